This is an optimization exercise on Yosys and OpenROAD, whose aim is small area and a short achievable clock period, not a production implementation.
At most, simulation tests tie the RTL to the original design; equivalence was not proved.
The runs stand in the order in which they began. Some may have run side by side, so a run need not build on the results above it, and the first need not be the original design.
The series may have gaps, and a smaller design here may also do less where the tests do not look.
The RTL of runs 4, 5 and 7 was laid out without a check of its function.
Power is estimated from default activity; no workload was simulated.

File: constraint.sdc
create_clock -name core_clock -period 8.0 [get_ports {clk}]
set_input_delay 1.6000 -clock core_clock [delete_from_list [all_inputs] [get_ports {clk}]]
set_output_delay 1.6000 -clock core_clock [all_outputs]
set_load 0.01 [all_outputs]
File: config.mk
export PLATFORM = sky130hd
export DESIGN_NAME = bpu_predictor
export DESIGN_NICKNAME = bpu_predictor
export VERILOG_FILES = /design/flow/design.v
export SDC_FILE = /design/flow/constraint.sdc
export NUM_CORES = 4
export LEC_CHECK = 0
export CAP_MARGIN = 20
export CORE_MARGIN = 2
export CORE_UTILIZATION = 40
export SLEW_MARGIN = 20
File: design.v
module bpu_predictor #(
   parameter int INDEX_BITS = 6,
   parameter int TAG_BITS   = 8
) (
   input  logic        clk,
   input  logic        reset,
   input  logic [31:0] pc_in,
   output logic        pred_taken,
   output logic [31:0] pred_imm,
   output logic        pred_hit,
   output logic        ready,
   input  logic        upd_valid,
   input  logic [31:0] upd_pc,
   input  logic        upd_taken,
   input  logic [31:0] upd_imm
);
   localparam int ENTRIES = 1 << INDEX_BITS;
   localparam int TAG_MSB = INDEX_BITS + TAG_BITS - 1;
   typedef enum logic {INIT, RUN} state_t;
   state_t                state;
   logic [INDEX_BITS-1:0] sweep_ptr;
   logic                  tbl_valid [ENTRIES];
   logic [TAG_BITS-1:0]   tbl_tag   [ENTRIES];
   logic [1:0]            tbl_ctr   [ENTRIES];
   logic [31:0]           tbl_imm   [ENTRIES];
   logic [INDEX_BITS-1:0] lk_idx;
   logic [TAG_BITS-1:0]   lk_tag;
   logic                  lk_hit;
   logic [INDEX_BITS-1:0] upd_idx;
   logic [TAG_BITS-1:0]   upd_tag;
   logic                  upd_hit;
   logic unused_pc_bits;
   assign unused_pc_bits = ^{pc_in[31:TAG_MSB+1], upd_pc[31:TAG_MSB+1]};
   always_ff @(posedge clk) begin
      if (reset) begin
         state     <= INIT;
         sweep_ptr <= '0;
      end else if (state == INIT) begin
         sweep_ptr <= sweep_ptr + INDEX_BITS'(1);
         if (sweep_ptr == '1) begin
            state <= RUN;
         end
      end
   end
   assign ready = (state == RUN);
   assign upd_idx = upd_pc[INDEX_BITS-1:0];
   assign upd_tag = upd_pc[TAG_MSB:INDEX_BITS];
   assign upd_hit = tbl_valid[upd_idx] && (tbl_tag[upd_idx] == upd_tag);
   always_ff @(posedge clk) begin
      if (!reset && state == INIT) begin
         tbl_valid[sweep_ptr] <= 1'b0;
         tbl_tag[sweep_ptr]   <= '0;
         tbl_ctr[sweep_ptr]   <= 2'b01;
         tbl_imm[sweep_ptr]   <= '0;
      end else if (!reset && state == RUN && upd_valid) begin
         if (upd_hit) begin
            if (upd_taken) begin
               if (tbl_ctr[upd_idx] != 2'b11) begin
                  tbl_ctr[upd_idx] <= tbl_ctr[upd_idx] + 2'd1;
               end
               tbl_imm[upd_idx] <= upd_imm;
            end else if (tbl_ctr[upd_idx] != 2'b00) begin
               tbl_ctr[upd_idx] <= tbl_ctr[upd_idx] - 2'd1;
            end
         end else if (upd_taken) begin
            tbl_valid[upd_idx] <= 1'b1;
            tbl_tag[upd_idx]   <= upd_tag;
            tbl_ctr[upd_idx]   <= 2'b10;
            tbl_imm[upd_idx]   <= upd_imm;
         end
      end
   end
   assign lk_idx     = pc_in[INDEX_BITS-1:0];
   assign lk_tag     = pc_in[TAG_MSB:INDEX_BITS];
   assign lk_hit     = tbl_valid[lk_idx] && (tbl_tag[lk_idx] == lk_tag);
   assign pred_hit   = ready && lk_hit;
   assign pred_taken = pred_hit && tbl_ctr[lk_idx][1];
   assign pred_imm   = pred_taken ? tbl_imm[lk_idx] : 32'd0;
endmodule
File: run.sh
#!/bin/bash
# synth_recipe.tcl (not shown) runs the flow's synth.tcl, then flattens the netlist and writes it again
# the make line also repeats each setting of config.mk as NAME=value (left out here)
make -C /OpenROAD-flow-scripts/flow DESIGN_CONFIG=/design/flow/config.mk WORK_HOME=/design/flow/orfs CLKGATE_MAP_FILE= SYNTH_SCRIPT=/design/flow/synth_recipe.tcl finish
==> results of run 1 <==
## layout by cell type (no fill, tap or decap), types with 7 or more instances in the layout
cell type / instances
nor2b_1: 43
nand2_1: 45
nor3_1: 13
dfxtp_1: 7
o22ai_1: 10
mux2_2: 19
o21ai_0: 12
clkdlybuf4s50_1: 88
clkinv_1: 83
a22oi_1: 156
xnor2_1: 13
a221oi_1: 7
nor4_1: 7
clkinv_2: 45
a211oi_1: 8
clkbuf_16: 302
xor2_1: 7
bufinv_16: 15
and3_4: 38
buf_4: 205
nor2_1: 84
a21oi_1: 37
nor2_4: 65
edfxtp_1: 2752
clkinv_16: 7
nand3_1: 39
clkbuf_1: 64
nand4_1: 17
clkinv_8: 7
nand2b_1: 7
diode_2: 8
buf_12: 46
a31oi_1: 7
mux4_2: 954
nor2_2: 9
mux2i_1: 226
## critical path, delay by kind of cell
| family | cells | cell delay, ps |
|---|---|---|
| mux | 3 | 1650 |
| buf+inv | 4 | 1160 |
| simple gates | 2 | 1000 |
| compound gates | 2 | 540 |
| xor+xnor | 1 | 140 |
## logic make-up after synthesis
kind of cell,Yosys count,share of synthesized area (%)
muxes,1201,21.3
xor gates and xnor gates,20,0.156
buffers and inverters,323,1.40
AOI/OAI and AO/OA,286,1.79
DFF,2759,73.5
adders and majority gates,1,0.0111
and+or+nand+nor,408,1.79
## area by class of cell
class,instances,area share (%)
antenna,8,0.0155
inverter,8,0.0232
timing repair buffer,347,2.66
tap,3724,3.60
clock buffer,368,6.05
multi-input combinational,1916,22.4
clock inverter,171,1.16
sequential,2759,64.0
## per-layer routing
layer,vias up,global-route usage [%],wire (µm)
li1,22300,-,-
met1,30900,29.8,125000
met2,2507,34.1,148000
met3,489,3.75,24100
met4,2,7.24,10900
met5,-,0,10
## state kept, by name (all words and copies together), names as in the netlist
register,count
tbl_imm,2048
state,1
tbl_valid,64
tbl_ctr,128
tbl_tag,512
sweep_ptr,6
## power by group through the flow
| stage | Clock, µW | Sequential, µW | Combinational [µW] |
|---|---|---|---|
| 2_1_floorplan | 0 | 16000 | 745 |
| 3_3_place_gp | 0 | 16000 | 1180 |
| 3_5_place_dp | 0 | 16000 | 1180 |
| 4_1_cts | 13400 | 15700 | 1190 |
| 5_1_grt | 14000 | 15700 | 1230 |
| 6_report | 13200 | 15700 | 1180 |
## path summary, 6_finish.rpt
kind                                    end  cells after the start
setup / recovery               pred_imm[24]                     12
hold reg to reg   sweep_ptr[1]$_SDFFE_PP0N_                      2
setup reg to reg   tbl_ctr[13][0]$_DFFE_PP_                      9
hold / removal    sweep_ptr[1]$_SDFFE_PP0N_                      2
## metrics by stage
step | total power (µW) | instances | instance area [µm²] | utilization (%)
after floorplan | 16800 | 4998 | 113000 | -
final | 30100 | 9301 | 129000 | 46.2
after CTS | 30300 | 9293 | 129000 | 46.2
after global routing | 30900 | 9294 | 129000 | 46.2
after detailed placement | 17200 | 8754 | 120000 | 42.8
after global placement | 17200 | 8751 | 120000 | 42.8
## timing repair
item | 4_1_cts | 5_1_grt
gates resized for setup | 0 | 1
endpoints found under the setup margin | 0 | 8
endpoints found under the hold margin | 0 | 0
==> results.txt, run 1 <==
* Fin crit period at just under 8000 ps
* Top_reg_cell synth: edfxtp_1
* Initial Utilization at 40.3%
* Yosys top cell area share at roughly three quarters
* DIE HEIGHT at around 530 µm
* Cells after Synth at between 4000 and 5000
* CP max FO at 34
* Sw Pwr at approximately 6500 µW
* Final WL at roughly 310000 µm
* Area contributors post-synth: edfxtp_1 (73%), mux4_2 (19%), mux2i_1 (2.0%), a22oi_1 (1.0%), clkbuf_1 (0.56%)
* Initial DRC count at 7012
* Share of layout cells above drive strength 1 at approximately a third
* # port buffers at roughly 100
* Status: finished clean
* Clock transition at path regs at roughly 60 ps
* Multi-input gate area at 29000 µm²
* Top-Level Pins at 135
* Congestion Overflow GR at 0
* Reg-to-Reg Start: tbl_tag[19][7]$_DFFE_PP_
* Max-cap viol count at 0
* Critical path arrival at between 6000 and 7000 ps
* CTS Sinks at around 2800
* Fmax at roughly 130 MHz
* Postcts setup bufs at 0
* CP Data Required Time at 6400 ps
* Total GRT Usage at 21.3%
* Slew Limit Fails at 0
* Most frequent cell after synthesis: edfxtp_1
* Hold Path Class: reg -> reg
* Sequential cell area at roughly 83000 µm²
* CTS Buffer Depth at 4
* Sequential Power Share at 52.2%
* Top cells by count, synth: edfxtp_1 (2752), mux4_2 (954), mux2i_1 (228)
* Layout area overhead at 14.8%
* Worst Setup Start Kind: primary input
* Final period util at a little over nine tenths
* Max VDD drop at approximately 0.17 mV
* CTS Hold Buffers Added at 0
* Core footprint at about 280000 µm²
* Clock share of power at 43.9%
* Via count at approximately 56000
* Number of global-route vias before repair at about 57000
* Root Driver: clkbuf_16
* RSZ-0062 raised after global routing: false
* Worst path cell trace: buf_8 > buf_12 > mux4_2 > mux4_2 > mux4_2 > xnor2_1 > nand4_1 > or4_1 > a211o_2 > buf_12 > a211oi_2 > clkdlybuf4s50_1
* Post-DP HPWL at 178000 µm
* Pre-CTS setup slack at around 97 ps
* Final Hold Fails at 0
* Comb pwr share at roughly 3.9%
* Switching power share of the total at 21.4%
* Synth Register Bits at 2759
* Vias per Instance at 6.05
* Leakage power at between 0.04 and 0.05 µW
* Final setup fails at 0
* Internal at between 20000 and 25000 µW
* Post-synth EDFFs at between 2000 and 3000
* Crit end category: primary output
* DR pass1 iterations at 5
* First-pass GRT wire length at 434000 µm
* Crit-path slowest cell: or4_1
* Worst Hold Slack at 659 ps
* Row Count at ~190
* Most frequent CP cell: mux4_2
* CP max stage delay at 740 ps
* Crit path kind: in -> out
* Die Width at 534 µm
* Inserted Clock Buffers at 298
* Layout Nets at approximately 5400
* Distinct cell type count after synthesis at 57
* Sequential area share after synthesis at approximately three quarters
* Gpl congestion at between 0.8 and 0.9
* Largest net degree at the start of global routing at around 150
* # DRC at 0
* ANT nets after route at 0
* Worst slew pin tran at between 1000 and 1500 ps
* Htree depth at 5
* Worst Setup SP: pc_in[0]
* Avg WL per Cell at 33.1 µm
* Fillers at ~23000
* Antenna violations before repair at 16
* Hold Path Origin: sweep_ptr[1]$_SDFFE_PP0N_
* CTS tree: done
* Die ar. at about 290000 µm²
* Setup WS post-layout at roughly 160 ps
* Post-synthesis cell area at ~110000 µm²
* Pwr dens at 233 nW/µm²
* Rel. slew slack at a little under a quarter
* Clock latency (worst-skew pair) at about 930 ps
* Reg2Reg Setup Slack at between 2000 and 3000 ps
* Syn nets at around 5100
* Worst Clk Skew at approximately 93 ps
* TNS Setup at 0 ps
* Yosys top cell by area: edfxtp_1
* Yosys warns at 1
* Avg Cell Area, Syn at 22.5 µm²
* Async set-reset flop share out of synthesis at 0%
==> run 2, diff against run 1 <==
==> design.v (replaced) <==
module bpu_predictor #(
   parameter int INDEX_BITS = 6,
   parameter int TAG_BITS   = 8
) (
   input  logic        clk,
   input  logic        reset,
   input  logic [31:0] pc_in,
   output logic        pred_taken,
   output logic [31:0] pred_imm,
   output logic        pred_hit,
   output logic        ready,
   input  logic        upd_valid,
   input  logic [31:0] upd_pc,
   input  logic        upd_taken,
   input  logic [31:0] upd_imm
);
   localparam int ENTRIES = 1 << INDEX_BITS;
   localparam int TAG_MSB = INDEX_BITS + TAG_BITS - 1;
   logic                  ready_q;
   logic [INDEX_BITS-1:0] sweep_cnt;
   logic [ENTRIES-1:0]               tbl_valid;
   logic [ENTRIES-1:0][TAG_BITS-1:0] tbl_tag;
   logic [ENTRIES-1:0][1:0]          tbl_ctr;
   logic [ENTRIES-1:0][31:0]         tbl_imm;
   logic [INDEX_BITS-1:0] lk_idx;
   logic [TAG_BITS-1:0]   lk_tag;
   logic [INDEX_BITS-1:0] upd_idx;
   logic [TAG_BITS-1:0]   upd_tag;
   logic                  upd_hit;
   logic                  upd_act;
   logic [1:0]            upd_ctr;
   logic [1:0]            new_ctr;
   logic [ENTRIES-1:0]    row_hit;
   logic [ENTRIES-1:0]    row_tk;
   logic [ENTRIES-1:0]    upd_sel;
   logic unused_pc_bits;
   assign unused_pc_bits = ^{pc_in[31:TAG_MSB+1], upd_pc[31:TAG_MSB+1]};
   always_ff @(posedge clk) begin
      if (reset) begin
         ready_q   <= 1'b0;
         sweep_cnt <= '0;
      end else if (!ready_q) begin
         sweep_cnt <= sweep_cnt + INDEX_BITS'(1);
         if (sweep_cnt == '1) ready_q <= 1'b1;
      end
   end
   assign ready = ready_q;
   assign upd_idx = upd_pc[INDEX_BITS-1:0];
   assign upd_tag = upd_pc[TAG_MSB:INDEX_BITS];
   assign upd_ctr = tbl_ctr[upd_idx];
   assign upd_hit = tbl_valid[upd_idx] && (tbl_tag[upd_idx] == upd_tag);
   assign upd_act = ready_q && !reset && upd_valid;
   always_comb begin
      if (upd_hit) begin
         if (upd_taken) new_ctr = (upd_ctr == 2'b11) ? 2'b11 : upd_ctr + 2'd1;
         else           new_ctr = (upd_ctr == 2'b00) ? 2'b00 : upd_ctr - 2'd1;
      end else begin
         new_ctr = upd_taken ? 2'b10 : upd_ctr;
      end
   end
   assign lk_idx = pc_in[INDEX_BITS-1:0];
   assign lk_tag = pc_in[TAG_MSB:INDEX_BITS];
   for (genvar r = 0; r < ENTRIES; r++) begin : g_row
      assign upd_sel[r] = (upd_idx == INDEX_BITS'(r));
      always_ff @(posedge clk) begin
         if (reset) tbl_valid[r] <= 1'b0;
         else if (upd_act && upd_taken && upd_sel[r]) tbl_valid[r] <= 1'b1;
      end
      always_ff @(posedge clk) begin
         if (upd_act && upd_taken && upd_sel[r]) begin
            tbl_tag[r] <= upd_tag;
            tbl_imm[r] <= upd_imm;
         end
         if (upd_act && upd_sel[r]) tbl_ctr[r] <= new_ctr;
      end
      assign row_hit[r] = ready_q && (lk_idx == INDEX_BITS'(r)) && tbl_valid[r] && (tbl_tag[r] == lk_tag);
      assign row_tk[r]  = row_hit[r] && tbl_ctr[r][1];
   end
   assign pred_hit   = |row_hit;
   assign pred_taken = |row_tk;
   always_comb begin
      pred_imm = '0;
      for (int r = 0; r < ENTRIES; r++) pred_imm = pred_imm | (tbl_imm[r] & {32{row_tk[r]}});
   end
endmodule
--- a/config.mk
+++ b/config.mk
@@ -9,3 +9,4 @@
 export CORE_MARGIN = 2
 export CORE_UTILIZATION = 40
+export SETUP_SLACK_MARGIN = 2.5
 export SLEW_MARGIN = 20
==> run 2 against run 1 <==
Still clean; clock power hardly changed; non-clock buffer count is 599 higher; critical path depth up 2; final area is 4.8% higher; critical path type unchanged; largest power group unchanged.
==> results.txt, run 2 <==
* Rel. slew slack at 14.9%
* # DRC at 0
* CP max FO at 19
* Compound-gate portion of the synthesized area at 9.22%
* Root Driver: clkbuf_16
* Adder-Cell Fraction of Synth Area at 0.0325%
* Reg2Reg Capture Point: tbl_imm[257]$_DFFE_PP_
* Worst Clk Skew at about 110 ps
* Yosys top cell by area: edfxtp_1
* Fin crit period at around 6400 ps
* Antenna violations before repair at 34
* Final Hold Fails at 0
* Worst Setup SP: pc_in[0]
* Final setup fails at 0
* Critical Path End: pred_imm[24]
* Initial DRC count at about 16000
* ANT nets after route at 0
* Hold Path Class: reg -> reg
* Worst Hold Slack at 504 ps
* Yosys top cell area share at 74.8%
* First-pass GRT wire length at between 600000 and 700000 µm
* Top-Level Pins at ~140
* Top_reg_cell synth: edfxtp_1
* # port buffers at 98
* Simple-Gate Fraction of Synth Area at under 10%
* Post-synthesis cell area at about 110000 µm²
* Sequential area share after synthesis at between 70% and 80%
* DIE HEIGHT at between 500 and 600 µm
* Mux share of post-synthesis cell area at 4.07%
* Clock transition at path regs at about 50 ps
* Congestion Overflow GR at 0
* Number of global-route vias before repair at 67200
* Distinct cell type count after synthesis at 69
* Top reg by flops: tbl_imm
* Clock latency (worst-skew pair) at 1000 ps
* Gpl congestion at 0.958
* Worst slew pin tran at 1280 ps
* Top cells by count, synth: edfxtp_1 (2688), a221oi_1 (518), a22o_1 (513)
* DR pass1 iterations at 12
* Most frequent cells in the layout: edfxtp_1 (2688), a22o_1 (506), buf_4 (480)
* Async set-reset flop share out of synthesis at 0%
* Inserted Clock Buffers at 297
* Crit path kind: in -> out
* CTS Buffer Depth at 4
* Syn nets at roughly 6100
* Row Count at 190
* Leakage power at about 0.044 µW
* CTS Hold Buffers Added at 0
* Via count at 73900
* XOR/XNOR share of the synthesized area at 4.27%
* CTS Sinks at around 2800
* Layout Nets at around 7000
* Core footprint at roughly 270000 µm²
* Status: finished clean
* Worst Setup Start Kind: primary input
* R2R depth at 6
* Post-DP HPWL at approximately 260000 µm
* CP Data Required Time at between 6000 and 7000 ps
* Largest registers: tbl_imm x2048, tbl_tag x512, tbl_ctr x128
* Avg Cell Area, Syn at 18.0 µm²
* Share of layout cells above drive strength 1 at between 20 and 30%
* Initial Utilization at ~40%
* Reg2Reg Setup Slack at ~3200 ps
* Reg-to-Reg Start: ready_q$_SDFF_PP0_
* Final WL at 477000 µm
* Cells after Synth at ~6000
* Max-cap viol count at 0
* Vias per Instance at approximately 7.0
* Die ar. at approximately 270000 µm²
* Max reg flops at 2048
* Avg WL per Cell at approximately 45 µm
* Post-synth EDFFs at 2688
* Fmax at ~160 MHz
* Post-Route Utilization at 50.5%
* Synth Register Bits at approximately 2800
* Crit end category: primary output
* Htree depth at 5
* Largest net degree at the start of global routing at 72
* Layout area overhead at 25.5%
* Largest family of logic cells by synthesized area: compound AO/OA/AOI/OAI gates
* Max VDD drop at 0.254 mV
* Area contributors post-synth: edfxtp_1 (75%), a221oi_1 (4.2%), a22o_1 (4.2%), xnor2_1 (4.0%), mux4_2 (3.2%)
* Final period util at between 80% and 90%
* Slew Limit Fails at 0
* Total GRT Usage at between 30% and 40%
* Pwr dens at approximately 220 nW/µm²
* RSZ-0062 raised after global routing: true
* Critical path arrival at 4810 ps
* Most frequent cell after synthesis: edfxtp_1
* Yosys warns at 1
* CTS tree: done
* Die Width at approximately 520 µm
* Most common cell after layout, fill and taps aside: edfxtp_1
==> run 2: changes by cell type in the layout (fill, tap and decap cells not counted), moves of 130 or more <==
| cell | delta |
|---|---|
| buf_12 | +171 |
| mux2i_1 | -143 |
| a22o_1 | +506 |
| a22oi_1 | -130 |
| a221oi_1 | +231 |
| a221oi_2 | +263 |
| xnor2_1 | +464 |
| buf_4 | +275 |
| nand4_1 | +202 |
| mux4_2 | -802 |
==> run 2: kinds of logic after synthesis <==
kind of cell,count (synthesis)
flip-flops,2759
AND/OR/NAND/NOR,906
multiplexers,247
AO/OA/AOI/OAI,1150
XOR/XNOR,526
adder cells (fa/ha/maj),3
buffers and inverters,412
==> run 2: cell type report <==
| class | instances | area, µm² |
|---|---|---|
| Clock inverter | 145 | 1330 |
| Timing Repair Buffer | 946 | 12100 |
| Tap cell | 3552 | 4440 |
| Sequential cell | 2759 | 82100 |
| Fill cell | 21400 | 133000 |
| Inverter | 11 | 45.0 |
| Antenna cell | 24 | 60.1 |
| Clock buffer | 355 | 7860 |
| Multi-Input combinational cell | 2836 | 27400 |
==> run 2: critical path, cell delays in order <==
cell and delay (ps):
buf_12 120, buf_4 160, nor3_1 410, buf_4 240, nand4_1 140, nor3_2 390, and2_4 400, buf_12 330
buf_4 190, a221oi_2 60, nand4_1 150, or4_4 170, buf_12 130, dlygate4sd2_1 270
==> run 2: repair_timing <==
| action | 4_1_cts | 5_1_grt |
|---|---|---|
| endpoints found under the setup margin | 74 | 138 |
| endpoints found under the hold margin | 0 | 0 |
| cloned | 43 | 17 |
| setup buffers | 216 | 113 |
| resized for setup | 582 | 324 |
| pin swaps | 137 | 163 |
==> run 2: how the worst min path moves through the flow <==
stage | endpoint | depth (start not counted) | start | slack, ps
floorplan | tbl_valid[51]$_SDFFE_PP0P_ | 2 | tbl_valid[51]$_SDFFE_PP0P_ | 450
global placement | tbl_valid[10]$_SDFFE_PP0P_ | 2 | tbl_valid[10]$_SDFFE_PP0P_ | 480
detailed placement | tbl_valid[35]$_SDFFE_PP0P_ | 2 | tbl_valid[35]$_SDFFE_PP0P_ | 490
CTS | tbl_valid[35]$_SDFFE_PP0P_ | 2 | tbl_valid[35]$_SDFFE_PP0P_ | 500
global route | tbl_valid[10]$_SDFFE_PP0P_ | 2 | tbl_valid[10]$_SDFFE_PP0P_ | 520
finish | tbl_valid[56]$_SDFFE_PP0P_ | 2 | tbl_valid[56]$_SDFFE_PP0P_ | 500
==> run 2: power by group <==
group          leakage, µW  internal (µW)  switching [µW]
logic               0.0145            351             668
registers           0.0247          15900            1.18
clock network      0.00451           7710            5700
total               0.0437          23900            6370
==> run 2: routing by layer <==
layer / share of wire, % / global-route usage, %
met3: 17 / 12.4
met2: 42 / 48.2
met1: 33 / 43.3
met4: 7.9 / 20.1
met5: 0.046 / 0
==> run 2: metrics by stage <==
stage	cell area [µm²]	total power, µW	instances	worst slack [ps]	TNS [ps]
detailed placement	117000	17000	9712	-69.3	-316
floorplan	108000	16600	6003	2510	0
global route	135000	30800	10600	1690	0
CTS	132000	30200	10500	1770	0
global placement	117000	17000	9709	-49.6	-161
finish	135000	30300	10600	1590	0
==> run 3, diff against run 2 <==
--- a/config.mk
+++ b/config.mk
@@ -8,5 +8,8 @@
 export CAP_MARGIN = 20
 export CORE_MARGIN = 2
-export CORE_UTILIZATION = 40
+export CORE_UTILIZATION = 55
+export CTS_BUF_LIST = sky130_fd_sc_hd__clkbuf_8 sky130_fd_sc_hd__clkbuf_16
+export CTS_CLUSTER_DIAMETER = 60
+export CTS_CLUSTER_SIZE = 30
 export SETUP_SLACK_MARGIN = 2.5
 export SLEW_MARGIN = 20
==> run 3 against run 2 <==
Setup slack improved by 170 ps; global-route usage increased by 13 points; sequential share of layout area increased by 2.2 points; critical path type unchanged.
==> results.txt, run 3 <==
* Reg2Reg Setup Slack at 3500 ps
* Row Count at around 160
* Crit-path slowest cell: or4_4
* Crit path kind: in -> out
* Worst path cell trace: buf_12 > buf_8 > nand4_1 > buf_6 > buf_8 > buf_8 > nor4_4 > and2_4 > buf_6 > buf_8 > a22o_1 > a221oi_2 > nand4_1 > or4_4 > buf_6
* Yosys top cell area share at around three quarters
* Most common cell after layout, fill and taps aside: edfxtp_1
* Post-DP HPWL at 249000 µm
* Total GRT Usage at between 40% and 50%
* DR pass1 iterations at 9
* R2R depth at 6
* Most frequent cells in the layout: edfxtp_1 (2688), a22o_1 (509), xnor2_1 (480)
* Critical path arrival at approximately 4700 ps
* Syn nets at 6104
* Leakage power at 0.0420 µW
* Final period util at approximately 80%
* Root Driver: clkbuf_16
* Via count at 73200
* Avg Cell Area, Syn at approximately 18 µm²
* ANT nets after route at 0
* Status: finished clean
* CTS Buffer Depth at 3
* Reg-to-Reg Start: ready_q$_SDFF_PP0_
* Pwr dens at between 200 and 250 nW/µm²
* CTS tree: done
* Die Width at 447 µm
* DIE HEIGHT at between 400 and 500 µm
* Most frequent cell after synthesis: edfxtp_1
* Async set-reset flop share out of synthesis at 0%
* CTS Hold Buffers Added at 0
* Top cells by count, synth: edfxtp_1 (2688), a221oi_1 (518), a22o_1 (513)
* Post-synthesis cell area at ~110000 µm²
* Fin crit period at between 6000 and 7000 ps
* Avg WL per Cell at around 50 µm
* # DRC at 0
* Max-cap viol count at 0
* # port buffers at 98
* CP Data Required Time at 6400 ps
* Area after DPL at between 100000 and 150000 µm²
* Layout area overhead at 21.1%
* Yosys top cell by area: edfxtp_1
* Fmax at 160 MHz
* TNS Setup at 0 ps
* Worst slew pin tran at about 1200 ps
* Final setup fails at 0
* Share of layout cells above drive strength 1 at between 20% and 30%
* Post-synth EDFFs at approximately 2700
* WHS Path Cells at 2
* CP max stage delay at approximately 640 ps
* CTS Sinks at 2759
* Distinct cell type count after synthesis at just under 70
* Hold EP: tbl_valid[1]$_SDFFE_PP0P_
* Worst Hold Slack at just over 500 ps
* Number of global-route vias before repair at between 60000 and 70000
* Congestion Overflow GR at 0
* Antenna violations before repair at 39
* Most frequent CP cell: buf_8
* Crit end category: primary output
* Inserted Clock Buffers at ~170
* Initial Utilization at between 50% and 60%
* Final Hold Fails at 0
* Layout Nets at 6813
* Reg2Reg Capture Point: tbl_imm[1037]$_DFFE_PP_
* CP top delay family: simple AND/OR/NAND/NOR gates
* Vias per Instance at around 7.7
* Area contributors post-synth: edfxtp_1 (75%), a221oi_1 (4.2%), a22o_1 (4.2%), xnor2_1 (4.0%), mux4_2 (3.2%)
* CP max FO at 6
* Hold Path Origin: tbl_valid[1]$_SDFFE_PP0P_
* Htree depth at 4
* Sequential area share after synthesis at approximately 76%
* Top reg by flops: tbl_imm
* Largest net degree at the start of global routing at 76
* Initial DRC count at about 15000
* Fin area at 131000 µm²
* Slew Limit Fails at 0
* Worst path bufs/invs at 8
* Top_reg_cell synth: edfxtp_1
* Worst Setup Start Kind: primary input
* Yosys warns at 1
* Gpl congestion at approximately 0.98
* RSZ-0062 raised after global routing: true
* First-pass GRT wire length at just over 600000 µm
* Worst Clk Skew at between 60 and 70 ps
* Largest registers: tbl_imm x2048, tbl_tag x512, tbl_ctr x128
* Tot Pwr at between 20000 and 30000 µW
* Cells after Synth at 6003
* Rel. slew slack at between 10% and 20%
* Top-Level Pins at ~140
* Hold Path Class: reg -> reg
* Final WL at 477000 µm
* Clock latency (worst-skew pair) at about 920 ps
* Synth Register Bits at 2759
* Max reg flops at roughly 2000
* Core footprint at slightly below 200000 µm²
* Die ar. at 200000 µm²
* Max VDD drop at roughly 0.24 mV
* Worst Setup SP: pc_in[0]
* Clock transition at path regs at around 80 ps
* Worst path depth at 15
[run 3: kinds of logic after synthesis]
kind of cell | synth area share (%)
flops | 76.1
compound gates | 9.22
simple gates | 4.47
xor+xnor | 4.27
buf+inv | 1.81
mux | 4.07
fa+ha+maj | 0.0325
[run 3: how the worst max path moves through the flow]
stage,end,slack (ps)
after global routing,pred_imm[5],1750
final,pred_imm[29],1750
after global placement,pred_imm[26],180
after CTS,pred_imm[24],1870
after floorplan,pred_imm[16],2510
after detailed placement,pred_imm[5],190
[run 3: report_power, final]
| part | internal [µW] | leakage [µW] | switching (µW) |
|---|---|---|---|
| Combinational | 354 | 0.0144 | 666 |
| Sequential | 15800 | 0.0247 | 1.19 |
| Clock | 4460 | 0.00292 | 5410 |
| Total | 20600 | 0.0420 | 6080 |
[run 3: timing repair]
item	4_1_cts	5_1_grt
endpoints found under the setup margin	98	133
pin swaps	178	135
setup buffers	272	86
resized for setup	730	185
cloned	54	14
[run 3: area by class of cell]
class	count	area [µm²]
Timing Repair Buffer	936	12100
Antenna cell	27	67.6
Tap cell	2624	3280
Clock buffer	177	4420
Sequential cell	2759	82100
Fill cell	13100	64300
Clock inverter	139	1510
Multi-Input combinational cell	2835	27200
Inverter	11	41.3
[run 3: tightest hold or removal path, cell delays in order, from the launching register on]
cell and delay (ps):
dfxtp_1 350, nor2_1 50, nor2_1 70
[run 3: metrics by stage]
step | instances | util [%] | worst slack, ps
2_1_floorplan | 6003 | - | 2510
3_3_place_gp | 8738 | 59.2 | 183
3_5_place_dp | 8738 | 59.2 | 191
4_1_cts | 9380 | 65.9 | 1870
5_1_grt | 9484 | 67.0 | 1750
6_report | 9508 | 67.0 | 1750
[run 3: routing by layer]
layer / GRT usage [%] / vias up / routed length [µm]
met3: 15.4 / 2038 / 73700
met5: 0.366 / - / 366
met2: 68.5 / 7525 / 206000
li1: - / 26400 / -
met4: 34.0 / 37 / 43400
met1: 59.0 / 37100 / 153000
==> run 4, diff against run 3 <==
--- a/design.v
+++ b/design.v
@@ -1,2 +1,56 @@
+module bpu_ao22 (input logic a1, a2, b1, b2, output logic y);
+   assign y = (a1 & a2) | (b1 & b2);
+endmodule
+module bpu_aoi22 (input logic a1, a2, b1, b2, output logic y);
+   assign y = !((a1 & a2) | (b1 & b2));
+endmodule
+module bpu_aoi21 (input logic a1, a2, b1, output logic y);
+   assign y = !((a1 & a2) | b1);
+endmodule
+module bpu_nand4 (input logic a, b, c, d, output logic y);
+   assign y = !(a & b & c & d);
+endmodule
+module bpu_nor4 (input logic a, b, c, d, output logic y);
+   assign y = !(a | b | c | d);
+endmodule
+module bpu_nand3 (input logic a, b, c, output logic y);
+   assign y = !(a & b & c);
+endmodule
+module bpu_and4 (input logic a, b, c, d, output logic y);
+   assign y = a & b & c & d;
+endmodule
+module bpu_xnor2 (input logic a, b, output logic y);
+   assign y = !(a ^ b);
+endmodule
+module bpu_inv (input logic a, output logic y);
+   assign y = !a;
+endmodule
+module bpu_or64n (input logic [63:0] tn, output logic y);
+   logic [15:0] o4;
+   logic [3:0]  o16n;
+   for (genvar i = 0; i < 16; i++) begin : g_l1
+      bpu_nand4 u (.a(tn[4*i]), .b(tn[4*i+1]), .c(tn[4*i+2]), .d(tn[4*i+3]), .y(o4[i]));
+   end
+   for (genvar i = 0; i < 4; i++) begin : g_l2
+      bpu_nor4 u (.a(o4[4*i]), .b(o4[4*i+1]), .c(o4[4*i+2]), .d(o4[4*i+3]), .y(o16n[i]));
+   end
+   bpu_nand4 u_l3 (.a(o16n[0]), .b(o16n[1]), .c(o16n[2]), .d(o16n[3]), .y(y));
+endmodule
+module bpu_sel_bit (input logic [63:0] sel, input logic [63:0] data, input logic en_n,
+                    output logic y);
+   logic [31:0] p2n;
+   logic [7:0]  p8;
+   logic [1:0]  p32n;
+   for (genvar i = 0; i < 32; i++) begin : g_l1
+      bpu_aoi22 u (.a1(sel[2*i]), .a2(data[2*i]), .b1(sel[2*i+1]), .b2(data[2*i+1]), .y(p2n[i]));
+   end
+   for (genvar i = 0; i < 8; i++) begin : g_l2
+      bpu_nand4 u (.a(p2n[4*i]), .b(p2n[4*i+1]), .c(p2n[4*i+2]), .d(p2n[4*i+3]), .y(p8[i]));
+   end
+   for (genvar i = 0; i < 2; i++) begin : g_l3
+      bpu_nor4 u (.a(p8[4*i]), .b(p8[4*i+1]), .c(p8[4*i+2]), .d(p8[4*i+3]), .y(p32n[i]));
+   end
+   bpu_aoi21 u_l4 (.a1(p32n[0]), .a2(p32n[1]), .b1(en_n), .y(y));
+endmodule
 module bpu_predictor #(
    parameter int INDEX_BITS = 6,
@@ -31,7 +85,10 @@
    logic [1:0]            upd_ctr;
    logic [1:0]            new_ctr;
-   logic [ENTRIES-1:0]    row_hit;
-   logic [ENTRIES-1:0]    row_tk;
+   logic [ENTRIES-1:0]    row_hitn;
+   logic [ENTRIES-1:0]    row_tkn;
+   logic [ENTRIES-1:0]    lk_sel;
    logic [ENTRIES-1:0]    upd_sel;
+   logic [ENTRIES-1:0]    we_t, hd_t, we_c, hd_c;
+   logic                  taken, taken_n, hit;
    logic unused_pc_bits;
    assign unused_pc_bits = ^{pc_in[31:TAG_MSB+1], upd_pc[31:TAG_MSB+1]};
@@ -62,24 +119,52 @@
    assign lk_tag = pc_in[TAG_MSB:INDEX_BITS];
    for (genvar r = 0; r < ENTRIES; r++) begin : g_row
+      logic [TAG_BITS-1:0] match;
+      logic                eq_lo, eq_hi, sv, svc;
       assign upd_sel[r] = (upd_idx == INDEX_BITS'(r));
+      assign lk_sel[r]  = ready_q && (lk_idx == INDEX_BITS'(r));
+      assign we_t[r]    = upd_act && upd_taken && upd_sel[r];
+      assign hd_t[r]    = !we_t[r];
+      assign we_c[r]    = upd_act && upd_sel[r];
+      assign hd_c[r]    = !we_c[r];
       always_ff @(posedge clk) begin
          if (reset) tbl_valid[r] <= 1'b0;
-         else if (upd_act && upd_taken && upd_sel[r]) tbl_valid[r] <= 1'b1;
+         else if (we_t[r]) tbl_valid[r] <= 1'b1;
       end
-      always_ff @(posedge clk) begin
-         if (upd_act && upd_taken && upd_sel[r]) begin
-            tbl_tag[r] <= upd_tag;
-            tbl_imm[r] <= upd_imm;
-         end
-         if (upd_act && upd_sel[r]) tbl_ctr[r] <= new_ctr;
+      for (genvar b = 0; b < TAG_BITS; b++) begin : g_tag
+         logic nq;
+         bpu_ao22 u_hold (.a1(tbl_tag[r][b]), .a2(hd_t[r]), .b1(upd_tag[b]), .b2(we_t[r]), .y(nq));
+         always_ff @(posedge clk) tbl_tag[r][b] <= nq;
       end
-      assign row_hit[r] = ready_q && (lk_idx == INDEX_BITS'(r)) && tbl_valid[r] && (tbl_tag[r] == lk_tag);
-      assign row_tk[r]  = row_hit[r] && tbl_ctr[r][1];
+      for (genvar b = 0; b < 32; b++) begin : g_imm
+         logic nq;
+         bpu_ao22 u_hold (.a1(tbl_imm[r][b]), .a2(hd_t[r]), .b1(upd_imm[b]), .b2(we_t[r]), .y(nq));
+         always_ff @(posedge clk) tbl_imm[r][b] <= nq;
+      end
+      for (genvar b = 0; b < 2; b++) begin : g_ctr
+         logic nq;
+         bpu_ao22 u_hold (.a1(tbl_ctr[r][b]), .a2(hd_c[r]), .b1(new_ctr[b]), .b2(we_c[r]), .y(nq));
+         always_ff @(posedge clk) tbl_ctr[r][b] <= nq;
+      end
+      for (genvar b = 0; b < TAG_BITS; b++) begin : g_cmp
+         bpu_xnor2 u_x (.a(tbl_tag[r][b]), .b(lk_tag[b]), .y(match[b]));
+      end
+      bpu_and4 u_eq_lo (.a(match[0]), .b(match[1]), .c(match[2]), .d(match[3]), .y(eq_lo));
+      bpu_and4 u_eq_hi (.a(match[4]), .b(match[5]), .c(match[6]), .d(match[7]), .y(eq_hi));
+      assign sv  = lk_sel[r] && tbl_valid[r];
+      assign svc = lk_sel[r] && tbl_valid[r] && tbl_ctr[r][1];
+      bpu_nand3 u_hit (.a(sv),  .b(eq_lo), .c(eq_hi), .y(row_hitn[r]));
+      bpu_nand3 u_tk  (.a(svc), .b(eq_lo), .c(eq_hi), .y(row_tkn[r]));
    end
-   assign pred_hit   = |row_hit;
-   assign pred_taken = |row_tk;
-   always_comb begin
-      pred_imm = '0;
-      for (int r = 0; r < ENTRIES; r++) pred_imm = pred_imm | (tbl_imm[r] & {32{row_tk[r]}});
+   bpu_or64n u_or_hit (.tn(row_hitn), .y(hit));
+   bpu_or64n u_or_tk  (.tn(row_tkn),  .y(taken));
+   bpu_inv   u_tk_n   (.a(taken), .y(taken_n));
+   assign pred_hit   = hit;
+   assign pred_taken = taken;
+   for (genvar b = 0; b < 32; b++) begin : g_bit
+      logic [ENTRIES-1:0] col;
+      for (genvar r = 0; r < ENTRIES; r++) begin : g_col
+         assign col[r] = tbl_imm[r][b];
+      end
+      bpu_sel_bit u_bit (.sel(lk_sel), .data(col), .en_n(taken_n), .y(pred_imm[b]));
    end
 endmodule
--- a/config.mk
+++ b/config.mk
@@ -14,2 +14,3 @@
 export SETUP_SLACK_MARGIN = 2.5
 export SLEW_MARGIN = 20
+export SYNTH_HIERARCHICAL = 1
==> run 4 against run 3 <==
Hold slack got worse by 25 ps; non-clock buffer count decreased by 264; sequential share of layout area decreased by 20 points; core utilization decreased by 2.7 points; maximum frequency decreased by 1.4%; synthesized cell count increased by 47%; setup slack got worse by 91 ps; register-to-register slack improved by 500 ps; clock power increased by 7%; critical endpoint is now pred_imm[15].
==> results.txt, run 4 <==
* Htree depth at 4
* Final period util at 79.2%
* Die Width at 451 µm
* Fmax at between 150 and 200 MHz
* Max-cap viol count at 0
* Simple-Gate Fraction of Synth Area at between 6 and 7%
* Worst slew pin tran at 1220 ps
* Die ar. at 204000 µm²
* Fillers at ~15000
* Status: finished clean
* Total GRT Usage at a little over two fifths
* Clock transition at path regs at 90 ps
* Largest net degree at the start of global routing at between 70 and 80
* Top-Level Pins at ~140
* Compound-gate portion of the synthesized area at between 30 and 40%
* # DRC at 0
* CTS Buffer Depth at 3
* DR pass1 iterations at 8
* Layout area overhead at 16.4%
* Post-synthesis cell area at 110000 µm²
* Initial Utilization at 55.2%
* Hold Path Class: reg -> reg
* Sequential Power Share at between 50% and 60%
* Comb pwr share at approximately 3.9%
* Worst path cell trace: buf_12 > buf_8 > buf_4 > nand3_4 > nor3_2 > and2_1 > nand3_1 > nand4_1 > nor4_4 > nand4_1 > buf_6 > clkinvlp_4 > buf_12 > buf_6 > buf_12 > buf_16 > a21oi_4 > buf_6
* Gpl congestion at slightly above 1
* Worst Clk Skew at between 30 and 40 ps
* Sw Pwr at about 6400 µW
* Avg WL per Cell at 35.8 µm
* Root Driver: clkbuf_16
* Clock share of power at 41.8%
* Distinct cell type count after synthesis at 66
* First-pass GRT wire length at 632000 µm
* Switching power share of the total at between 20 and 30%
* Yosys top cell area share at 50.2%
* CTS Sinks at about 2800
* Core footprint at ~200000 µm²
* Layout Nets at between 9000 and 10000
* Avg Cell Area, Syn at between 10 and 15 µm²
* Inserted Clock Buffers at roughly 180
* CP Data Required Time at approximately 6400 ps
* Clock latency (worst-skew pair) at between 800 and 900 ps
* ANT nets after route at 0
* Initial DRC count at around 11000
* Area contributors post-synth: dfxtp_1 (50%), a22o_1 (21%), a22oi_2 (12%), xnor2_1 (4.1%), mux4_2 (3.1%)
* Post-Route Utilization at between 60% and 70%
* DR top layer: met5
* Critical path arrival at between 4000 and 5000 ps
* Syn nets at 8935
* Post-synth EDFFs at 0
* Most frequent cell after synthesis: dfxtp_1
* Mux share of post-synthesis cell area at under 10%
* XOR/XNOR share of the synthesized area at under 10%
* Worst Setup Start Kind: primary input
* Largest family of logic cells by synthesized area: compound AO/OA/AOI/OAI gates
* CTS Hold Buffers Added at 0
* Crit path kind: in -> out
* Cells after Synth at 8834
* Vias per Instance at 7.28
* Top cells by count, synth: dfxtp_1 (2759), a22o_1 (2688), a22oi_2 (1024)
* Yosys top cell by area: dfxtp_1
* Slew Limit Fails at 0
* CP max stage delay at ~400 ps
* DIE HEIGHT at between 400 and 500 µm
* # port buffers at 98
* Adder-Cell Fraction of Synth Area at less than 1%
* Number of global-route vias before repair at 85700
* Internal at 18900 µW
* Yosys warns at 7
* Final Hold Fails at 0
* Antenna violations before repair at 17
* Final WL at between 400000 and 500000 µm
* CTS tree: done
* Top_reg_cell synth: dfxtp_1
* Final setup fails at 0
* Via count at 90400
* Rel. slew slack at 18.5%
* RSZ-0062 raised after global routing: true
* CP max FO at 5
* TNS Setup at 0 ps
* Async set-reset flop share out of synthesis at 0%
* Crit-path slowest cell: nor4_4
* Max reg flops at between 2000 and 2500
* Pwr dens at 198 nW/µm²
* Leakage power at ~0.046 µW
* Sequential area share after synthesis at 50.2%
* Most frequent cells in the layout: dfxtp_1 (2759), a22o_1 (2688), a22oi_2 (1024)
* Row Count at about 160
* Congestion Overflow GR at 0
* Synth Register Bits at approximately 2800
* Met2 WL at between 150000 and 200000 µm
* Crit end category: primary output
* Top reg by flops: tbl_imm
* Most common cell after layout, fill and taps aside: dfxtp_1
* Post-DP HPWL at about 280000 µm
* WL met1 at about 180000 µm
* Met3 wire length at around 47000 µm
* Fin crit period at 6340 ps
* Share of layout cells above drive strength 1 at a little over a quarter
* Max VDD drop at about 0.24 mV
* Largest registers: tbl_imm x2048, tbl_tag x512, tbl_ctr x128
## run 4: changes by cell type after synthesis, sizes merged, moves of 146 or more
| cell | delta |
|---|---|
| a22oi | +1007 |
| inv | +189 |
| edfxtp | -2688 |
| a221oi | -515 |
| clkbuf | -211 |
| dfxtp | +2688 |
| nor2 | -146 |
| a22o | +2175 |
## run 4: critical path: cells and delay by family
family                 cells  cell delay [ps]
buffers and inverters     10             1430
AO/OA/AOI/OAI              1               70
AND/OR/NAND/NOR            7             1570
## run 4: path summary, 6_finish.rpt
| path | from | end | slack [ps] | depth (start not counted) |
|---|---|---|---|---|
| max | pc_in[3] | pred_imm[15] | 1660 | 18 |
| max reg2reg | tbl_tag[340]$_DFF_P_ | tbl_ctr[39]$_DFF_P_ | 4000 | 10 |
| min reg2reg | tbl_valid[60]$_SDFFE_PP0P_ | tbl_valid[60]$_SDFFE_PP0P_ | 480 | 2 |
| min | tbl_valid[60]$_SDFFE_PP0P_ | tbl_valid[60]$_SDFFE_PP0P_ | 480 | 2 |
## run 4: repair_timing
action	CTS	global route
endpoints found under the setup margin	34	34
pin swaps	60	26
setup buffers	121	24
gates cloned	16	1
resized for setup	397	45
## run 4: layout make-up
cell class                      count  area (µm²)  area share [%]
Clock buffer                      187        4600            3.59
Inverter                          198         757           0.591
Timing Repair Buffer              672        7000            5.46
Tap cell                         2656        3320            2.59
Clock inverter                    147        2010            1.57
Sequential cell                  2759       55200            43.1
Multi-Input combinational cell   5783       55200            43.1
Antenna cell                        4        10.0         0.00781
## run 4: routing by layer
layer | vias up | track usage (%)
met2 | 5327 | 60.9
met4 | 4 | 24.6
li1 | 37800 | -
met3 | 1041 | 8.82
met1 | 46200 | 57.9
met5 | - | 0
## run 4: modules after synthesis (local to each module, per instance), a selection
module | copies in the design | cells inside | cell area, µm² | flip-flops and latches
bpu_nand4 | 290 | 1 | 6.26 | 0
bpu_nand3 | 128 | 1 | 5.00 | 0
bpu_xnor2 | 512 | 1 | 8.76 | 0
bpu_nor4 | 72 | 1 | 12.5 | 0
bpu_predictor | 1 | 3959 | 64500 | 2759
bpu_and4 | 128 | 1 | 8.76 | 0
bpu_inv | 1 | 1 | 3.75 | 0
bpu_aoi22 | 1024 | 1 | 12.5 | 0
bpu_ao22 | 2688 | 1 | 8.76 | 0
bpu_aoi21 | 32 | 1 | 8.76 | 0
## run 4: power groups by stage
stage / sequential (µW) / clock, µW / combinational, µW
2_1_floorplan: 14100 / 0 / 313
3_3_place_gp: 14100 / 0 / 873
3_5_place_dp: 14100 / 0 / 882
4_1_cts: 13800 / 10600 / 949
5_1_grt: 13800 / 11100 / 1000
6_report: 13800 / 10600 / 989
## run 4: cells by family (layout without fill, tap and decap cells)
kind of cell | Yosys count | count (layout)
other | 0 | 4
flip-flops | 2759 | 2759
adder cells (fa/ha/maj) | 2 | 2
AND/OR/NAND/NOR | 1098 | 1102
XOR/XNOR | 525 | 525
AO/OA/AOI/OAI | 3913 | 3913
buffers and inverters | 296 | 1204
multiplexers | 241 | 241
## run 4: metrics by stage
step                      worst slack, ps  std cells  hold WS (ps)  instance area (µm²)  power (µW)
final                                1660      12400           478               128000       25300
after global routing                 1730      12400           498               128000       25900
after CTS                            1810      12400           476               128000       25300
after detailed placement              261      11900           461               118000       15000
after global placement                242      11900           451               118000       14900
after floorplan                      2500       8834           444               111000       14400
==> run 5, diff against run 4 <==
--- a/design.v
+++ b/design.v
@@ -2,6 +2,12 @@
    assign y = (a1 & a2) | (b1 & b2);
 endmodule
-module bpu_aoi22 (input logic a1, a2, b1, b2, output logic y);
-   assign y = !((a1 & a2) | (b1 & b2));
+module bpu_oai22 (input logic a1, a2, b1, b2, output logic y);
+   assign y = !((a1 | a2) & (b1 | b2));
+endmodule
+module bpu_nor2 (input logic a, b, output logic y);
+   assign y = !(a | b);
+endmodule
+module bpu_nor3 (input logic a, b, c, output logic y);
+   assign y = !(a | b | c);
 endmodule
 module bpu_aoi21 (input logic a1, a2, b1, output logic y);
@@ -17,7 +23,4 @@
    assign y = !(a & b & c);
 endmodule
-module bpu_and4 (input logic a, b, c, d, output logic y);
-   assign y = a & b & c & d;
-endmodule
 module bpu_xnor2 (input logic a, b, output logic y);
    assign y = !(a ^ b);
@@ -26,30 +29,35 @@
    assign y = !a;
 endmodule
-module bpu_or64n (input logic [63:0] tn, output logic y);
-   logic [15:0] o4;
-   logic [3:0]  o16n;
+module bpu_nor64 (input logic [63:0] t, output logic y);
+   logic [15:0] o4n;
+   logic [3:0]  o16;
    for (genvar i = 0; i < 16; i++) begin : g_l1
-      bpu_nand4 u (.a(tn[4*i]), .b(tn[4*i+1]), .c(tn[4*i+2]), .d(tn[4*i+3]), .y(o4[i]));
+      bpu_nor4 u (.a(t[4*i]), .b(t[4*i+1]), .c(t[4*i+2]), .d(t[4*i+3]), .y(o4n[i]));
    end
    for (genvar i = 0; i < 4; i++) begin : g_l2
-      bpu_nor4 u (.a(o4[4*i]), .b(o4[4*i+1]), .c(o4[4*i+2]), .d(o4[4*i+3]), .y(o16n[i]));
+      bpu_nand4 u (.a(o4n[4*i]), .b(o4n[4*i+1]), .c(o4n[4*i+2]), .d(o4n[4*i+3]), .y(o16[i]));
    end
-   bpu_nand4 u_l3 (.a(o16n[0]), .b(o16n[1]), .c(o16n[2]), .d(o16n[3]), .y(y));
+   bpu_nor4 u_l3 (.a(o16[0]), .b(o16[1]), .c(o16[2]), .d(o16[3]), .y(y));
 endmodule
-module bpu_sel_bit (input logic [63:0] sel, input logic [63:0] data, input logic en_n,
+module bpu_sel_bit (input logic [63:0] sel_n, input logic [63:0] data_n, input logic en_n,
                     output logic y);
-   logic [31:0] p2n;
-   logic [7:0]  p8;
+   logic [31:0] p2;
+   logic [15:0] p4n;
+   logic [3:0]  p16;
    logic [1:0]  p32n;
    for (genvar i = 0; i < 32; i++) begin : g_l1
-      bpu_aoi22 u (.a1(sel[2*i]), .a2(data[2*i]), .b1(sel[2*i+1]), .b2(data[2*i+1]), .y(p2n[i]));
+      bpu_oai22 u (.a1(sel_n[2*i]), .a2(data_n[2*i]), .b1(sel_n[2*i+1]), .b2(data_n[2*i+1]),
+                   .y(p2[i]));
    end
-   for (genvar i = 0; i < 8; i++) begin : g_l2
-      bpu_nand4 u (.a(p2n[4*i]), .b(p2n[4*i+1]), .c(p2n[4*i+2]), .d(p2n[4*i+3]), .y(p8[i]));
+   for (genvar i = 0; i < 16; i++) begin : g_l2
+      bpu_nor2 u (.a(p2[2*i]), .b(p2[2*i+1]), .y(p4n[i]));
    end
-   for (genvar i = 0; i < 2; i++) begin : g_l3
-      bpu_nor4 u (.a(p8[4*i]), .b(p8[4*i+1]), .c(p8[4*i+2]), .d(p8[4*i+3]), .y(p32n[i]));
+   for (genvar i = 0; i < 4; i++) begin : g_l3
+      bpu_nand4 u (.a(p4n[4*i]), .b(p4n[4*i+1]), .c(p4n[4*i+2]), .d(p4n[4*i+3]), .y(p16[i]));
    end
-   bpu_aoi21 u_l4 (.a1(p32n[0]), .a2(p32n[1]), .b1(en_n), .y(y));
+   for (genvar i = 0; i < 2; i++) begin : g_l4
+      bpu_nor2 u (.a(p16[2*i]), .b(p16[2*i+1]), .y(p32n[i]));
+   end
+   bpu_aoi21 u_l5 (.a1(p32n[0]), .a2(p32n[1]), .b1(en_n), .y(y));
 endmodule
 module bpu_predictor #(
@@ -76,5 +84,6 @@
    logic [ENTRIES-1:0][TAG_BITS-1:0] tbl_tag;
    logic [ENTRIES-1:0][1:0]          tbl_ctr;
-   logic [ENTRIES-1:0][31:0]         tbl_imm;
+   logic [ENTRIES-1:0][31:0]         tbl_imm_n;    
+   logic [31:0]                      upd_imm_n;
    logic [INDEX_BITS-1:0] lk_idx;
    logic [TAG_BITS-1:0]   lk_tag;
@@ -85,10 +94,11 @@
    logic [1:0]            upd_ctr;
    logic [1:0]            new_ctr;
-   logic [ENTRIES-1:0]    row_hitn;
-   logic [ENTRIES-1:0]    row_tkn;
+   logic [ENTRIES-1:0]    row_hit;
+   logic [ENTRIES-1:0]    row_tk;
    logic [ENTRIES-1:0]    lk_sel;
+   logic [ENTRIES-1:0]    lk_sel_n;
    logic [ENTRIES-1:0]    upd_sel;
    logic [ENTRIES-1:0]    we_t, hd_t, we_c, hd_c;
-   logic                  taken, taken_n, hit;
+   logic                  taken_n, hit_n;
    logic unused_pc_bits;
    assign unused_pc_bits = ^{pc_in[31:TAG_MSB+1], upd_pc[31:TAG_MSB+1]};
@@ -116,11 +126,13 @@
       end
    end
+   assign upd_imm_n = ~upd_imm;
    assign lk_idx = pc_in[INDEX_BITS-1:0];
    assign lk_tag = pc_in[TAG_MSB:INDEX_BITS];
    for (genvar r = 0; r < ENTRIES; r++) begin : g_row
       logic [TAG_BITS-1:0] match;
-      logic                eq_lo, eq_hi, sv, svc;
+      logic                ne_lo, ne_hi, sv_n, svc_n;
       assign upd_sel[r] = (upd_idx == INDEX_BITS'(r));
       assign lk_sel[r]  = ready_q && (lk_idx == INDEX_BITS'(r));
+      assign lk_sel_n[r] = !lk_sel[r];
       assign we_t[r]    = upd_act && upd_taken && upd_sel[r];
       assign hd_t[r]    = !we_t[r];
@@ -138,6 +150,6 @@
       for (genvar b = 0; b < 32; b++) begin : g_imm
          logic nq;
-         bpu_ao22 u_hold (.a1(tbl_imm[r][b]), .a2(hd_t[r]), .b1(upd_imm[b]), .b2(we_t[r]), .y(nq));
-         always_ff @(posedge clk) tbl_imm[r][b] <= nq;
+         bpu_ao22 u_hold (.a1(tbl_imm_n[r][b]), .a2(hd_t[r]), .b1(upd_imm_n[b]), .b2(we_t[r]), .y(nq));
+         always_ff @(posedge clk) tbl_imm_n[r][b] <= nq;
       end
       for (genvar b = 0; b < 2; b++) begin : g_ctr
@@ -149,22 +161,21 @@
          bpu_xnor2 u_x (.a(tbl_tag[r][b]), .b(lk_tag[b]), .y(match[b]));
       end
-      bpu_and4 u_eq_lo (.a(match[0]), .b(match[1]), .c(match[2]), .d(match[3]), .y(eq_lo));
-      bpu_and4 u_eq_hi (.a(match[4]), .b(match[5]), .c(match[6]), .d(match[7]), .y(eq_hi));
-      assign sv  = lk_sel[r] && tbl_valid[r];
-      assign svc = lk_sel[r] && tbl_valid[r] && tbl_ctr[r][1];
-      bpu_nand3 u_hit (.a(sv),  .b(eq_lo), .c(eq_hi), .y(row_hitn[r]));
-      bpu_nand3 u_tk  (.a(svc), .b(eq_lo), .c(eq_hi), .y(row_tkn[r]));
+      bpu_nand4 u_eq_lo (.a(match[0]), .b(match[1]), .c(match[2]), .d(match[3]), .y(ne_lo));
+      bpu_nand4 u_eq_hi (.a(match[4]), .b(match[5]), .c(match[6]), .d(match[7]), .y(ne_hi));
+      assign sv_n  = !(lk_sel[r] && tbl_valid[r]);
+      assign svc_n = !(lk_sel[r] && tbl_valid[r] && tbl_ctr[r][1]);
+      bpu_nor3 u_hit (.a(sv_n),  .b(ne_lo), .c(ne_hi), .y(row_hit[r]));
+      bpu_nor3 u_tk  (.a(svc_n), .b(ne_lo), .c(ne_hi), .y(row_tk[r]));
    end
-   bpu_or64n u_or_hit (.tn(row_hitn), .y(hit));
-   bpu_or64n u_or_tk  (.tn(row_tkn),  .y(taken));
-   bpu_inv   u_tk_n   (.a(taken), .y(taken_n));
-   assign pred_hit   = hit;
-   assign pred_taken = taken;
+   bpu_nor64 u_or_hit (.t(row_hit), .y(hit_n));
+   bpu_nor64 u_or_tk  (.t(row_tk),  .y(taken_n));
+   bpu_inv   u_hit    (.a(hit_n),   .y(pred_hit));
+   bpu_inv   u_taken  (.a(taken_n), .y(pred_taken));
    for (genvar b = 0; b < 32; b++) begin : g_bit
-      logic [ENTRIES-1:0] col;
+      logic [ENTRIES-1:0] col_n;
       for (genvar r = 0; r < ENTRIES; r++) begin : g_col
-         assign col[r] = tbl_imm[r][b];
+         assign col_n[r] = tbl_imm_n[r][b];
       end
-      bpu_sel_bit u_bit (.sel(lk_sel), .data(col), .en_n(taken_n), .y(pred_imm[b]));
+      bpu_sel_bit u_bit (.sel_n(lk_sel_n), .data_n(col_n), .en_n(taken_n), .y(pred_imm[b]));
    end
 endmodule
--- a/config.mk
+++ b/config.mk
@@ -8,5 +8,5 @@
 export CAP_MARGIN = 20
 export CORE_MARGIN = 2
-export CORE_UTILIZATION = 55
+export CORE_UTILIZATION = 65
 export CTS_BUF_LIST = sky130_fd_sc_hd__clkbuf_8 sky130_fd_sc_hd__clkbuf_16
 export CTS_CLUSTER_DIAMETER = 60
==> run 5 against run 4 <==
Core utilization increased by 11 points; largest cell class unchanged; critical endpoint is now pred_imm[3]; still clean; global-route usage grew 6.4 points; combinational power up 6%; flip-flop and latch count stayed put; cell count decreased by 0.58%; final area fell by 5.7%; clock skew grew 25 ps; via count rose by 3.4%; synthesized cell count increased by 5.0%; non-clock buffer count is 26 higher.
==> results.txt, run 5 <==
* CP top delay family: buffers and inverters
* Vias per Instance at between 7 and 8
* Congestion Overflow GR at 0
* Clock transition at path regs at 80 ps
* Pwr dens at approximately 200 nW/µm²
* Leakage power at around 0.046 µW
* Row Count at ~150
* Grt met2 use at 67.1%
* Fin crit period at 6020 ps
* Via count at around 93000
* CTS Sinks at ~2800
* Antenna violations before repair at 18
* Clock latency (worst-skew pair) at 840 ps
* Share of layout cells above drive strength 1 at between 10% and 20%
* Top cells by count, synth: dfxtp_1 (2759), a22o_1 (2693), o22ai_1 (1035)
* Max-cap viol count at 0
* Worst slew pin tran at about 1200 ps
* Async set-reset flop share out of synthesis at 0%
* First-pass GRT wire length at between 500000 and 600000 µm
* Most frequent cells in the layout: dfxtp_1 (2758), a22o_1 (2693), o22ai_1 (1029)
* Sw Pwr at between 5000 and 6000 µW
* Critical path arrival at 4420 ps
* # port buffers at 98
* Max reg flops at about 2000
* Area after DPL at ~110000 µm²
* Die Width at ~400 µm
* Distinct cell type count after synthesis at 61
* Initial Utilization at between 60% and 70%
* Internal at roughly 18000 µW
* Crit-path slowest cell: nand4_1
* Fmax at 166 MHz
* Most frequent cell after synthesis: dfxtp_1
* Layout Nets at about 10000
* Switching power share of the total at roughly a quarter
* Crit path kind: in -> out
* TNS Setup at 0 ps
* Avg Cell Area, Syn at between 10 and 15 µm²
* Cells after Synth at 9272
* Clock share of power at approximately 39%
* Worst Setup Start Kind: primary input
* Layout area overhead at 15.3%
* Inserted Clock Buffers at 152
* Top-Level Pins at ~140
* CP Data Required Time at 6400 ps
* Initial DRC count at approximately 14000
* Gpl congestion at between 1 and 1.5
* Number of global-route vias before repair at ~88000
* RSZ-0062 raised after global routing: true
* CP max FO at 13
* Met1 Usage GRT at between 60 and 70%
* Top reg by flops: tbl_imm_n
* Hold Path Class: reg -> reg
* Largest net degree at the start of global routing at between 80 and 90
* Crit end category: primary output
* Area contributors post-synth: dfxtp_1 (53%), a22o_1 (22%), o22ai_1 (6.2%), xnor2_1 (4.3%), mux4_2 (2.9%)
* Yosys top cell area share at 52.7%
* DR pass1 iterations at 9
* Max VDD drop at about 0.23 mV
* Syn nets at 9373
* Final period util at between 70% and 80%
* CP max stage delay at about 440 ps
* Top_reg_cell synth: dfxtp_1
* Avg WL per Cell at roughly 34 µm
* Post-synth EDFFs at 0
* Worst Clk Skew at 60.3 ps
* Largest registers: tbl_imm_n x2048, tbl_tag x512, tbl_ctr x128
* Post-synthesis cell area at 105000 µm²
* Yosys top cell by area: dfxtp_1
* Most used routing layer: met2
* Sequential Power Share at between 50 and 60%
* Most frequent CP cell: buf_4
* Final WL at a little over 400000 µm
* Die ar. at roughly 160000 µm²
* Sequential area share after synthesis at between 50% and 60%
* Yosys warns at 7
* CTS Buffer Depth at 3
* Synth Register Bits at between 2000 and 3000
* Worst path bufs/invs at 7
* Total GRT Usage at between 40% and 50%
* Fin area at approximately 120000 µm²
* Rel. slew slack at 16.7%
* Final setup fails at 0
* DIE HEIGHT at between 400 and 500 µm
* Slew Limit Fails at 0
* Core footprint at between 150000 and 200000 µm²
* Comb pwr share at 4.4%
* Fillers at between 10000 and 15000
* Most common cell after layout, fill and taps aside: dfxtp_1
* # DRC at 0
* Worst path cell trace: buf_8 > nor2_4 > buf_4 > nand2_8 > buf_4 > nor2_2 > inv_1 > buf_4 > o22ai_1 > nor2_1 > nand4_1 > nor2_1 > buf_4 > a21oi_2 > buf_2
* Post-DP HPWL at between 200000 and 250000 µm
* Root Driver: clkbuf_16
* ANT nets after route at 0
* CTS tree: done
* Status: finished clean
* CTS Hold Buffers Added at 0
* Final Hold Fails at 0
* Htree depth at 4
* GR Util met3 at 18.2%
run 5: cell types whose count changed after synthesis, moves of 28 or more:
| cell | change |
|---|---|
| a22oi_2 | -1024 |
| o22ai_1 | +1000 |
| nor2_1 | +623 |
| and4_1 | -128 |
| nor3_2 | +128 |
| nand2_1 | +67 |
| inv_1 | +66 |
| nor3_1 | -66 |
| nand3_1 | -65 |
| and2_1 | -63 |
| nor4_2 | -38 |
| nand4_1 | -28 |
run 5: power by group through the flow:
stage	Combinational [µW]	Clock, µW	Sequential [µW]
after floorplan	415	0	14100
after global placement	834	0	14100
after detailed placement	846	0	14100
after CTS	965	9380	13800
after global routing	1050	9880	13800
final	1050	9430	13800
run 5: final cells by class:
type                       count  area [µm²]  share of cell area, %
inverter                     264        1130                  0.933
antenna                        6        15.0                 0.0124
clock buffer                 166        4020                   3.33
timing repair buffer         698        7240                   5.99
timing repair inverter         9        67.6                 0.0559
clock inverter               115        1460                   1.20
sequential                  2759       55200                   45.7
tap                         2160        2700                   2.24
multi-input combinational   6157       49000                   40.5
run 5: final timing paths:
check / end / slack, ps / start / cells after the start
setup reg to reg: tbl_ctr[83]$_DFF_P_ / 3750 / tbl_tag[62]$_DFF_P_ / 10
setup / recovery: pred_imm[3] / 1980 / pc_in[1] / 15
hold / removal: tbl_valid[47]$_SDFFE_PP0P_ / 490 / tbl_valid[47]$_SDFFE_PP0P_ / 2
hold reg to reg: tbl_valid[47]$_SDFFE_PP0P_ / 490 / tbl_valid[47]$_SDFFE_PP0P_ / 2
run 5: metal layers:
layer | part of all wire, % | vias up
li1 | - | 38700
met1 | 37 | 45700
met2 | 40 | 7450
met3 | 16 | 1537
met4 | 7.3 | 24
met5 | 0.063 | -
run 5: Yosys stat by module, one instance, submodules excluded, a selection:
| module | cells | cell area (µm²) | flops+latches | copies in the design |
|---|---|---|---|---|
| bpu_oai22 | 1 | 6.26 | 0 | 1024 |
| bpu_ao22 | 1 | 8.76 | 0 | 2688 |
| bpu_aoi21 | 1 | 8.76 | 0 | 32 |
| bpu_xnor2 | 1 | 8.76 | 0 | 512 |
| bpu_nand4 | 1 | 6.26 | 0 | 264 |
| bpu_predictor | 4012 | 64600 | 2759 | 1 |
| bpu_nor3 | 1 | 10.0 | 0 | 128 |
run 5: what timing repair did:
| action | CTS | global route |
|---|---|---|
| gates cloned | 36 | 3 |
| resized for setup | 484 | 92 |
| endpoints found under the setup margin | 172 | 181 |
| setup buffers | 169 | 42 |
| pin swaps | 101 | 44 |
run 5: cell families after synthesis:
kind of cell | share of synthesized area (%)
AOI/OAI and AO/OA | 29.7
xor gates and xnor gates | 4.39
adders and majority gates | 0.0334
buffers and inverters | 1.54
DFF | 52.7
muxes | 4.26
and+or+nand+nor | 7.41
run 5: tightest hold or removal path: stages, from the launching register on:
cell	delay, ps
dfxtp_1	340
inv_1	60
a21oi_1	50
run 5: through the flow:
| step | setup WS [ps] | std cells | total power [µW] | hold slack [ps] | utilization (%) |
|---|---|---|---|---|---|
| floorplan | 1960 | 9272 | 14500 | 447 | - |
| global placement | 630 | 11800 | 14900 | 458 | 69.2 |
| detailed placement | 575 | 11800 | 14900 | 466 | 69.2 |
| CTS | 2170 | 12300 | 24100 | 480 | 74.8 |
| global route | 2030 | 12300 | 24700 | 497 | 75.4 |
| finish | 1980 | 12300 | 24200 | 487 | 75.4 |
==> run 6, diff against run 5 <==
--- a/design.v
+++ b/design.v
@@ -4,4 +4,7 @@
 module bpu_oai22 (input logic a1, a2, b1, b2, output logic y);
    assign y = !((a1 | a2) & (b1 | b2));
+endmodule
+module bpu_nand2 (input logic a, b, output logic y);
+   assign y = !(a & b);
 endmodule
 module bpu_nor2 (input logic a, b, output logic y);
@@ -29,14 +32,18 @@
    assign y = !a;
 endmodule
-module bpu_nor64 (input logic [63:0] t, output logic y);
-   logic [15:0] o4n;
-   logic [3:0]  o16;
+module bpu_or32 (input logic [31:0] t, output logic y);
+   logic [15:0] o2n;
+   logic [7:0]  o4;
+   logic [3:0]  o8n;
    for (genvar i = 0; i < 16; i++) begin : g_l1
-      bpu_nor4 u (.a(t[4*i]), .b(t[4*i+1]), .c(t[4*i+2]), .d(t[4*i+3]), .y(o4n[i]));
+      bpu_nor2 u (.a(t[2*i]), .b(t[2*i+1]), .y(o2n[i]));
    end
-   for (genvar i = 0; i < 4; i++) begin : g_l2
-      bpu_nand4 u (.a(o4n[4*i]), .b(o4n[4*i+1]), .c(o4n[4*i+2]), .d(o4n[4*i+3]), .y(o16[i]));
+   for (genvar i = 0; i < 8; i++) begin : g_l2
+      bpu_nand2 u (.a(o2n[2*i]), .b(o2n[2*i+1]), .y(o4[i]));
    end
-   bpu_nor4 u_l3 (.a(o16[0]), .b(o16[1]), .c(o16[2]), .d(o16[3]), .y(y));
+   for (genvar i = 0; i < 4; i++) begin : g_l3
+      bpu_nor2 u (.a(o4[2*i]), .b(o4[2*i+1]), .y(o8n[i]));
+   end
+   bpu_nand4 u_l4 (.a(o8n[0]), .b(o8n[1]), .c(o8n[2]), .d(o8n[3]), .y(y));
 endmodule
 module bpu_sel_bit (input logic [63:0] sel_n, input logic [63:0] data_n, input logic en_n,
@@ -168,8 +175,17 @@
       bpu_nor3 u_tk  (.a(svc_n), .b(ne_lo), .c(ne_hi), .y(row_tk[r]));
    end
-   bpu_nor64 u_or_hit (.t(row_hit), .y(hit_n));
-   bpu_nor64 u_or_tk  (.t(row_tk),  .y(taken_n));
-   bpu_inv   u_hit    (.a(hit_n),   .y(pred_hit));
-   bpu_inv   u_taken  (.a(taken_n), .y(pred_taken));
+   logic [1:0] hit_h, tk_h;
+   logic [3:0] taken_nc;
+   bpu_or32 u_or_hit0 (.t(row_hit[31:0]),  .y(hit_h[0]));
+   bpu_or32 u_or_hit1 (.t(row_hit[63:32]), .y(hit_h[1]));
+   bpu_or32 u_or_tk0  (.t(row_tk[31:0]),   .y(tk_h[0]));
+   bpu_or32 u_or_tk1  (.t(row_tk[63:32]),  .y(tk_h[1]));
+   bpu_nor2 u_hit_n   (.a(hit_h[0]), .b(hit_h[1]), .y(hit_n));
+   bpu_nor2 u_taken_n (.a(tk_h[0]),  .b(tk_h[1]),  .y(taken_n));
+   bpu_inv  u_hit     (.a(hit_n),    .y(pred_hit));
+   bpu_inv  u_taken   (.a(taken_n),  .y(pred_taken));
+   for (genvar k = 0; k < 4; k++) begin : g_tkc
+      bpu_nor2 u_tkc (.a(tk_h[0]), .b(tk_h[1]), .y(taken_nc[k]));
+   end
    for (genvar b = 0; b < 32; b++) begin : g_bit
       logic [ENTRIES-1:0] col_n;
@@ -177,5 +193,5 @@
          assign col_n[r] = tbl_imm_n[r][b];
       end
-      bpu_sel_bit u_bit (.sel_n(lk_sel_n), .data_n(col_n), .en_n(taken_n), .y(pred_imm[b]));
+      bpu_sel_bit u_bit (.sel_n(lk_sel_n), .data_n(col_n), .en_n(taken_nc[b/8]), .y(pred_imm[b]));
    end
 endmodule
==> run 6 against run 5 <==
Sequential power barely moved; final area rose by 2.9%; clock skew decreased by 18 ps; non-clock buffer count up 87; die area is essentially flat; sequential share of layout area fell by 1.3 points; largest cell class unchanged; highest routed layer unchanged.
==> results.txt, run 6 <==
* Rel. slew slack at a little under a tenth
* Avg Cell Area, Syn at ~11 µm²
* WHS Path Cells at 1
* Top cells by count, synth: dfxtp_1 (2759), a22o_1 (2693), o22ai_1 (1035)
* Status: finished clean
* Gpl congestion at approximately 1.0
* Synth Register Bits at 2759
* Worst Setup Start Kind: primary input
* Met2 WL at 168000 µm
* Post-synthesis cell area at 105000 µm²
* Antenna violations before repair at 18
* Sw Pwr at 6230 µW
* Clock share of power at 39.8%
* Yosys top cell by area: dfxtp_1
* Max reg flops at between 2000 and 2500
* Hold Path Class: reg -> reg
* Clock transition at path regs at approximately 80 ps
* Cells after Synth at ~9400
* Initial DRC count at about 15000
* Top_reg_cell synth: dfxtp_1
* Most frequent cells in the layout: dfxtp_1 (2758), a22o_1 (2693), o22ai_1 (904)
* Most frequent cell after synthesis: dfxtp_1
* Fmax at approximately 170 MHz
* Final period util at between 70 and 80%
* RSZ-0062 raised after global routing: true
* CP top delay family: simple AND/OR/NAND/NOR gates
* ANT nets after route at 0
* Most frequent CP cell: buf_12
* Final WL at 420000 µm
* Row Count at 147
* Tot Pwr at 24600 µW
* Htree depth at 4
* Congestion Overflow GR at 0
* DIE HEIGHT at 406 µm
* Worst Clk Skew at about 42 ps
* Layout Nets at ~10000
* DR top layer: met5
* Via count at roughly 95000
* Slew Limit Fails at 0
* Largest net degree at the start of global routing at between 70 and 80
* Adder-Cell Fraction of Synth Area at less than 1%
* Post-Route Utilization at ~78%
* Worst Hold Slack at around 480 ps
* Final Hold Fails at 0
* Mux share of post-synthesis cell area at around 4.3%
* Die ar. at between 150000 and 200000 µm²
* Sequential cell area at around 55000 µm²
* Cells after DPL at 11900
* Total GRT Usage at 48.9%
* Clock latency (worst-skew pair) at approximately 850 ps
* Initial Utilization at 65.4%
* Multi-input gate area at 50400 µm²
* Worst path cell trace: buf_12 > nor2b_4 > buf_12 > nand2_8 > buf_4 > nor2_4 > inv_4 > buf_12 > o22ai_2 > nor2_2 > nand4_1 > nor2_1 > buf_4 > a21oi_4 > buf_6
* CTS Buffer Depth at 3
* Vias per Instance at 7.56
* Max-cap viol count at 0
* Met3 wire length at 73400 µm
* Most common cell after layout, fill and taps aside: dfxtp_1
* TNS Setup at 0 ps
* Fin crit period at slightly below 6000 ps
* Pwr dens at ~200 nW/µm²
* # port buffers at 98
* Largest family of logic cells by synthesized area: compound AO/OA/AOI/OAI gates
* CTS tree: done
* Sequential Power Share at 55.9%
* Area contributors post-synth: dfxtp_1 (53%), a22o_1 (23%), o22ai_1 (6.2%), xnor2_1 (4.3%), mux4_2 (2.9%)
* DR pass1 iterations at 10
* Die Width at slightly above 400 µm
* First-pass GRT wire length at roughly 600000 µm
* Internal at 18400 µW
* Switching power share of the total at about a quarter
* Post-DP HPWL at 250000 µm
* Crit path kind: in -> out
* Simple-Gate Fraction of Synth Area at under 10%
* Avg WL per Cell at around 34 µm
* Worst path bufs/invs at 7
* Yosys warns at 7
* Top-Level Pins at around 140
* Core footprint at 160000 µm²
* Max VDD drop at around 0.24 mV
* XOR/XNOR share of the synthesized area at under 10%
* Crit end category: primary output
* Reg-to-Reg Start: ready_q$_SDFF_PP0_
* Worst slew pin tran at about 1300 ps
* CTS Sinks at 2759
* Crit-path slowest cell: nand4_1
* Largest registers: tbl_imm_n x2048, tbl_tag x512, tbl_ctr x128
* Critical path arrival at around 4300 ps
* R2R depth at 10
* Reg2Reg Capture Point: tbl_imm_n[24]$_DFF_P_
* Comb pwr share at under 10%
* CP max FO at 16
* Compound-gate portion of the synthesized area at just under 30%
* Reg2Reg Setup Slack at around 3300 ps
* Final cell count without fillers at roughly 13000
* Leakage power at approximately 0.048 µW
* Post-synth EDFFs at 0
* WL met1 at approximately 160000 µm
* Worst path depth at 15
* # DRC at 0
* Hold Path Origin: tbl_ctr[42]$_DFF_P_
* Root Driver: clkbuf_16
* Distinct cell type count after synthesis at 60
* Layout area overhead at 18.6%
* Syn nets at between 9000 and 10000
* Yosys top cell area share at a little over half
* Fillers at 10500
* Async set-reset flop share out of synthesis at 0%
* Number of global-route vias before repair at around 88000
* Inserted Clock Buffers at between 150 and 200
* Share of layout cells above drive strength 1 at around 18%
* CP Data Required Time at ~6400 ps
* Top reg by flops: tbl_imm_n
* Sequential area share after synthesis at around 53%
* CP max stage delay at approximately 490 ps
* Hold EP: tbl_ctr[42]$_DFF_P_
* Final setup fails at 0
==> run 6: final cells by class <==
cell class,count,share of cell area (%)
well taps,2160,2.17
repair inverters,9,0.0543
clock inverters,135,1.47
multi-input cells,6237,40.5
clock buffers,160,3.21
repair buffers,785,7.18
flip-flops and latches,2759,44.4
diodes,9,0.0181
inverters,264,0.946
==> run 6: repair_timing <==
action                     in CTS  in global routing
resized for setup             844                202
hold buffers                    0                  0
pin swaps                     232                143
cloned                         48                  4
setup buffers                 215                 47
setup endpoints to repair      34                129
==> run 6: modules after synthesis, one instance, submodules excluded, excerpt <==
module         cell area [µm²]  flip-flops and latches  times used  cells inside
bpu_oai22                 6.26                       0        1024             1
bpu_nor3                  10.0                       0         128             1
bpu_predictor            64600                    2759           1          4012
bpu_aoi21                 8.76                       0          32             1
bpu_xnor2                 8.76                       0         512             1
bpu_inv                   3.75                       0           2             1
bpu_nand4                 6.26                       0         260             1
bpu_nor2                  3.75                       0         662             1
bpu_ao22                  8.76                       0        2688             1
bpu_nand2                 3.75                       0          32             1
==> run 6: kinds of logic (layout without fill, tap and decap cells) <==
logic type / count (synthesis) / in the layout
multiplexers: 224 / 224
other: 0 / 9
AO/OA/AOI/OAI: 3879 / 3879
buffers and inverters: 357 / 1353
XOR/XNOR: 525 / 525
adder cells (fa/ha/maj): 3 / 3
AND/OR/NAND/NOR: 1605 / 1606
flip-flops: 2759 / 2759
==> run 6: worst max-delay path by stage <==
stage	slack (ps)	endpoint	start
floorplan	2890	pred_imm[0]	pc_in[5]
global placement	460	pred_imm[4]	pc_in[5]
finish	2140	pred_imm[30]	pc_in[2]
CTS	2380	pred_imm[4]	pc_in[4]
global route	2180	pred_imm[28]	pc_in[0]
detailed placement	510	pred_imm[4]	pc_in[5]
==> run 6: stage by stage <==
| step | cell area (µm²) | setup WS, ps |
|---|---|---|
| final | 124000 | 2140 |
| after global routing | 124000 | 2180 |
| after CTS | 123000 | 2380 |
| after detailed placement | 111000 | 512 |
| after global placement | 111000 | 457 |
| after floorplan | 105000 | 2890 |
==> run 6: power groups by stage <==
stage	registers, µW	clock network, µW	logic, µW
2_1_floorplan	14100	0	415
3_3_place_gp	14100	0	843
3_5_place_dp	14100	0	856
4_1_cts	13800	9720	956
5_1_grt	13800	10200	1030
6_report	13800	9790	1040
==> run 6: routing by layer <==
metal  up-vias  track usage [%]
li1      39000                -
met1     46800             65.8
met2      7619             66.5
met3      1216             21.7
met4        18             23.1
met5         -                0
==> run 7, diff against run 6 <==
--- a/design.v
+++ b/design.v
@@ -28,4 +28,7 @@
 module bpu_xnor2 (input logic a, b, output logic y);
    assign y = !(a ^ b);
+endmodule
+module bpu_and3 (input logic a, b, c, output logic y);
+   assign y = a & b & c;
 endmodule
 module bpu_inv (input logic a, output logic y);
@@ -103,5 +106,4 @@
    logic [ENTRIES-1:0]    row_hit;
    logic [ENTRIES-1:0]    row_tk;
-   logic [ENTRIES-1:0]    lk_sel;
    logic [ENTRIES-1:0]    lk_sel_n;
    logic [ENTRIES-1:0]    upd_sel;
@@ -136,10 +138,20 @@
    assign lk_idx = pc_in[INDEX_BITS-1:0];
    assign lk_tag = pc_in[TAG_MSB:INDEX_BITS];
+   logic [INDEX_BITS-1:0] lk_idx_n;
+   logic [7:0]            lk_lo, lk_hi;
+   for (genvar k = 0; k < INDEX_BITS; k++) begin : g_idx_n
+      bpu_inv u_inv (.a(lk_idx[k]), .y(lk_idx_n[k]));
+   end
+   for (genvar i = 0; i < 8; i++) begin : g_pre
+      bpu_and3 u_lo (.a(i[0] ? lk_idx[0] : lk_idx_n[0]), .b(i[1] ? lk_idx[1] : lk_idx_n[1]),
+                     .c(i[2] ? lk_idx[2] : lk_idx_n[2]), .y(lk_lo[i]));
+      bpu_and3 u_hi (.a(i[0] ? lk_idx[3] : lk_idx_n[3]), .b(i[1] ? lk_idx[4] : lk_idx_n[4]),
+                     .c(i[2] ? lk_idx[5] : lk_idx_n[5]), .y(lk_hi[i]));
+   end
    for (genvar r = 0; r < ENTRIES; r++) begin : g_row
       logic [TAG_BITS-1:0] match;
       logic                ne_lo, ne_hi, sv_n, svc_n;
       assign upd_sel[r] = (upd_idx == INDEX_BITS'(r));
-      assign lk_sel[r]  = ready_q && (lk_idx == INDEX_BITS'(r));
-      assign lk_sel_n[r] = !lk_sel[r];
+      bpu_nand2 u_sel (.a(lk_lo[r%8]), .b(lk_hi[r/8]), .y(lk_sel_n[r]));
       assign we_t[r]    = upd_act && upd_taken && upd_sel[r];
       assign hd_t[r]    = !we_t[r];
@@ -170,6 +182,6 @@
       bpu_nand4 u_eq_lo (.a(match[0]), .b(match[1]), .c(match[2]), .d(match[3]), .y(ne_lo));
       bpu_nand4 u_eq_hi (.a(match[4]), .b(match[5]), .c(match[6]), .d(match[7]), .y(ne_hi));
-      assign sv_n  = !(lk_sel[r] && tbl_valid[r]);
-      assign svc_n = !(lk_sel[r] && tbl_valid[r] && tbl_ctr[r][1]);
+      bpu_nand3 u_sv  (.a(lk_lo[r%8]), .b(lk_hi[r/8]), .c(tbl_valid[r]), .y(sv_n));
+      bpu_nand4 u_svc (.a(lk_lo[r%8]), .b(lk_hi[r/8]), .c(tbl_valid[r]), .d(tbl_ctr[r][1]), .y(svc_n));
       bpu_nor3 u_hit (.a(sv_n),  .b(ne_lo), .c(ne_hi), .y(row_hit[r]));
       bpu_nor3 u_tk  (.a(svc_n), .b(ne_lo), .c(ne_hi), .y(row_tk[r]));
==> run 7 against run 6 <==
Still clean on timing, DRC and antenna; non-clock buffer count decreased by 155; setup slack worse by 42 ps; highest routed layer unchanged; final area fell by 1.6%; flip-flop and latch count is the same; register-to-register slack barely moved; clock skew rose by 7.2 ps; largest power group unchanged; count of clock-buffer cells in the layout increased by 9.
==> results.txt, run 7 <==
* Number of global-route vias before repair at roughly 88000
* Avg Cell Area, Syn at approximately 11 µm²
* Row Count at approximately 150
* Worst Setup Start Kind: primary input
* CP max FO at 10
* Final setup fails at 0
* Synth Register Bits at 2759
* Post-synthesis cell area at 105000 µm²
* Area contributors post-synth: dfxtp_1 (53%), a22o_1 (23%), o22ai_1 (6.2%), xnor2_1 (4.3%), mux4_2 (3.0%)
* R2R depth at 10
* Vias per Instance at between 7 and 8
* Largest registers: tbl_imm_n x2048, tbl_tag x512, tbl_ctr x128
* Reg-to-Reg Start: ready_q$_SDFF_PP0_
* Via count at roughly 95000
* # port buffers at between 90 and 100
* Critical Path End: pred_imm[18]
* GR Util met3 at 22.1%
* Most used routing layer: met2
* First-pass GRT wire length at ~610000 µm
* Final period util at between 70 and 80%
* Worst Clk Skew at roughly 49 ps
* Worst slew pin tran at roughly 1200 ps
* Reg2Reg Setup Slack at between 3000 and 4000 ps
* Final Hold Fails at 0
* Top cells by count, synth: dfxtp_1 (2759), a22o_1 (2694), o22ai_1 (1035)
* Top_reg_cell synth: dfxtp_1
* Comb pwr share at approximately 7.1%
* Worst path cell trace: buf_6 > inv_4 > and3_4 > buf_12 > nand2_4 > buf_6 > o22ai_1 > nor2_2 > nand4_1 > nor2_1 > buf_4 > a21oi_4 > buf_6
* Slew Limit Fails at 0
* Post-DP HPWL at roughly 250000 µm
* Fin crit period at 5900 ps
* Final WL at between 400000 and 500000 µm
* Top-Level Pins at about 140
* Crit end category: primary output
* Max-cap viol count at 0
* Layout Nets at around 10000
* Die ar. at 164000 µm²
* CP Data Required Time at 6400 ps
* Critical path arrival at around 4300 ps
* Final cell count without fillers at roughly 12000
* Internal at approximately 18000 µW
* Yosys warns at 7
* Switching power share of the total at a little over a quarter
* Crit-path slowest cell: nand4_1
* Rel. slew slack at between 10% and 20%
* CP top delay family: simple AND/OR/NAND/NOR gates
* Antenna violations before repair at 16
* Leakage power at around 0.047 µW
* Hold Path Class: reg -> reg
* ANT nets after route at 0
* Layout area overhead at 16.8%
* Htree depth at 4
* Root Driver: clkbuf_16
* Grt met2 use at about two thirds
* Avg WL per Cell at roughly 34 µm
* Most common cell after layout, fill and taps aside: dfxtp_1
* Most frequent cells in the layout: dfxtp_1 (2759), a22o_1 (2694), o22ai_1 (979)
* Most frequent cell after synthesis: dfxtp_1
* Clock latency (worst-skew pair) at 880 ps
* Congestion Overflow GR at 0
* Worst Setup SP: pc_in[1]
* Status: finished clean
* RSZ-0062 raised after global routing: true
* Worst path bufs/invs at 6
* Cells after DPL at approximately 12000
* Met1 Usage GRT at approximately 66%
* Initial Utilization at 65.4%
* Distinct cell type count after synthesis at between 60 and 70
* CTS tree: done
* # DRC at 0
* CTS Buffer Depth at 3
* Clock transition at path regs at 80 ps
* Max reg flops at around 2000
* Gpl congestion at slightly above 1
* Pwr dens at 205 nW/µm²
* Clock share of power at between 30% and 40%
* Die Width at 405 µm
* Sw Pwr at about 6600 µW
* Most frequent CP cell: buf_6
* Cells after Synth at just over 9000
* Sequential Power Share at between 50% and 60%
* Top reg by flops: tbl_imm_n
* Syn nets at between 9000 and 10000
* Fmax at roughly 170 MHz
* Post-synth EDFFs at 0
* CP max stage delay at 600 ps
* Reg2Reg Capture Point: tbl_imm_n[943]$_DFF_P_
* Max VDD drop at ~0.22 mV
* Core footprint at roughly 160000 µm²
* Share of layout cells above drive strength 1 at between 15 and 20%
* Yosys top cell by area: dfxtp_1
* DIE HEIGHT at between 400 and 500 µm
* DR pass1 iterations at 7
* Crit path kind: in -> out
* Worst path depth at 13
* CTS Sinks at 2759
* Total GRT Usage at roughly 50%
* Inserted Clock Buffers at 154
* Async set-reset flop share out of synthesis at 0%
* Post-Route Utilization at 76.3%
* Yosys top cell area share at approximately 53%
* Initial DRC count at ~15000
* Sequential area share after synthesis at 52.8%
* Largest net degree at the start of global routing at between 70 and 80
* TNS Setup at 0 ps
## run 7: cells by family after synthesis
logic type | Yosys count | synth area share (%)
xor+xnor | 518 | 4.33
compound gates | 3914 | 30.0
simple gates | 1616 | 7.70
fa+ha+maj | 2 | 0.0215
mux | 243 | 3.99
buf+inv | 301 | 1.24
flops | 2759 | 52.8
## run 7: metrics by stage
step                power (µW)  hold WS, ps  setup slack, ps  area (µm²)
global route             25500          498             2180      122000
floorplan                14700          449             2590      105000
global placement         15500          460              577      111000
finish                   25100          476             2100      122000
detailed placement       15500          464              620      111000
CTS                      24900          477             2350      121000
## run 7: what timing repair did
item,4_1_cts,5_1_grt
gates resized for setup,876,99
pin swaps,309,131
endpoints found under the setup margin,34,125
hold buffers,0,0
gates cloned,57,3
setup buffers,129,32
## run 7: worst reg2reg max path, stage by stage, from the launching register on
cell,delay (ps)
dfxtp_1,510
nand3b_1,140
nor2_1,520
nand2_1,220
nor2_1,710
nand2_1,230
inv_1,160
nand2_2,640
inv_1,750
buf_4,530
a22o_1,230
## run 7: area by class of cell
class,instances,area [µm²]
flip-flops and latches,2759,55200
multi-input cells,6307,50500
fillers,10700,37900
repair buffers,630,7400
clock buffers,169,4140
well taps,2160,2700
clock inverters,118,1440
inverters,212,822
diodes,7,17.5
## run 7: worst min path at each step
stage	from	endpoint	slack (ps)	cells past startpoint
global placement	tbl_valid[15]$_SDFFE_PP0P_	tbl_valid[15]$_SDFFE_PP0P_	460	2
detailed placement	tbl_valid[31]$_SDFFE_PP0P_	tbl_valid[31]$_SDFFE_PP0P_	460	2
floorplan	tbl_valid[17]$_SDFFE_PP0P_	tbl_valid[17]$_SDFFE_PP0P_	450	2
global route	tbl_valid[31]$_SDFFE_PP0P_	tbl_valid[31]$_SDFFE_PP0P_	500	2
finish	tbl_valid[31]$_SDFFE_PP0P_	tbl_valid[31]$_SDFFE_PP0P_	480	2
CTS	tbl_valid[31]$_SDFFE_PP0P_	tbl_valid[31]$_SDFFE_PP0P_	480	2
## run 7: metal layers
metal / wire length (µm) / vias up
li1: - / 39000
met1: 155000 / 46500
met2: 167000 / 7788
met3: 76100 / 1458
met4: 27300 / 16
met5: 107 / -
## run 7: modules after synthesis (local to each module, per instance), a selection
module,flops+latches,copies in the design
bpu_inv,0,8
bpu_nor3,0,128
bpu_aoi21,0,32
bpu_oai22,0,1024
bpu_and3,0,16
bpu_predictor,2759,1
## run 7: power by group through the flow
stage	Sequential, µW	Clock (µW)	Combinational (µW)
6_report	13800	9540	1790
3_3_place_gp	14100	0	1410
5_1_grt	13800	9980	1770
2_1_floorplan	14100	0	625
3_5_place_dp	14100	0	1430
4_1_cts	13800	9470	1640
==> run 8, diff against run 7 <==
--- a/design.v
+++ b/design.v
@@ -13,7 +13,4 @@
 module bpu_nor3 (input logic a, b, c, output logic y);
    assign y = !(a | b | c);
-endmodule
-module bpu_aoi21 (input logic a1, a2, b1, output logic y);
-   assign y = !((a1 & a2) | b1);
 endmodule
 module bpu_nand4 (input logic a, b, c, d, output logic y);
@@ -54,6 +51,8 @@
    logic [31:0] p2;
    logic [15:0] p4n;
-   logic [3:0]  p16;
-   logic [1:0]  p32n;
+   logic [7:0]  p8;
+   logic [3:0]  p16n;
+   logic [1:0]  p32;
+   logic        p64n;
    for (genvar i = 0; i < 32; i++) begin : g_l1
       bpu_oai22 u (.a1(sel_n[2*i]), .a2(data_n[2*i]), .b1(sel_n[2*i+1]), .b2(data_n[2*i+1]),
@@ -63,11 +62,15 @@
       bpu_nor2 u (.a(p2[2*i]), .b(p2[2*i+1]), .y(p4n[i]));
    end
-   for (genvar i = 0; i < 4; i++) begin : g_l3
-      bpu_nand4 u (.a(p4n[4*i]), .b(p4n[4*i+1]), .c(p4n[4*i+2]), .d(p4n[4*i+3]), .y(p16[i]));
-   end
-   for (genvar i = 0; i < 2; i++) begin : g_l4
-      bpu_nor2 u (.a(p16[2*i]), .b(p16[2*i+1]), .y(p32n[i]));
-   end
-   bpu_aoi21 u_l5 (.a1(p32n[0]), .a2(p32n[1]), .b1(en_n), .y(y));
+   for (genvar i = 0; i < 8; i++) begin : g_l3
+      bpu_nand2 u (.a(p4n[2*i]), .b(p4n[2*i+1]), .y(p8[i]));
+   end
+   for (genvar i = 0; i < 4; i++) begin : g_l4
+      bpu_nor2 u (.a(p8[2*i]), .b(p8[2*i+1]), .y(p16n[i]));
+   end
+   for (genvar i = 0; i < 2; i++) begin : g_l5
+      bpu_nand2 u (.a(p16n[2*i]), .b(p16n[2*i+1]), .y(p32[i]));
+   end
+   bpu_nor2 u_l6 (.a(p32[0]), .b(p32[1]), .y(p64n));
+   bpu_nor2 u_l7 (.a(p64n), .b(en_n), .y(y));
 endmodule
 module bpu_predictor #(
--- a/config.mk
+++ b/config.mk
@@ -8,5 +8,5 @@
 export CAP_MARGIN = 20
 export CORE_MARGIN = 2
-export CORE_UTILIZATION = 65
+export CORE_UTILIZATION = 72
 export CTS_BUF_LIST = sky130_fd_sc_hd__clkbuf_8 sky130_fd_sc_hd__clkbuf_16
 export CTS_CLUSTER_DIAMETER = 60
==> run 8 against run 7 <==
Maximum frequency increased by 3.1%; total power decreased by 1.2%; die area decreased by 9.1%; wire length decreased by 1.1%; highest routed layer unchanged.
==> results.txt, run 8 <==
* Syn nets at just under 10000
* Yosys top cell area share at 52.4%
* Final period util at a little under three quarters
* Pwr dens at slightly above 200 nW/µm²
* Yosys warns at 7
* Worst Setup SP: pc_in[0]
* Post-synthesis cell area at between 100000 and 150000 µm²
* Status: finished clean
* CTS tree: done
* CTS Buffer Depth at 3
* Final Hold Fails at 0
* Fmax at ~170 MHz
* Multi-input gate area at just over 50000 µm²
* Leakage power at between 0.04 and 0.05 µW
* Initial DRC count at around 17000
* DR pass1 iterations at 12
* Slew Limit Fails at 0
* DIE HEIGHT at approximately 390 µm
* Top reg by flops: tbl_imm_n
* Gpl congestion at 1.13
* Die Width at between 300 and 400 µm
* Initial Utilization at about 72%
* Worst slew pin tran at roughly 1300 ps
* CTS Sinks at roughly 2800
* Die ar. at roughly 150000 µm²
* Cells after Synth at slightly below 10000
* Async set-reset flop share out of synthesis at 0%
* Clock transition at path regs at ~80 ps
* Hold Path Class: reg -> reg
* Fillers at ~8100
* Reg-to-Reg Start: ready_q$_SDFF_PP0_
* Number of global-route vias before repair at roughly 91000
* Fin crit period at 5720 ps
* Crit path kind: in -> out
* Htree depth at 4
* Tot Pwr at about 25000 µW
* Worst Clk Skew at about 46 ps
* Sequential area share after synthesis at 52.4%
* CP Data Required Time at ~6400 ps
* # port buffers at 98
* Antenna violations before repair at 15
* Root Driver: clkbuf_16
* Yosys top cell by area: dfxtp_1
* Post-Route Utilization at 83.4%
* Congestion Overflow GR at 0
* Post-synth EDFFs at 0
* Synth Register Bits at between 2000 and 3000
* Clock latency (worst-skew pair) at 850 ps
* Top cells by count, synth: dfxtp_1 (2759), a22o_1 (2694), o22ai_1 (1035)
* Most frequent cells in the layout: dfxtp_1 (2759), a22o_1 (2694), o22ai_1 (1032)
* First-pass GRT wire length at between 500000 and 600000 µm
* Layout Nets at between 10000 and 15000
* Core footprint at 145000 µm²
* Vias per Instance at slightly below 8
* Avg WL per Cell at 34.2 µm
* Hold EP: tbl_valid[33]$_SDFFE_PP0P_
* Area contributors post-synth: dfxtp_1 (52%), a22o_1 (22%), o22ai_1 (6.1%), xnor2_1 (4.3%), nor2_1 (3.1%)
* R2R depth at 10
* Max reg flops at around 2000
* Crit end category: primary output
* Sequential cell area at 55200 µm²
* RSZ-0062 raised after global routing: true
* WHS Path Cells at 2
* Via count at 97500
* CP max FO at 8
* Rel. slew slack at 13.3%
* Final setup fails at 0
* Top_reg_cell synth: dfxtp_1
* Most frequent cell after synthesis: dfxtp_1
* Post-DP HPWL at approximately 240000 µm
* Inserted Clock Buffers at 150
* CTS Hold Buffers Added at 0
* Max-cap viol count at 0
* Row Count at 140
* Distinct cell type count after synthesis at 64
* Share of layout cells above drive strength 1 at 14.3%
* Max VDD drop at around 0.28 mV
* # DRC at 0
* Critical path arrival at slightly above 4000 ps
* ANT nets after route at 0
* Avg Cell Area, Syn at ~11 µm²
* Reg2Reg Capture Point: tbl_tag[401]$_DFF_P_
* Hold Path Origin: tbl_valid[33]$_SDFFE_PP0P_
* Largest registers: tbl_imm_n x2048, tbl_tag x512, tbl_ctr x128
* Most common cell after layout, fill and taps aside: dfxtp_1
* TNS Setup at 0 ps
* Reg2Reg Setup Slack at about 3600 ps
* Layout area overhead at 15.1%
* Total GRT Usage at roughly half
* Top-Level Pins at ~140
* Largest net degree at the start of global routing at between 70 and 80
* Worst Setup Start Kind: primary input
* Final WL at between 400000 and 500000 µm
## run 8: per-stage QoR
stage	setup WS, ps	instance area [µm²]	instances	hold slack, ps
floorplan	2590	105000	9641	449
global placement	752	111000	11900	457
detailed placement	707	111000	11900	466
CTS	2360	119000	12200	478
global route	2360	121000	12300	497
finish	2280	121000	12300	481
## run 8: power breakdown
part           total [µW]  internal, µW  leakage [µW]  switching (µW)
logic                1920           503        0.0235            1410
registers           13800         13700        0.0222            13.1
clock network        9120          4010       0.00255            5110
total               24800         18300        0.0482            6530
## run 8: Yosys stat by module (local to each module, per instance), a selection
module | times used | flops+latches
bpu_predictor | 1 | 2759
bpu_oai22 | 1024 | 0
bpu_ao22 | 2688 | 0
bpu_nand4 | 196 | 0
bpu_nor2 | 790 | 0
bpu_nand2 | 416 | 0
bpu_nor3 | 128 | 0
bpu_inv | 8 | 0
bpu_xnor2 | 512 | 0
bpu_and3 | 16 | 0
bpu_nand3 | 64 | 0
## run 8: how the worst max path moves through the flow
stage                          to
6_report             pred_imm[10]
5_1_grt               pred_imm[3]
4_1_cts              pred_imm[19]
3_5_place_dp         pred_imm[13]
3_3_place_gp         pred_imm[13]
2_1_floorplan  tbl_ctr[0]$_DFF_P_
## run 8: cell families after synthesis
kind of cell / Yosys count / synth area share (%)
AO/OA/AOI/OAI: 3882 / 29.5
flip-flops: 2759 / 52.4
AND/OR/NAND/NOR: 1936 / 8.49
XOR/XNOR: 518 / 4.31
buffers and inverters: 301 / 1.23
multiplexers: 243 / 3.97
adder cells (fa/ha/maj): 2 / 0.0214
## run 8: per-layer routing
layer	track usage [%]	up-vias	wire length (µm)	part of all wire, %
met5	0	-	113	0.027
met4	34.5	16	35800	8.5
met3	20.2	2025	75200	18
met2	70.3	9043	167000	40
met1	66.9	47100	142000	34
li1	-	39300	-	-
## run 8: final cells by class
cell class	count	share of cell area, %
antenna	7	0.0145
inverter	212	0.684
timing repair buffer	554	5.62
sequential	2759	45.6
clock buffer	161	3.25
tap	1917	1.98
clock inverter	108	1.04
multi-input combinational	6592	41.8
## run 8: worst max-delay path, stage by stage
cell and delay, ps:
buf_12 120, inv_4 80, and3_4 210, buf_4 180
nand2_8 110, buf_12 140, o22ai_1 110, nor2_2 300
nand2_2 160, nor2_4 410, nand2_4 190, nor2_4 150
nor2_1 50, dlygate4sd2_1 290
## run 8: what timing repair did
action / in CTS / in global routing
setup buffers: 45 / 26
pin swaps: 57 / 110
gates cloned: 22 / 47
resized for setup: 601 / 302
setup endpoints to repair: 91 / 182
==> run 9, diff against run 8 <==
--- a/config.mk
+++ b/config.mk
@@ -8,5 +8,5 @@
 export CAP_MARGIN = 20
 export CORE_MARGIN = 2
-export CORE_UTILIZATION = 72
+export CORE_UTILIZATION = 65
 export CTS_BUF_LIST = sky130_fd_sc_hd__clkbuf_8 sky130_fd_sc_hd__clkbuf_16
 export CTS_CLUSTER_DIAMETER = 60
==> run 9 against run 8 <==
Largest power group unchanged; still clean on timing, DRC and antenna; highest routed layer unchanged; register-to-register slack improved by 260 ps; total power increased by 1.5%; first-iteration DRC count decreased by 15%; combinational power about the same; hold slack about the same.
==> results.txt, run 9 <==
* Async set-reset flop share out of synthesis at 0%
* CTS Buffer Depth at 3
* CTS Hold Buffers Added at 0
* Row Count at around 150
* Syn nets at roughly 10000
* Final setup fails at 0
* Fmax at approximately 180 MHz
* Core footprint at roughly 160000 µm²
* DIE HEIGHT at between 400 and 500 µm
* Final period util at 70.5%
* CTS Sinks at roughly 2800
* Rel. slew slack at 18.8%
* Most frequent cell after synthesis: dfxtp_1
* Worst Clk Skew at about 64 ps
* Htree depth at 4
* Top cells by count, synth: dfxtp_1 (2759), a22o_1 (2694), o22ai_1 (1035)
* Worst Setup SP: pc_in[4]
* Congestion Overflow GR at 0
* Critical path arrival at 4040 ps
* RSZ-0062 raised after global routing: true
* Inserted Clock Buffers at approximately 150
* Final WL at 415000 µm
* Worst path cell trace: buf_4 > inv_4 > and3_4 > buf_4 > nand2_2 > buf_12 > o22ai_1 > nor2_2 > nand2_2 > nor2_4 > nand2_4 > nor2_1 > nor2_1 > dlygate4sd2_1
* Vias per Instance at 7.50
* Via count at 94700
* Initial Utilization at 65.5%
* CP Data Required Time at approximately 6400 ps
* CP max stage delay at ~300 ps
* Fin area at about 120000 µm²
* TNS Setup at 0 ps
* Pwr dens at 206 nW/µm²
* Cells after Synth at 9641
* CTS tree: done
* Top_reg_cell synth: dfxtp_1
* Post-synth EDFFs at 0
* Die ar. at 165000 µm²
* Clock latency (worst-skew pair) at approximately 860 ps
* CP max FO at 16
* Leakage power at around 0.05 µW
* Initial DRC count at about 14000
* Max VDD drop at between 0.2 and 0.25 mV
* Post-DP HPWL at ~250000 µm
* Layout Nets at 10400
* Hold Path Origin: tbl_valid[39]$_SDFFE_PP0P_
* Crit path kind: in -> out
* Final Hold Fails at 0
* Status: finished clean
* Final cell count without fillers at between 10000 and 15000
* Antenna violations before repair at 14
* Avg WL per Cell at roughly 33 µm
* Fin crit period at about 5600 ps
* Clock transition at path regs at around 90 ps
* Yosys top cell by area: dfxtp_1
* Area after DPL at approximately 110000 µm²
* Synth Register Bits at approximately 2800
* Multi-input gate area at ~51000 µm²
* Number of global-route vias before repair at between 80000 and 90000
* Sequential area share after synthesis at between 50% and 60%
* # port buffers at 98
* Worst Setup Start Kind: primary input
* Top reg by flops: tbl_imm_n
* Gpl congestion at between 1 and 1.5
* Most frequent cells in the layout: dfxtp_1 (2759), a22o_1 (2694), o22ai_1 (1034)
* Die Width at 407 µm
* Max reg flops at roughly 2000
* Fillers at approximately 11000
* Area contributors post-synth: dfxtp_1 (52%), a22o_1 (22%), o22ai_1 (6.1%), xnor2_1 (4.3%), nor2_1 (3.1%)
* Distinct cell type count after synthesis at 64
* Slew Limit Fails at 0
* Crit-path slowest cell: nor2_4
* Largest net degree at the start of global routing at 70
* Top-Level Pins at approximately 140
* Largest registers: tbl_imm_n x2048, tbl_tag x512, tbl_ctr x128
* Root Driver: clkbuf_16
* First-pass GRT wire length at 591000 µm
* Post-synthesis cell area at roughly 110000 µm²
* ANT nets after route at 0
* Cells after DPL at about 12000
* Yosys top cell area share at 52.4%
* Total GRT Usage at between 40% and 50%
* # DRC at 0
* Yosys warns at 7
* Worst slew pin tran at around 1200 ps
* Layout area overhead at 15.9%
* Most common cell after layout, fill and taps aside: dfxtp_1
* DR pass1 iterations at 8
* Max-cap viol count at 0
* Reg-to-Reg Start: ready_q$_SDFF_PP0_
* Avg Cell Area, Syn at approximately 11 µm²
* Crit end category: primary output
* Hold Path Class: reg -> reg
* Share of layout cells above drive strength 1 at between 10 and 15%
* Sequential cell area at about 55000 µm²
-- run 9: cell counts after synthesis --
Identical to the previous run, type by type.
-- run 9: worst paths after layout --
path	endpoint	slack (ps)	cells after the start
worst max-delay path	pred_imm[18]	2360	14
worst min-delay path	tbl_valid[39]$_SDFFE_PP0P_	480	2
worst max register to register	tbl_tag[63]$_DFF_P_	3820	10
worst min register to register	tbl_valid[39]$_SDFFE_PP0P_	480	2
-- run 9: power by group --
group          leakage [µW]  internal (µW)  switching (µW)  total, µW
clock network       0.00271           4220            5250       9470
logic                0.0236            532            1390       1930
registers            0.0222          13700            12.6      13800
total                0.0485          18500            6660      25200
-- run 9: critical path, delay by kind of cell --
kind | cells | cell delay, ps
AOI/OAI and AO/OA | 1 | 100
buffers and inverters | 5 | 930
and+or+nand+nor | 8 | 1400
-- run 9: cell type report --
type	count	share of cell area, %
inverter	212	0.672
multi-input combinational	6590	41.4
sequential	2759	45.2
timing repair buffer	613	5.85
clock buffer	167	3.37
clock inverter	115	1.17
tap	2160	2.21
antenna	13	0.0266
-- run 9: cell families (layout without fill, tap and decap cells) --
| family | count (synthesis) | in the layout | share of synthesized area [%] |
|---|---|---|---|
| simple gates | 1936 | 1945 | 8.49 |
| buf+inv | 301 | 1107 | 1.23 |
| other cells | 0 | 13 | 0 |
| mux | 243 | 243 | 3.97 |
| flops | 2759 | 2759 | 52.4 |
| fa+ha+maj | 2 | 2 | 0.0214 |
| xor+xnor | 518 | 518 | 4.31 |
| compound gates | 3882 | 3882 | 29.5 |
-- run 9: modules after synthesis (local to each module, per instance), excerpt --
module	copies in the design	area [µm²]
bpu_nand3	64	5.00
bpu_oai22	1024	6.26
bpu_inv	8	3.75
bpu_nand2	416	3.75
bpu_predictor	1	63400
bpu_nor2	790	3.75
bpu_ao22	2688	8.76
-- run 9: per-layer routing --
layer / wire (µm) / GRT usage, %
met1: 152000 / 64.1
met2: 169000 / 65.8
met3: 65200 / 16.5
met4: 29600 / 29.4
met5: 214 / 0
-- run 9: through the flow --
step | hold WS [ps] | setup slack (ps) | util, % | total power [µW]
4_1_cts | 478 | 2340 | 75.3 | 24900
3_5_place_dp | 467 | 730 | 69.5 | 15600
2_1_floorplan | 449 | 2590 | - | 14700
5_1_grt | 499 | 2370 | 75.9 | 25600
3_3_place_gp | 460 | 747 | 69.5 | 15500
6_report | 481 | 2360 | 75.9 | 25200
-- run 9: repair_timing --
item / in CTS / in global routing
setup buffers: 70 / 44
gates resized for setup: 702 / 161
gates cloned: 39 / 15
pin swaps: 100 / 65
endpoints found under the hold margin: 0 / 0
setup endpoints to repair: 34 / 69
==> run 10, diff against run 9 <==
--- a/config.mk
+++ b/config.mk
@@ -8,5 +8,5 @@
 export CAP_MARGIN = 20
 export CORE_MARGIN = 2
-export CORE_UTILIZATION = 65
+export CORE_UTILIZATION = 60
 export CTS_BUF_LIST = sky130_fd_sc_hd__clkbuf_8 sky130_fd_sc_hd__clkbuf_16
 export CTS_CLUSTER_DIAMETER = 60
==> run 10 against run 9 <==
Critical endpoint is now pred_imm[16]; critical path type unchanged; global-route usage decreased by 2.0 points; highest routed layer unchanged; core utilization decreased by 5.1 points; die area increased by 8.2%; still clean on timing, DRC and antenna; largest cell class unchanged; hold slack got worse by 2.2 ps; via count decreased by 0.91%.
==> results.txt, run 10 <==
* Status: finished clean
* Final WL at 428000 µm
* Largest registers: tbl_imm_n x2048, tbl_tag x512, tbl_ctr x128
* WHS Path Cells at 2
* Top reg by flops: tbl_imm_n
* Max-cap viol count at 0
* Clock share of power at about 39%
* Layout Nets at roughly 10000
* Cells after Synth at approximately 9600
* Synth Register Bits at 2759
* Die ar. at around 180000 µm²
* Syn nets at 9742
* Avg Cell Area, Syn at between 10 and 15 µm²
* Yosys top cell by area: dfxtp_1
* Hold Path Origin: tbl_valid[35]$_SDFFE_PP0P_
* Met3 wire length at between 50000 and 60000 µm
* CP max FO at 14
* Most frequent cells in the layout: dfxtp_1 (2759), a22o_1 (2694), o22ai_1 (1035)
* Pre-CTS setup slack at around 600 ps
* Rel. slew slack at 26.3%
* TNS Setup at 0 ps
* Reg2Reg Capture Point: tbl_ctr[42]$_DFF_P_
* Comb pwr share at about 7%
* Leakage power at 0.0491 µW
* Htree depth at 4
* Setup WS post-layout at 2370 ps
* Area contributors post-synth: dfxtp_1 (52%), a22o_1 (22%), o22ai_1 (6.1%), xnor2_1 (4.3%), nor2_1 (3.1%)
* Top-Level Pins at ~140
* Initial Utilization at 60.4%
* ANT nets after route at 0
* DR pass1 iterations at 8
* Worst path cell trace: buf_16 > buf_12 > xnor2_1 > nand4_1 > nor3_2 > nor2_1 > nand2_2 > nor2_2 > nand4_1 > buf_6 > buf_8 > nor2_2 > buf_6 > nor2_1 > dlygate4sd2_1
* Top_reg_cell synth: dfxtp_1
* Sw Pwr at between 6000 and 7000 µW
* Final Hold Fails at 0
* Distinct cell type count after synthesis at 64
* Sequential cell area at 55200 µm²
* Fin crit period at ~5600 ps
* Max reg flops at a little over 2000
* Largest net degree at the start of global routing at 65
* Switching power share of the total at 26.0%
* # DRC at 0
* Die Width at between 400 and 500 µm
* # port buffers at ~100
* Worst slew pin tran at between 1000 and 1500 ps
* Pwr dens at a little over 200 nW/µm²
* Avg WL per Cell at ~33 µm
* Gpl congestion at 1.01
* Max VDD drop at 0.184 mV
* Fmax at 178 MHz
* Slew Limit Fails at 0
* WL met1 at 159000 µm
* Final period util at between 70% and 80%
* Reg-to-Reg Start: tbl_tag[111]$_DFF_P_
* Layout area overhead at 17.2%
* Antenna violations before repair at 5
* Hold EP: tbl_valid[35]$_SDFFE_PP0P_
* CTS tree: done
* Crit end category: primary output
* Internal at 18800 µW
* Worst Setup Start Kind: primary input
* Root Driver: clkbuf_16
* Clock latency (worst-skew pair) at around 900 ps
* Final setup fails at 0
* Multi-input gate area at between 50000 and 60000 µm²
* Via count at roughly 94000
* CTS Buffer Depth at 3
* CP Data Required Time at about 6400 ps
* Post-synth EDFFs at 0
* Vias per Instance at ~7.3
* Most frequent cell after synthesis: dfxtp_1
* Row Count at ~150
* CP max stage delay at ~280 ps
* Tot Pwr at 25400 µW
* Post-DP HPWL at about 250000 µm
* RSZ-0062 raised after global routing: true
* Worst Clk Skew at 47.1 ps
* Inserted Clock Buffers at 161
* DR top layer: met5
* Yosys warns at 7
* Post-Route Utilization at a little under three quarters
* Crit-path slowest cell: dlygate4sd2_1
* Core footprint at 174000 µm²
* Number of global-route vias before repair at a little under 90000
* Post-synthesis cell area at approximately 110000 µm²
* Reg2Reg Setup Slack at 3840 ps
* DIE HEIGHT at 423 µm
* Worst Setup SP: pc_in[13]
* R2R depth at 10
* Sequential Power Share at 54.1%
* Top cells by count, synth: dfxtp_1 (2759), a22o_1 (2694), o22ai_1 (1035)
* Sequential area share after synthesis at 52.4%
* Congestion Overflow GR at 0
* Critical path arrival at just over 4000 ps
* Total GRT Usage at a little under half
* Met2 WL at between 150000 and 200000 µm
* Clock transition at path regs at 70 ps
* Hold Path Class: reg -> reg
* Crit path kind: in -> out
* Initial DRC count at 13200
* Most common cell after layout, fill and taps aside: dfxtp_1
* CTS Sinks at ~2800
* Yosys top cell area share at about 52%
* Fillers at ~13000
* Area after DPL at about 110000 µm²
* Share of layout cells above drive strength 1 at around 15%
* Async set-reset flop share out of synthesis at 0%
* First-pass GRT wire length at 611000 µm
* Fin area at about 120000 µm²
run 10: Yosys stat by module, one instance, submodules excluded, excerpt:
| module | cells inside | times used |
|---|---|---|
| bpu_xnor2 | 1 | 512 |
| bpu_nand4 | 1 | 196 |
| bpu_and3 | 1 | 16 |
| bpu_nand3 | 1 | 64 |
| bpu_inv | 1 | 8 |
| bpu_nand2 | 1 | 416 |
run 10: area by class of cell:
type | instances | area share [%]
antenna | 3 | 0.00608
timing repair buffer | 661 | 6.62
sequential | 2759 | 44.8
clock inverter | 121 | 1.18
inverter | 212 | 0.670
tap | 2325 | 2.36
multi-input combinational | 6584 | 40.9
clock buffer | 178 | 3.54
run 10: cells by family after synthesis:
family	count (synthesis)	synth area share (%)
multiplexers	243	3.97
buffers and inverters	301	1.23
AO/OA/AOI/OAI	3882	29.5
flip-flops	2759	52.4
adder cells (fa/ha/maj)	2	0.0214
AND/OR/NAND/NOR	1936	8.49
XOR/XNOR	518	4.31
run 10: through the flow:
step,std cells,hold slack [ps]
2_1_floorplan,9641,449
6_report,12800,479
3_5_place_dp,12300,464
5_1_grt,12800,494
4_1_cts,12800,477
3_3_place_gp,12300,461
run 10: layer usage:
layer | vias up | track usage [%]
li1 | 39600 | -
met3 | 1406 | 11.5
met1 | 46200 | 60.2
met5 | - | 0.0806
met4 | 2 | 31.7
met2 | 6703 | 66.1
run 10: how the worst max path moves through the flow:
| stage | slack (ps) | cells after the start | end |
|---|---|---|---|
| 4_1_cts | 2380 | 14 | pred_imm[25] |
| 3_5_place_dp | 610 | 13 | pred_imm[27] |
| 5_1_grt | 2360 | 16 | pred_imm[16] |
| 6_report | 2370 | 15 | pred_imm[16] |
| 3_3_place_gp | 640 | 13 | pred_imm[27] |
| 2_1_floorplan | 2590 | 13 | tbl_ctr[0]$_DFF_P_ |
run 10: power groups by stage:
stage	registers [µW]	clock network (µW)	logic [µW]
6_report	13800	9860	1790
5_1_grt	13800	10300	1790
4_1_cts	13800	9820	1650
3_5_place_dp	14100	0	1400
3_3_place_gp	14100	0	1390
2_1_floorplan	14100	0	650
run 10: what timing repair did:
item,CTS,global route
resized for setup,746,162
hold buffers,0,0
pin swaps,111,88
endpoints found under the setup margin,34,74
setup buffers,91,46
cloned,50,7
run 10: worst max-delay path: cells and delay by family:
kind / cells / cell delay [ps]
buf+inv: 6 / 1150
simple gates: 8 / 1140
xor+xnor: 1 / 90

-- port drivers added, routing unchanged --
How much do the figures lean on ideal ports? The routed layouts below were timed once more, with nothing changed but the port constraints. Step 1: set_driving_cell puts a clkbuf_16 on clk and a buf_2 on each other input, an assumption about the parent block. Step 2 moves the port delays by t, midway between the first and last clock arrival at a register: inputs arrive t later, outputs are due t later. That takes back most of the time a late clock gives input paths. a / b / c = ideal / step 1 / step 2; a / b = the first two.
run	t, ns	setup WS [ns]	clock arrival spread, ns
run 1	0.970	0.158 / 0.100 / 0.100	0.108 / 0.107
run 2	1.042	1.585 / 1.507 / 1.454	0.145 / 0.145
run 3	0.983	1.754 / 1.515 / 1.515	0.070 / 0.070
run 4	0.962	1.663 / 1.502 / 1.502	0.051 / 0.050
run 5	0.899	1.975 / 1.769 / 1.552	0.070 / 0.069
run 6	0.933	2.144 / 1.951 / 1.519	0.052 / 0.052
run 7	0.946	2.102 / 2.039 / 1.543	0.053 / 0.053
run 8	0.923	2.277 / 2.148 / 1.521	0.057 / 0.057
run 9	0.920	2.358 / 2.193 / 1.592	0.065 / 0.065
run 10	0.962	2.374 / 2.003 / 1.517	0.050 / 0.050
After both steps every run listed still meets setup and hold. The setup slack of run 10, which loses most, moves by -0.371 ns with the drivers and by -0.857 ns with both steps.
